Background: an optimization exercise with open tools, aiming at a short achievable clock period and few clock cycles per item. Do not read the settings as production practice.
At most, simulation tests tie the RTL to the original design; equivalence was not proved.
Runs are listed by start time; runs that overlapped did not see each other's results, and the first one shown may already differ from the original design.
The series may have gaps, and a smaller design here may also do less where the tests do not look.
No functional check of the RTL was part of runs 1 and 2.
The flow treats the clock pin as an ideal source, which a real chip does not have.
Power is estimated from default activity; no workload was simulated.

==> design/flow/design.v <==
package risc_pkg;
    localparam int DATA_W     = 32;     
    localparam int INSTR_W    = 16;     
    localparam int REG_ADDR_W = 3;      
    localparam int NUM_REGS   = 8;      
    localparam int IMM6_W     = 6;      
    localparam int IMM9_W     = 9;      
    localparam int OPC_W      = 4;      
    typedef enum logic [OPC_W-1:0] {
        OP_NOP  = 4'd0,
        OP_ADD  = 4'd1,
        OP_SUB  = 4'd2,
        OP_AND  = 4'd3,
        OP_OR   = 4'd4,
        OP_XOR  = 4'd5,
        OP_ADDI = 4'd6,
        OP_LI   = 4'd7,
        OP_LW   = 4'd8,
        OP_SW   = 4'd9
    } opcode_t;
    typedef enum logic [1:0] {
        FWD_NONE = 2'd0,     
        FWD_MEM  = 2'd1,     
        FWD_WB   = 2'd2      
    } fwd_sel_t;
    typedef struct packed {
        logic                  valid;
        opcode_t               op;
        logic [REG_ADDR_W-1:0] rd;
        logic [REG_ADDR_W-1:0] rs1;
        logic [REG_ADDR_W-1:0] rs2;        
        logic [DATA_W-1:0]     imm;        
        logic                  reg_wr;
        logic                  mem_rd;
        logic                  mem_wr;
        logic                  use_imm;    
        logic                  uses_rs1;
        logic                  uses_rs2;
    } decoded_t;
    typedef struct packed {
        logic                  valid;
        logic                  reg_wr;
        logic                  mem_rd;
        logic                  mem_wr;
        logic [REG_ADDR_W-1:0] rd;
        logic [DATA_W-1:0]     result;       
        logic [DATA_W-1:0]     store_data;
    } ex_mem_t;
    typedef struct packed {
        logic              wr_en;
        logic              rd_en;
        logic [DATA_W-1:0] addr;
        logic [DATA_W-1:0] wdata;
    } dmem_req_t;
    typedef struct packed {
        logic                  wr_en;
        logic [REG_ADDR_W-1:0] rd;
        logic [DATA_W-1:0]     data;
    } wb_t;
endpackage
module risc_top (
    input  logic         risc_clk,
    input  logic         risc_rst,         
    input  logic [15:0]  instr_i,
    input  logic         instr_valid_i,
    output logic         instr_ready_o,
    output logic         dmem_wr_en_o,
    output logic         dmem_rd_en_o,
    output logic [31:0]  dmem_addr_o,
    output logic [31:0]  dmem_wdata_o,
    input  logic [31:0]  dmem_rdata_i,     
    output logic         carry_o,
    output logic         zero_o
);
    logic [3:0] i_op;
    logic       i_alu3, i_addi, i_li, i_lw, i_sw;
    logic [2:0] i_ra, i_rb, i_rc;
    assign i_op   = instr_i[15:12];
    assign i_alu3 = (i_op >= 4'd1) && (i_op <= 4'd5);
    assign i_addi = (i_op == 4'd6);
    assign i_li   = (i_op == 4'd7);
    assign i_lw   = (i_op == 4'd8);
    assign i_sw   = (i_op == 4'd9);
    assign i_ra   = (i_alu3 | i_addi | i_lw | i_sw) ? instr_i[8:6] : 3'd0;    
    assign i_rb   = i_alu3 ? instr_i[5:3] : 3'd0;
    assign i_rc   = i_sw ? instr_i[11:9] : 3'd0;                             
    logic        rdy_q;              
    logic        d_we, d_ld, d_st, d_flag;    
    logic        d_sub, d_logic, d_useimm;
    logic [1:0]  d_lop;
    logic [2:0]  d_rd, d_ra, d_rb, d_rc;
    logic [8:0]  d_imm;              
    logic        d_imms;             
    logic        stall_nx;
    assign instr_ready_o = rdy_q;
    assign stall_nx = rdy_q & d_ld & d_we & instr_valid_i &
                      ((i_ra == d_rd) | (i_rb == d_rd));
    always_ff @(posedge risc_clk or negedge risc_rst)
    begin
        if (!risc_rst)
        begin
            rdy_q  <= 1'b1;
            d_we   <= 1'b0;
            d_ld   <= 1'b0;
            d_st   <= 1'b0;
            d_flag <= 1'b0;
        end
        else
        begin
            rdy_q <= ~stall_nx;
            if (rdy_q)
            begin
                d_we   <= instr_valid_i & (i_alu3 | i_addi | i_li | i_lw) & (instr_i[11:9] != 3'd0);
                d_ld   <= instr_valid_i & i_lw;
                d_st   <= instr_valid_i & i_sw;
                d_flag <= instr_valid_i & (i_alu3 | i_addi);
            end
        end
    end
    always_ff @(posedge risc_clk)
    begin
        if (rdy_q)
        begin
            d_sub    <= (i_op == 4'd2);
            d_logic  <= (i_op == 4'd3) | (i_op == 4'd4) | (i_op == 4'd5);
            d_lop    <= i_op[1:0];       
            d_useimm <= i_addi | i_li | i_lw | i_sw;
            d_rd     <= instr_i[11:9];
            d_ra     <= i_ra;
            d_rb     <= i_rb;
            d_rc     <= i_rc;
            d_imm    <= i_li ? instr_i[8:0] : {{3{instr_i[5]}}, instr_i[5:0]};
            d_imms   <= i_li ? instr_i[8] : instr_i[5];
        end
    end
    logic        ex_we, ex_ld, ex_st, ex_flag;
    logic        ex_sub, ex_logic;
    logic [1:0]  ex_lop;
    logic [2:0]  ex_rd;
    logic [31:0] ex_a, ex_b, ex_c;
    logic        ex_cld;             
    logic [31:0] bx;
    logic [32:0] sum;
    logic [31:0] lres;
    logic [31:0] alu;
    assign bx   = ex_b ^ {32{ex_sub}};
    assign sum  = {1'b0, ex_a} + {1'b0, bx} + {32'd0, ex_sub};
    assign lres = (ex_lop == 2'd3) ? (ex_a & ex_b) :
                  (ex_lop == 2'd0) ? (ex_a | ex_b) : (ex_a ^ ex_b);
    assign alu  = ex_logic ? lres : sum[31:0];
    logic        m_we, m_flag, m_carry;
    logic        rd_q, wr_q;
    logic [2:0]  m_rd;
    logic [31:0] m_res;
    logic [31:0] m_wdata;
    logic [31:0] mval;               
    logic [31:0] regs [1:7];
    logic [7:1]  rvalid;             
    assign mval = rd_q ? dmem_rdata_i : m_res;
    function automatic logic [31:0] rf(input logic [2:0] s,
                                       input logic [7:1] v);
        rf = 32'd0;
        for (int k = 1; k < 8; k++)
            if (s == k[2:0] && v[k])
                rf = regs[k];
    endfunction
    function automatic logic [31:0] fwd(input logic [2:0]  s,
                                        input logic        exw,
                                        input logic [2:0]  exd,
                                        input logic [31:0] exv,
                                        input logic        mw,
                                        input logic [2:0]  md,
                                        input logic [31:0] mv,
                                        input logic [31:0] rv);
        if (exw && exd == s)
            fwd = exv;
        else if (mw && md == s)
            fwd = mv;
        else
            fwd = rv;
    endfunction
    logic [31:0] a_nx, b_nx, c_nx;
    assign a_nx = fwd(d_ra, ex_we, ex_rd, alu, m_we, m_rd, mval, rf(d_ra, rvalid));
    assign b_nx = d_useimm ? {{23{d_imms}}, d_imm}
                           : fwd(d_rb, ex_we, ex_rd, alu, m_we, m_rd, mval, rf(d_rb, rvalid));
    assign c_nx = fwd(d_rc, ex_we, ex_rd, alu, m_we, m_rd, mval, rf(d_rc, rvalid));
    always_ff @(posedge risc_clk or negedge risc_rst)
    begin
        if (!risc_rst)
        begin
            ex_we   <= 1'b0;
            ex_ld   <= 1'b0;
            ex_st   <= 1'b0;
            ex_flag <= 1'b0;
        end
        else
        begin
            ex_we   <= d_we & rdy_q;         
            ex_ld   <= d_ld & rdy_q;
            ex_st   <= d_st & rdy_q;
            ex_flag <= d_flag & rdy_q;
        end
    end
    always_ff @(posedge risc_clk)
    begin
        ex_sub   <= d_sub;
        ex_logic <= d_logic;
        ex_lop   <= d_lop;
        ex_rd    <= d_rd;
        ex_a     <= a_nx;
        ex_b     <= b_nx;
        ex_c     <= c_nx;
        ex_cld   <= ex_we & ex_ld & (ex_rd == d_rc);
    end
    always_ff @(posedge risc_clk or negedge risc_rst)
    begin
        if (!risc_rst)
        begin
            m_we    <= 1'b0;
            m_flag  <= 1'b0;
            rd_q    <= 1'b0;
            wr_q    <= 1'b0;
            carry_o <= 1'b0;
            zero_o  <= 1'b0;
            rvalid  <= '0;
        end
        else
        begin
            m_we   <= ex_we;
            m_flag <= ex_flag;
            rd_q   <= ex_ld;
            wr_q   <= ex_st;
            if (m_flag)
            begin
                carry_o <= m_carry;
                zero_o  <= (m_res == 32'd0);
            end
            if (m_we)
                rvalid[m_rd] <= 1'b1;
        end
    end
    always_ff @(posedge risc_clk)
    begin
        m_rd    <= ex_rd;
        m_res   <= alu;
        m_carry <= ~ex_logic & sum[32];
        m_wdata <= ex_cld ? dmem_rdata_i : ex_c;
        if (m_we)
            regs[m_rd] <= mval;
    end
    assign dmem_rd_en_o = rd_q;
    assign dmem_wr_en_o = wr_q;
    assign dmem_addr_o  = m_res;
    assign dmem_wdata_o = m_wdata;
endmodule
==> design/flow/run.sh <==
#!/bin/bash
# synth_recipe.tcl (not shown) runs the flow's synth.tcl, then flattens the netlist and writes it again
# the make line also repeats each setting of config.mk as NAME=value (left out here)
make -C /OpenROAD-flow-scripts/flow DESIGN_CONFIG=/design/flow/config.mk WORK_HOME=/design/flow/orfs CLKGATE_MAP_FILE= SYNTH_SCRIPT=/design/flow/synth_recipe.tcl finish
==> design/flow/config.mk <==
export PLATFORM = sky130hd
export DESIGN_NAME = risc_top
export DESIGN_NICKNAME = risc_top
export VERILOG_FILES = /design/flow/design.v
export SDC_FILE = /design/flow/constraint.sdc
export NUM_CORES = 4
export LEC_CHECK = 0
export CAP_MARGIN = 20
export CORE_MARGIN = 2
export CORE_UTILIZATION = 40
export SLEW_MARGIN = 20
==> design/flow/constraint.sdc <==
create_clock -name core_clock -period 6.8 [get_ports {risc_clk}]
set_input_delay 1.3600 -clock core_clock [delete_from_list [all_inputs] [get_ports {risc_clk}]]
set_output_delay 1.3600 -clock core_clock [all_outputs]
set_load 0.01 [all_outputs]
==> results.toml, run 1 <==
[sta]
tns_ns = 0
rsz0062_at_grt = "no"
min_period_ns = 4.08
skew_ns = 0.0290
holdWs_ns = 0.341
tightest_slew_ns = 1.14
max_freq_ghz = 0.245
slew_headroom_pct = 23.5
period_share_pct = 60.0
hold_violations = 0
slew_viol_final = 0
setup_viol = 0

[die]
initial_utilization_pct = 40.6
dieHeight_um = 249
dieArea_sq_um = 61900
rows = 89
io_pins = 120
coreArea_sq_um = 59100
fp.dieW_um = 249

[detailed_routing]
drt_pass1_iterations = 7
wl_per_cell_um = 26.5
vias_per_cell = 6.22
drc = 0
drt_iter0_drc = 2554
drt-total-wl_mm = 87.1
ant_nets = 0
via_count = 20424

[cells_and_area]
fin_cells = 3285
nets = 2627
layout_common_cells = "edfxtp_1 (250), nor2_1 (222), a22oi_1 (198)"
syn_to_final_growth_pct = 14.7
diodes = 0
final_common_cell = "edfxtp_1"
drive_gt1_share_pct = 8.72

[clocking]
cts_hold_buffers = 0
postCtsSetupRepairBufs = 0
ctsHtreeMaxLevel = 2
cts_root_buffer = "clkbuf_16"
cts_buffers = 49
path_clk_slew_ns = 0.06
cts_resized = 0
clock_latency_ns = 0.61
cts_sinks = 444
clockBufferDepth = 3
cts_tree = "done"

[pwr]
power_density_nw_per_um2 = 276
vdd_drop_max_uv = 175
leakagePower_nw = 10.4

[critical_path]
worst_setup_path_end_kind = "register"
r2r_start = "ex_sub$_DFF_P_"
regToRegSetupSlack_ns = 2.72
critical_path_class = "register to register"
worst_ep_required_time_ns = 7.32
crit_end = "ex_a[27]$_DFF_P_"
cp_max_fo = 19
crit_path_start = "ex_sub$_DFF_P_"
crit_arrival_ns = 4.59
r2r_end = "ex_a[27]$_DFF_P_"
start_kind = "register"
r2r_cells = 11

[yosys]
synth_area_leader_cell = "edfxtp_1"
synth_top_cell_area_share_pct = 31.3
synth.ff_latch_count = 444
syn_area_sq_um = 24000
post_synth_num_cell_types = 72
synth_area_leaders = "edfxtp_1 (31%), dfxtp_1 (14%), a22oi_1 (6.2%)"
syn_inst = 2456
yosysSeqAreaShare_pct = 48.0
synth_comb_area_leader = "compound AO/OA/AOI/OAI gates"
synth_xor_xnor_area_share_pct = 2.77
syn_avg_cell_area_sq_um = 9.77
muxShareOfSynthArea_pct = 5.00
synth_fp_nets = 2611
synth_compound_area_share_pct = 23.2
synth_warnings = 1
ys.flop_type = "edfxtp_1"
synth-adder-area-share_pct = 5.46
yosys.area_share.simple_pct = 10.5
synth_edf_count = 250
synthArstFlopShare_pct = 4.95

[place]
globalplace.congestion = 0.964
dp_hpwl_mm = 57.5
place.port_buffers = 119
dp_cells = 3194

[global_routing]
grt_overflow = 0
antenna_found_initial = 0
grt_pass1_wl_mm = 128
first_global_vias = 19948
groute.usage.overall_pct = 27.3
grt_max_degree = 65

[run]
drv_cap = 0

[status]
status = "finished clean"

[hold_path]
holdCritPathClass = "register to register"
-- routing by layer --
metal / vias to the layer above / routed length, um / global-route usage [%]
met1: 9888 / 36500 / 37.7
li1: 9228 / - / -
met3: 195 / 8910 / 5.54
met4: 0 / 2910 / 9.63
met5: - / 0 / 0
met2: 1113 / 38700 / 42.4
-- registers in the layout (all words and copies together), names as in the netlist, 2 cells and up --
signal,cells
d_imm,8
d_ra,3
ex_a,32
d_rb,3
regs,224
m_wdata,32
m_res,32
ex_lop,2
ex_c,32
m_rd,3
d_rd,3
d_rc,3
rvalid,7
ex_b,32
ex_rd,3
d_lop,2
-- how the worst min path moves through the flow --
stage | from | to | slack [ns] | depth (start not counted)
2_1_floorplan | d_logic$_DFFE_PP_ | ex_logic$_DFF_P_ | 0.32 | 0
3_3_place_gp | d_logic$_DFFE_PP_ | ex_logic$_DFF_P_ | 0.33 | 0
3_5_place_dp | d_lop[1]$_DFFE_PP_ | ex_lop[1]$_DFF_P_ | 0.33 | 0
4_1_cts | d_lop[1]$_DFFE_PP_ | ex_lop[1]$_DFF_P_ | 0.34 | 0
5_1_grt | d_lop[0]$_DFFE_PP_ | ex_lop[0]$_DFF_P_ | 0.35 | 0
6_report | d_lop[1]$_DFFE_PP_ | ex_lop[1]$_DFF_P_ | 0.34 | 0
-- worst max-delay path, stage by stage, from the launching register on --
cell,delay [ns]
dfxtp_2,0.74
buf_4,0.41
xor2_1,0.19
ha_1,0.29
and3_1,0.22
nor2b_1,0.13
a221o_1,0.42
o21ai_1,0.41
nand3_1,0.27
o31ai_1,0.30
a41oi_1,0.29
o31ai_1,0.30
-- layout make-up --
| type | count | area [sq um] |
|---|---|---|
| flip-flops and latches | 444 | 11500 |
| clock buffers | 61 | 1330 |
| repair buffers | 162 | 1510 |
| fillers | 5405 | 31600 |
| inverters | 127 | 477 |
| well taps | 773 | 967 |
| multi-input cells | 1688 | 11400 |
| clock inverters | 30 | 263 |
-- synth_stat cells (13+ instances only) --
cell type,count
nor2_1,228
xor2_1,37
a22oi_1,198
a221oi_1,13
nand4_1,20
mux2i_1,59
ha_1,103
dfrtp_1,21
a211oi_1,74
nand3_1,54
clkbuf_1,171
nand2_1,117
edfxtp_1,250
xnor2_1,39
buf_2,14
mux2_2,54
o211ai_1,27
a21o_1,14
and2_1,14
o21ai_0,167
a21oi_1,190
nor3_1,17
dfxtp_1,172
a31oi_1,83
inv_1,127
-- report_power, final --
| part | internal (mW) | switching, mW |
|---|---|---|
| logic | 0.581 | 0.991 |
| clock network | 1.51 | 1.13 |
| registers | 3.14 | 0.227 |
-- kinds of logic after synthesis --
logic type,after synthesis
XOR/XNOR,76
AND/OR/NAND/NOR,535
AO/OA/AOI/OAI,860
flip-flops,444
multiplexers,113
buffers and inverters,324
adder cells (fa/ha/maj),104
-- per-stage QoR --
stage | instance area (sq um) | setup WS, ns | util [%] | power, mW
after floorplan | 24000 | 3.29 | - | 4.23
after global placement | 25900 | 2.92 | 43.8 | 4.91
after detailed placement | 25900 | 2.81 | 43.8 | 4.94
after CTS | 27500 | 2.81 | 46.5 | 7.59
after global routing | 27500 | 2.63 | 46.5 | 7.87
final | 27500 | 2.72 | 46.5 | 7.58
==> inputs of run 2 (changes only) <==
--- a/design/flow/config.mk
+++ b/design/flow/config.mk
@@ -5,7 +5,10 @@
 export SDC_FILE = /design/flow/constraint.sdc
 export NUM_CORES = 4
 export LEC_CHECK = 0
+export ABC_CLOCK_PERIOD_IN_PS = 2000
 export CAP_MARGIN = 20
 export CORE_MARGIN = 2
 export CORE_UTILIZATION = 40
+export SETUP_SLACK_MARGIN = 4.6
 export SLEW_MARGIN = 20
+export TNS_END_PERCENT = 100
==> results.toml, run 2 <==
[status]
status = "finished clean"

[yosys]
synth.ff_latch_count = 444
synth_edf_count = 250
post_synth_num_cell_types = 72
yosysMostFrequentCell = "edfxtp_1"
synthArstFlopShare_pct = 4.95
synth_warnings = 1
ys.flop_type = "edfxtp_1"
synthTopCellsByCount = "edfxtp_1 (250), nor2_1 (228), a22oi_1 (198)"
synth_area_leader_cell = "edfxtp_1"
syn_avg_cell_area_sq_um = 9.77
synth_fp_nets = 2611
synth_area_leaders = "edfxtp_1 (31%), dfxtp_1 (14%), a22oi_1 (6.2%)"
yosysSeqAreaShare_pct = 48.0
synth_top_cell_area_share_pct = 31.3
syn_area_sq_um = 24000
syn_inst = 2456

[critical_path]
crit_top_cell = "buf_12"
crit_arrival_ns = 3.63
start_kind = "register"
cp_max_fo = 5
path_delay_family = "compound AO/OA/AOI/OAI gates"
worst_setup_path_end_kind = "register"
worst_ep_required_time_ns = 7.27
crit_chain = "buf_12, buf_16, buf_6, buf_12, buf_12, buf_12, xor2_4, ha_4, buf_6, a21oi_4, o21ai_2, a21oi_2, o21ai_2, or3_4, a2bb2oi_2, a41oi_4, o31ai_2"
r2r_cells = 17
regToRegSetupSlack_ns = 3.64
r2r_end = "ex_c[27]$_DFF_P_"
critical_path_class = "register to register"
slowest_stage = "dfxtp_4"
max_stage_delay_ns = 0.37
path_buf_inv = 7
r2r_start = "ex_sub$_DFF_P_"

[cells_and_area]
nets = 2855
largest_reg_flops = 224
syn_to_final_growth_pct = 34.1
final_common_cell = "edfxtp_1"
drive_gt1_share_pct = 31.7
largest_register = "regs"
diodes = 0
layout_common_cells = "edfxtp_1 (250), nor2_1 (208), a22oi_1 (191)"
fillCellCount = 4985

[detailed_routing]
ant_nets = 0
wl_per_cell_um = 28.2
via_count = 22312
vias_per_cell = 6.36
drt-total-wl_mm = 99.0
drt_iter0_drc = 3268
drt_pass1_iterations = 7
drc = 0

[place]
globalplace.congestion = 0.906
place.port_buffers = 119
dp_hpwl_mm = 56.9

[sta]
max_freq_ghz = 0.317
rsz0062_at_grt = "yes"
slew_headroom_pct = 30.6
min_period_ns = 3.16
tightest_slew_ns = 1.04
holdWs_ns = 0.348
hold_violations = 0
slew_viol_final = 0
skew_ns = 0.0264
period_share_pct = 46.5
tns_ns = 0
setup_viol = 0

[clocking]
cts_root_buffer = "clkbuf_16"
path_clk_slew_ns = 0.06
ctsHtreeMaxLevel = 2
clockBufferDepth = 3
cts_buffers = 47
clock_latency_ns = 0.61
cts_hold_buffers = 0
cts_sinks = 444
cts_tree = "done"

[die]
dieHeight_um = 249
fp.dieW_um = 249
io_pins = 120
rows = 89
coreArea_sq_um = 59100
dieArea_sq_um = 61900
initial_utilization_pct = 40.6

[hold_path]
min_to = "ex_lop[0]$_DFF_P_"
holdCritPathClass = "register to register"
hold_depth = 0
holdCritStartpoint = "d_lop[0]$_DFFE_PP_"

[global_routing]
grt_pass1_wl_mm = 141
groute.usage.overall_pct = 30.3
first_global_vias = 21230
grt_overflow = 0
grt_max_degree = 65
antenna_found_initial = 1

[run]
drv_cap = 0

[pwr]
power_density_nw_per_um2 = 257
leakagePower_nw = 12.2
vdd_drop_max_uv = 175
[run 2: cell counts after synthesis]
No cell type changed its count.
[run 2: cell type report]
cell class / count / area, sq um / share of cell area, %
Clock buffer: 68 / 1330 / 4.12
Clock inverter: 18 / 170 / 0.529
Inverter: 127 / 485 / 1.51
Multi-Input combinational cell: 1691 / 13500 / 41.9
Sequential cell: 444 / 11700 / 36.2
Tap cell: 773 / 967 / 3.01
Timing Repair Buffer: 389 / 4080 / 12.7
[run 2: how the worst max path moves through the flow]
stage	startpoint	endpoint	depth (start not counted)
2_1_floorplan	ex_sub$_DFF_P_	ex_c[13]$_DFF_P_	12
3_3_place_gp	ex_sub$_DFF_P_	ex_c[29]$_DFF_P_	11
3_5_place_dp	ex_sub$_DFF_P_	ex_c[29]$_DFF_P_	11
4_1_cts	rdy_q$_DFF_PN1_	instr_ready_o	1
5_1_grt	ex_sub$_DFF_P_	ex_b[21]$_DFF_P_	12
6_report	ex_sub$_DFF_P_	ex_c[27]$_DFF_P_	17
[run 2: layer usage]
metal	track usage, %	vias to the layer above	routed length [um]
li1	-	9688	-
met1	41.0	10865	39000
met2	47.1	1478	45100
met3	5.75	281	10300
met4	13.8	0	4450
met5	0	-	0
[run 2: what timing repair did]
| item | 4_1_cts | 5_1_grt |
|---|---|---|
| setup buffers | 162 | 58 |
| setup endpoints to repair | 299 | 235 |
| cloned | 10 | 3 |
| pin swaps | 124 | 104 |
| resized for setup | 774 | 190 |
[run 2: cells by family (layout without fill, tap and decap cells)]
family / after synthesis / after routing / share of synthesized area (%)
compound gates: 860 / 860 / 23.2
xor+xnor: 76 / 76 / 2.77
mux: 113 / 113 / 5.00
fa+ha+maj: 104 / 104 / 5.46
simple gates: 535 / 538 / 10.5
buf+inv: 324 / 602 / 5.14
flops: 444 / 444 / 48.0
[run 2: worst reg2reg max path, delay by kind of cell, from the launching register on]
| kind | cells | cell delay, ns |
|---|---|---|
| AND/OR/NAND/NOR | 1 | 0.34 |
| adder cells (fa/ha/maj) | 1 | 0.19 |
| flip-flops | 1 | 0.37 |
| buffers and inverters | 7 | 0.87 |
| XOR/XNOR | 1 | 0.15 |
| AO/OA/AOI/OAI | 7 | 1.12 |
[run 2: where the power goes]
part,total [mW],leakage (nW),internal [mW],switching (mW)
clock network,2.56,0.724,1.44,1.12
registers,3.39,4.06,3.16,0.231
logic,2.33,7.40,1.01,1.32
[run 2: stage by stage]
| stage | worst slack (ns) | power (mW) | util, % | area [sq um] | instances |
|---|---|---|---|---|---|
| 2_1_floorplan | 3.88 | 4.26 | - | 24300 | 2456 |
| 3_5_place_dp | 3.14 | 4.96 | 44.1 | 26100 | 3191 |
| 3_3_place_gp | 3.10 | 4.93 | 44.1 | 26100 | 3191 |
| 4_1_cts | 3.66 | 7.98 | 52.1 | 30800 | 3449 |
| 6_report | 3.64 | 8.28 | 54.4 | 32200 | 3510 |
| 5_1_grt | 3.57 | 8.54 | 54.4 | 32200 | 3510 |
==> inputs of run 3 (changes only) <==
--- a/design/flow/design.v
+++ b/design/flow/design.v
@@ -99,7 +99,7 @@
     begin
         if (!risc_rst)
         begin
-            rdy_q  <= 1'b1;
+            rdy_q  <= 1'b0;      
             d_we   <= 1'b0;
             d_ld   <= 1'b0;
             d_st   <= 1'b0;
@@ -139,13 +139,11 @@
     logic [2:0]  ex_rd;
     logic [31:0] ex_a, ex_b, ex_c;
     logic        ex_cld;             
-    logic [31:0] bx;
     logic [32:0] sum;
     logic [31:0] lres;
     logic [31:0] alu;
-    assign bx   = ex_b ^ {32{ex_sub}};
-    assign sum  = {1'b0, ex_a} + {1'b0, bx} + {32'd0, ex_sub};
-    assign lres = (ex_lop == 2'd3) ? (ex_a & ex_b) :
+    ks_add32 i_add (.a(ex_a), .b(ex_b), .ci(ex_sub), .s(sum[31:0]), .co(sum[32]));
+    assign lres = (ex_lop == 2'd3) ? (ex_a & ex_b) :    
                   (ex_lop == 2'd0) ? (ex_a | ex_b) : (ex_a ^ ex_b);
     assign alu  = ex_logic ? lres : sum[31:0];
     logic        m_we, m_flag, m_carry;
@@ -182,7 +180,7 @@
     logic [31:0] a_nx, b_nx, c_nx;
     assign a_nx = fwd(d_ra, ex_we, ex_rd, alu, m_we, m_rd, mval, rf(d_ra, rvalid));
     assign b_nx = d_useimm ? {{23{d_imms}}, d_imm}
-                           : fwd(d_rb, ex_we, ex_rd, alu, m_we, m_rd, mval, rf(d_rb, rvalid));
+                           : fwd(d_rb, ex_we, ex_rd, alu, m_we, m_rd, mval, rf(d_rb, rvalid)) ^ {32{d_sub}};
     assign c_nx = fwd(d_rc, ex_we, ex_rd, alu, m_we, m_rd, mval, rf(d_rc, rvalid));
     always_ff @(posedge risc_clk or negedge risc_rst)
     begin
@@ -253,3 +251,39 @@
     assign dmem_addr_o  = m_res;
     assign dmem_wdata_o = m_wdata;
 endmodule
+module ks_add32 (
+    input  logic [31:0] a,
+    input  logic [31:0] b,
+    input  logic        ci,
+    output logic [31:0] s,
+    output logic        co
+);
+    logic [31:0] p, x;
+    logic [31:0] g [0:5];
+    logic [31:0] t [0:5];
+    assign x = a ^ b;
+    always_comb
+    begin
+        g[0] = a & b;
+        g[0][0] = (a[0] & b[0]) | ((a[0] | b[0]) & ci);
+        t[0] = x;
+        for (int l = 0; l < 5; l++)
+        begin
+            for (int i = 0; i < 32; i++)
+            begin
+                if (i >= (1 << l))
+                begin
+                    g[l+1][i] = g[l][i] | (t[l][i] & g[l][i - (1 << l)]);
+                    t[l+1][i] = t[l][i] & t[l][i - (1 << l)];
+                end
+                else
+                begin
+                    g[l+1][i] = g[l][i];
+                    t[l+1][i] = t[l][i];
+                end
+            end
+        end
+    end
+    assign s  = x ^ {g[5][30:0], ci};
+    assign co = g[5][31];
+endmodule
==> design/flow/flow/run.sh (new file) <==
#!/bin/bash
# The standard layout, with the port buffers made of plain buffers (buf footprint, so the
# resizer can size them) instead of the default clkdlybuf4s50 delay cells
set -euo pipefail
bash standard.sh "BUFFER_PORTS_ARGS=-buffer_cell sky130_fd_sc_hd__buf_4" finish > standard_flow.log 2>&1
==> design/flow/standard.sh (new file) <==
#!/bin/bash
# synth_recipe.tcl (not shown) runs the flow's synth.tcl, then flattens the netlist and writes it again
# the make line also repeats each setting of config.mk as NAME=value (left out here)
make -C /OpenROAD-flow-scripts/flow DESIGN_CONFIG=/design/flow/config.mk WORK_HOME=/design/flow/orfs CLKGATE_MAP_FILE= SYNTH_SCRIPT=/design/flow/synth_recipe.tcl "${@:-finish}"
removed: design/flow/run.sh
==> results.toml, run 3 <==
[clocking]
cts_buffers = 48
cts_sinks = 444
clockBufferDepth = 3
cts_hold_buffers = 0
clock_latency_ns = 0.61
path_clk_slew_ns = 0.06
cts_tree = "done"
cts_root_buffer = "clkbuf_16"
ctsHtreeMaxLevel = 2

[sta]
min_period_ns = 3.12
tightest_slew_ns = 1.15
tns_ns = 0
hold_violations = 0
skew_ns = 0.0240
rsz0062_at_grt = "yes"
slew_viol_final = 0
slew_headroom_pct = 23.6
max_freq_ghz = 0.321
period_share_pct = 45.8
setup_viol = 0

[run]
drv_cap = 0

[cells_and_area]
drive_gt1_share_pct = 34.2
fillCellCount = 4791
syn_to_final_growth_pct = 33.8
stdcell_area_sq_um = 31100
nets = 2726
largest_register = "regs"
final_common_cell = "edfxtp_1"
largest_reg_flops = 224
layout_common_cells = "edfxtp_1 (250), buf_4 (204), a22oi_1 (202)"
fin_cells = 3407

[detailed_routing]
vias_per_cell = 6.54
drt_pass1_iterations = 11
drt_iter0_drc = 3651
via_count = 22281
drc = 0
wl_per_cell_um = 29.0
drt-total-wl_mm = 99.0
ant_nets = 0

[die]
io_pins = 120
dieHeight_um = 245
initial_utilization_pct = 40.4
coreArea_sq_um = 57600
rows = 88
dieArea_sq_um = 60100
fp.dieW_um = 245

[yosys]
synth_fp_nets = 2486
synth_warnings = 4
yosysMostFrequentCell = "edfxtp_1"
synth.ff_latch_count = 444
synth_area_leaders = "edfxtp_1 (32%), dfxtp_1 (15%), a22oi_1 (6.8%)"
ys.flop_type = "edfxtp_1"
post_synth_num_cell_types = 76
synth_edf_count = 250
synthTopCellsByCount = "edfxtp_1 (250), o21ai_0 (247), a22oi_1 (212)"
synth_top_cell_area_share_pct = 32.3
syn_inst = 2361
synth_area_leader_cell = "edfxtp_1"
syn_area_sq_um = 23300
yosysSeqAreaShare_pct = 49.4
syn_avg_cell_area_sq_um = 9.85
synthArstFlopShare_pct = 4.95

[critical_path]
cp_max_fo = 3
crit_arrival_ns = 3.56
worst_ep_required_time_ns = 7.24
start_kind = "register"
critical_path_class = "register to register"
worst_setup_path_end_kind = "register"

[pwr]
vdd_drop_max_uv = 191
comb_power_share_pct = 26.1
leakagePower_nw = 12.0
switching_share_pct = 30.9
p_int_mw = 5.67
seq_power_share_pct = 40.7
switchingPower_mw = 2.53
p_clk_share_pct = 33.2
power_density_nw_per_um2 = 264

[place]
globalplace.congestion = 0.950
dp_hpwl_mm = 54.9
place.port_buffers = 119
dp_cells = 3092
placed_area_sq_um = 25100

[global_routing]
groute.usage.overall_pct = 31.9
antenna_found_initial = 3
first_global_vias = 21872
grt_max_degree = 69
grt_overflow = 0
grt_pass1_wl_mm = 141

[status]
status = "finished clean"

[hold_path]
holdCritPathClass = "register to register"
==> run 3: layout make-up <==
cell class | instances | area (sq um) | share of cell area, %
diodes | 1 | 2.50 | 0.00804
flip-flops and latches | 444 | 11700 | 37.5
repair buffers | 390 | 4050 | 13.0
repair inverters | 1 | 5.00 | 0.0161
clock inverters | 20 | 236 | 0.759
multi-input cells | 1598 | 12400 | 39.7
inverters | 118 | 459 | 1.47
well taps | 765 | 957 | 3.07
clock buffers | 70 | 1390 | 4.45
==> run 3: cells by family after synthesis <==
kind of cell,Yosys count,share of synthesized area [%]
buf+inv,319,5.50
xor+xnor,51,1.92
mux,99,4.59
simple gates,584,12.2
fa+ha+maj,74,4.04
compound gates,790,22.3
flops,444,49.4
==> run 3: path summary, 6_finish.rpt <==
kind | slack (ns) | cells after the start | endpoint | startpoint
worst max-delay path | 3.68 | 13 | ex_b[20]$_DFF_P_ | ex_a[0]$_DFF_P_
min in group asynchronous | 0.66 | 1 | rvalid[3]$_DFFE_PN0P_ | risc_rst
worst max register to register | 3.68 | 13 | ex_b[20]$_DFF_P_ | ex_a[0]$_DFF_P_
max in group asynchronous | 5.85 | 1 | rdy_q$_DFF_PN0_ | risc_rst
worst min register to register | 0.34 | 0 | ex_logic$_DFF_P_ | d_logic$_DFFE_PP_
worst min-delay path | 0.34 | 0 | ex_logic$_DFF_P_ | d_logic$_DFFE_PP_
==> run 3: what timing repair did <==
action | CTS | global route
resized for setup | 446 | 204
gates cloned | 11 | 2
endpoints found under the setup margin | 208 | 199
pin swaps | 105 | 116
setup buffers | 159 | 51
==> run 3: per-stage QoR <==
step	power [mW]	hold WS [ns]	utilization, %	worst slack [ns]
after CTS	7.97	0.344	51.9	3.73
final	8.21	0.339	54.1	3.68
after detailed placement	4.79	0.329	43.6	3.30
after floorplan	4.15	0.323	-	3.98
after global placement	4.77	0.332	43.6	3.28
after global routing	8.44	0.355	54.1	3.58
==> run 3: power groups by stage <==
| stage | sequential, mW | combinational (mW) | clock (mW) |
|---|---|---|---|
| after floorplan | 3.29 | 0.857 | 0 |
| after global placement | 3.37 | 1.39 | 0 |
| after detailed placement | 3.38 | 1.41 | 0 |
| after CTS | 3.33 | 1.90 | 2.74 |
| after global routing | 3.35 | 2.25 | 2.85 |
| final | 3.34 | 2.14 | 2.72 |
==> run 3: worst max-delay path, cell delays in order (launching register included) <==
cell and delay [ns]:
dfxtp_2 0.33, fa_2 0.41, inv_2 0.07, fa_2 0.19, nand2b_4 0.13, a211o_4 0.15, a211oi_4 0.08, buf_4 0.17
o41a_4 0.38, a211o_1 0.29, a211o_4 0.39, o21ai_4 0.15, xor2_1 0.16, o21ai_1 0.07
==> run 3: metal layers <==
| metal | part of all wire (%) | GRT usage [%] |
|---|---|---|
| met1 | 34 | 38.0 |
| met2 | 44 | 49.6 |
| met3 | 13 | 9.06 |
| met4 | 8.3 | 22.2 |
| met5 | 0.027 | 0 |
Testbench counts for the RTL of run 3, summed over its fixed seeds: cycles 16,344, instructions 16,000.
==> inputs of run 4 (changes only) <==
==> design/flow/run.sh (new file) <==
#!/bin/bash
# synth_recipe.tcl (not shown) runs the flow's synth.tcl, then flattens the netlist and writes it again
# the make line also repeats each setting of config.mk as NAME=value (left out here)
make -C /OpenROAD-flow-scripts/flow DESIGN_CONFIG=/design/flow/config.mk WORK_HOME=/design/flow/orfs CLKGATE_MAP_FILE= SYNTH_SCRIPT=/design/flow/synth_recipe.tcl finish
removed: design/flow/flow/run.sh
removed: design/flow/standard.sh
==> results.toml, run 4 <==
[hold_path]
holdCritPathClass = "register to register"
hold_depth = 0
holdCritStartpoint = "d_lop[1]$_DFFE_PP_"
min_to = "ex_lop[1]$_DFF_P_"

[sta]
tns_ns = 0
slew_headroom_pct = 25.7
slew_viol_final = 0
max_freq_ghz = 0.319
setup_viol = 0
tightest_slew_ns = 1.11
hold_violations = 0
min_period_ns = 3.13
skew_ns = 0.0297
rsz0062_at_grt = "yes"
period_share_pct = 46.0

[critical_path]
start_kind = "register"
cp_max_fo = 3
crit_chain = "fa_2, inv_2, fa_2, nand2b_4, a211o_4, a211oi_4, o21ai_4, a21o_4, buf_12, xnor2_4, a21oi_2, xor2_1, o21ai_1"
r2r_end = "ex_b[26]$_DFF_P_"
worst_ep_required_time_ns = 7.22
path_delay_family = "compound AO/OA/AOI/OAI gates"
r2r_start = "ex_b[0]$_DFF_P_"
crit_top_cell = "fa_2"
regToRegSetupSlack_ns = 3.67
worst_setup_path_end_kind = "register"
crit_arrival_ns = 3.55
max_stage_delay_ns = 0.36
r2r_cells = 13
critical_path_class = "register to register"
path_buf_inv = 2
slowest_stage = "a211o_4"

[clocking]
clockBufferDepth = 3
ctsHtreeMaxLevel = 2
path_clk_slew_ns = 0.06
cts_buffers = 47
cts_sinks = 444
cts_hold_buffers = 0
cts_tree = "done"
clock_latency_ns = 0.62
cts_root_buffer = "clkbuf_16"

[cells_and_area]
stdcell_area_sq_um = 31000
syn_to_final_growth_pct = 33.3
drive_gt1_share_pct = 31.2
layout_common_cells = "edfxtp_1 (250), a22oi_1 (202), buf_4 (175)"
multiInputGateArea_sq_um = 12200
ff_latch_area_sq_um = 11600
nets = 2737
final_common_cell = "edfxtp_1"
largest_reg_flops = 224
largest_register = "regs"
fillCellCount = 4799

[yosys]
syn_area_sq_um = 23300
synth_area_leaders = "edfxtp_1 (32%), dfxtp_1 (15%), a22oi_1 (6.8%)"
yosysSeqAreaShare_pct = 49.4
synth_area_leader_cell = "edfxtp_1"
synthTopCellsByCount = "edfxtp_1 (250), o21ai_0 (247), a22oi_1 (212)"
ys.flop_type = "edfxtp_1"
synth_edf_count = 250
post_synth_num_cell_types = 76
synth_warnings = 4
synth_top_cell_area_share_pct = 32.3
synthArstFlopShare_pct = 4.95
syn_avg_cell_area_sq_um = 9.85
synth.ff_latch_count = 444
yosysMostFrequentCell = "edfxtp_1"
syn_inst = 2361
synth_fp_nets = 2486

[pwr]
seq_power_share_pct = 41.7
power_density_nw_per_um2 = 258
switching_share_pct = 31.0
p_int_mw = 5.53
leakagePower_nw = 11.9
vdd_drop_max_uv = 184
p_clk_share_pct = 32.1
comb_power_share_pct = 26.3
switchingPower_mw = 2.49

[run]
drv_cap = 0

[place]
placed_area_sq_um = 25400
place.port_buffers = 119
dp_hpwl_mm = 54.2
globalplace.congestion = 0.947

[detailed_routing]
drt-total-wl_mm = 102
drt_pass1_iterations = 10
drt_iter0_drc = 4009
via_count = 22606
drc = 0
ant_nets = 0
vias_per_cell = 6.61
wl_per_cell_um = 29.8

[global_routing]
antenna_found_initial = 8
grt_max_degree = 69
grt_overflow = 0
first_global_vias = 21523
grt_pass1_wl_mm = 143
groute.usage.overall_pct = 32.5

[die]
io_pins = 120
dieArea_sq_um = 60100
fp.dieW_um = 245
initial_utilization_pct = 40.4
coreArea_sq_um = 57600
rows = 88
dieHeight_um = 245

[status]
status = "finished clean"
## run 4: cell types whose count changed in the layout (fill, tap and decap cells not counted), sizes merged, moves of 2 or more
cell           delta
dlygate4sd2       +2
bufinv            -4
buf              -41
clkdlybuf4s50    +43
bufbuf            +3
clkinv            -9
clkbuf           +12
## run 4: per-layer routing
layer | part of all wire, % | vias up | global-route usage [%]
li1 | - | 9391 | -
met4 | 8.7 | 12 | 22.5
met2 | 43 | 1856 | 49.0
met5 | 0.12 | - | 0
met3 | 13 | 503 | 9.94
met1 | 35 | 10844 | 39.7
## run 4: final cells by class
cell class	count	area share, %
repair buffers	401	13.6
clock buffers	80	4.62
well taps	765	3.09
clock inverters	8	0.266
repair inverters	1	0.0161
inverters	118	1.45
multi-input cells	1599	39.3
diodes	2	0.0161
flip-flops and latches	444	37.6
## run 4: cell families after synthesis
logic type | count (synthesis) | synth area share, %
AO/OA/AOI/OAI | 790 | 22.3
AND/OR/NAND/NOR | 584 | 12.2
flip-flops | 444 | 49.4
buffers and inverters | 319 | 5.50
multiplexers | 99 | 4.59
adder cells (fa/ha/maj) | 74 | 4.04
XOR/XNOR | 51 | 1.92
## run 4: how the worst max path moves through the flow
stage | depth (start not counted) | from | slack, ns | endpoint
2_1_floorplan | 12 | ex_a[7]$_DFF_P_ | 3.98 | ex_b[20]$_DFF_P_
3_3_place_gp | 7 | dmem_rdata_i[17] | 3.28 | ex_b[17]$_DFF_P_
3_5_place_dp | 7 | dmem_rdata_i[17] | 3.29 | ex_b[17]$_DFF_P_
4_1_cts | 13 | ex_b[0]$_DFF_P_ | 3.74 | ex_c[30]$_DFF_P_
5_1_grt | 13 | ex_b[0]$_DFF_P_ | 3.61 | ex_b[26]$_DFF_P_
6_report | 13 | ex_b[0]$_DFF_P_ | 3.67 | ex_b[26]$_DFF_P_
## run 4: worst reg2reg max path, stage by stage, from the launching register on
cell and delay, ns:
dfxtp_2 0.34, fa_2 0.22, inv_2 0.04, fa_2 0.35
nand2b_4 0.16, a211o_4 0.36, a211oi_4 0.32, o21ai_4 0.12
a21o_4 0.27, buf_12 0.13, xnor2_4 0.16, a21oi_2 0.17
xor2_1 0.20, o21ai_1 0.12
## run 4: stage by stage
step / hold slack, ns / worst slack [ns] / instances / util [%] / power, mW
after global placement: 0.327 / 3.28 / 3090 / 44.1 / 4.79
after detailed placement: 0.328 / 3.29 / 3090 / 44.1 / 4.81
after global routing: 0.349 / 3.61 / 3416 / 53.9 / 8.24
final: 0.337 / 3.67 / 3418 / 53.9 / 8.01
after floorplan: 0.323 / 3.98 / 2361 / - / 4.15
after CTS: 0.338 / 3.74 / 3334 / 51.3 / 7.74
## run 4: power groups by stage
stage	Combinational, mW	Sequential [mW]	Clock, mW
floorplan	0.857	3.29	0
global placement	1.42	3.37	0
detailed placement	1.44	3.37	0
CTS	1.84	3.32	2.58
global route	2.21	3.34	2.68
finish	2.11	3.34	2.57
## run 4: timing repair
action                                  4_1_cts  5_1_grt
setup buffers                               142       80
endpoints found under the setup margin      209      205
gates cloned                                 14        2
gates resized for setup                     673      217
pin swaps                                    95       87
==> inputs of run 5 (changes only) <==
--- a/design/flow/design.v
+++ b/design/flow/design.v
@@ -137,24 +137,47 @@
     logic        ex_sub, ex_logic;
     logic [1:0]  ex_lop;
     logic [2:0]  ex_rd;
-    logic [31:0] ex_a, ex_b, ex_c;
+    logic [31:0] ex_a, ex_b, ex_c;   
     logic        ex_cld;             
-    logic [32:0] sum;
-    logic [31:0] lres;
+    logic [31:0] x;                  
+    logic [31:0] lres;               
+    logic [31:0] cy;                 
+    logic [31:0] alu0, alu1;         
     logic [31:0] alu;
-    ks_add32 i_add (.a(ex_a), .b(ex_b), .ci(ex_sub), .s(sum[31:0]), .co(sum[32]));
-    assign lres = (ex_lop == 2'd3) ? (ex_a & ex_b) :    
-                  (ex_lop == 2'd0) ? (ex_a | ex_b) : (ex_a ^ ex_b);
-    assign alu  = ex_logic ? lres : sum[31:0];
-    logic        m_we, m_flag, m_carry;
-    logic        rd_q, wr_q;
+    assign x    = ex_a ^ ex_b;
+    assign lres = (ex_lop == 2'd3) ? (ex_a & ex_b) :
+                  (ex_lop == 2'd0) ? (ex_a | ex_b) : x;
+    always_comb
+    begin
+        logic [31:0] g, t;
+        g    = ex_a & ex_b;
+        t    = x;
+        g[0] = g[0] | (t[0] & ex_sub);
+        for (int l = 0; l < 5; l++)
+            for (int i = 31; i >= 0; i--)
+                if (i >= (1 << l))
+                begin
+                    g[i] = g[i] | (t[i] & g[i - (1 << l)]);
+                    t[i] = t[i] & t[i - (1 << l)];
+                end
+        cy = {g[30:0], ex_sub};
+    end
+    assign alu0 = ex_logic ? lres : x;
+    assign alu1 = ex_logic ? lres : ~x;
+    assign alu  = (cy & alu1) | (~cy & alu0);
+    logic        m_we, m_flag, m_arith;
+    logic        m_a31, m_b31;       
+    logic        rd_q, wr_q;         
+    logic        m_ld;               
     logic [2:0]  m_rd;
     logic [31:0] m_res;
     logic [31:0] m_wdata;
     logic [31:0] mval;               
+    logic        m_carry;
     logic [31:0] regs [1:7];
     logic [7:1]  rvalid;             
-    assign mval = rd_q ? dmem_rdata_i : m_res;
+    assign mval = m_ld ? dmem_rdata_i : m_res;
+    assign m_carry = m_arith & ((m_a31 & m_b31) | ((m_a31 | m_b31) & ~m_res[31]));
     function automatic logic [31:0] rf(input logic [2:0] s,
                                        input logic [7:1] v);
         rf = 32'd0;
@@ -162,26 +185,23 @@
             if (s == k[2:0] && v[k])
                 rf = regs[k];
     endfunction
-    function automatic logic [31:0] fwd(input logic [2:0]  s,
-                                        input logic        exw,
-                                        input logic [2:0]  exd,
-                                        input logic [31:0] exv,
-                                        input logic        mw,
-                                        input logic [2:0]  md,
-                                        input logic [31:0] mv,
-                                        input logic [31:0] rv);
-        if (exw && exd == s)
-            fwd = exv;
-        else if (mw && md == s)
-            fwd = mv;
-        else
-            fwd = rv;
-    endfunction
+    logic        hxa, hxb, hxc;      
+    logic [31:0] oa, ob, oc;         
     logic [31:0] a_nx, b_nx, c_nx;
-    assign a_nx = fwd(d_ra, ex_we, ex_rd, alu, m_we, m_rd, mval, rf(d_ra, rvalid));
-    assign b_nx = d_useimm ? {{23{d_imms}}, d_imm}
-                           : fwd(d_rb, ex_we, ex_rd, alu, m_we, m_rd, mval, rf(d_rb, rvalid)) ^ {32{d_sub}};
-    assign c_nx = fwd(d_rc, ex_we, ex_rd, alu, m_we, m_rd, mval, rf(d_rc, rvalid));
+    logic [31:0] bimm;
+    logic [31:0] binv;
+    assign hxa  = ex_we && ex_rd == d_ra;
+    assign hxb  = ex_we && ex_rd == d_rb && !d_useimm;
+    assign hxc  = ex_we && ex_rd == d_rc;
+    assign oa   = (m_we && m_rd == d_ra) ? mval : rf(d_ra, rvalid);
+    assign ob   = (m_we && m_rd == d_rb) ? mval : rf(d_rb, rvalid);
+    assign oc   = (m_we && m_rd == d_rc) ? mval : rf(d_rc, rvalid);
+    assign bimm = {{23{d_imms}}, d_imm};
+    assign binv = {32{d_sub}};
+    assign a_nx = hxa ? alu : oa;
+    assign b_nx = hxb ? ((cy & (alu1 ^ binv)) | (~cy & (alu0 ^ binv)))
+                      : (d_useimm ? bimm : ob ^ binv);
+    assign c_nx = hxc ? alu : oc;
     always_ff @(posedge risc_clk or negedge risc_rst)
     begin
         if (!risc_rst)
@@ -240,8 +260,11 @@
     always_ff @(posedge risc_clk)
     begin
         m_rd    <= ex_rd;
+        m_ld    <= ex_ld;
         m_res   <= alu;
-        m_carry <= ~ex_logic & sum[32];
+        m_arith <= ~ex_logic;
+        m_a31   <= ex_a[31];
+        m_b31   <= ex_b[31];
         m_wdata <= ex_cld ? dmem_rdata_i : ex_c;
         if (m_we)
             regs[m_rd] <= mval;
@@ -251,39 +274,3 @@
     assign dmem_addr_o  = m_res;
     assign dmem_wdata_o = m_wdata;
 endmodule
-module ks_add32 (
-    input  logic [31:0] a,
-    input  logic [31:0] b,
-    input  logic        ci,
-    output logic [31:0] s,
-    output logic        co
-);
-    logic [31:0] p, x;
-    logic [31:0] g [0:5];
-    logic [31:0] t [0:5];
-    assign x = a ^ b;
-    always_comb
-    begin
-        g[0] = a & b;
-        g[0][0] = (a[0] & b[0]) | ((a[0] | b[0]) & ci);
-        t[0] = x;
-        for (int l = 0; l < 5; l++)
-        begin
-            for (int i = 0; i < 32; i++)
-            begin
-                if (i >= (1 << l))
-                begin
-                    g[l+1][i] = g[l][i] | (t[l][i] & g[l][i - (1 << l)]);
-                    t[l+1][i] = t[l][i] & t[l][i - (1 << l)];
-                end
-                else
-                begin
-                    g[l+1][i] = g[l][i];
-                    t[l+1][i] = t[l][i];
-                end
-            end
-        end
-    end
-    assign s  = x ^ {g[5][30:0], ci};
-    assign co = g[5][31];
-endmodule
==> design/flow/flow/run.sh (new file) <==
#!/bin/bash
# The standard layout (standard.sh) with three changes to how it is made:
#  - ABC maps the logic with flow/abc_speed.script (strash, dch, delay-driven map) instead of
#    ORFS's default speed script; the script is swapped in a private copy of ORFS's scripts/
#  - ADDER_MAP_FILE is empty, so adders stay plain logic for ABC instead of fa/ha cells
#  - port buffers are buf_4 (resizable within the buf footprint) instead of clkdlybuf4s50_1
# Registers, their names and cell types are those of the standard synthesis.
set -euo pipefail
W=$(pwd)
rm -rf "$W/orfs_scripts"
cp -r "$FLOW_HOME/scripts" "$W/orfs_scripts"
cp "$W/flow/abc_speed.script" "$W/orfs_scripts/abc_speed.script"
bash standard.sh "SCRIPTS_DIR=$W/orfs_scripts" "ADDER_MAP_FILE=" \
  "BUFFER_PORTS_ARGS=-buffer_cell sky130_fd_sc_hd__buf_4" finish > standard_flow.log 2>&1
==> design/flow/flow/abc_speed.script (new file) <==
strash
dch -f
map -D 800
topo
buffer -c
upsize -D 800
dnsize -D 800
stime -c
==> design/flow/standard.sh (new file) <==
#!/bin/bash
# synth_recipe.tcl (not shown) runs the flow's synth.tcl, then flattens the netlist and writes it again
# the make line also repeats each setting of config.mk as NAME=value (left out here)
make -C /OpenROAD-flow-scripts/flow DESIGN_CONFIG=/design/flow/config.mk WORK_HOME=/design/flow/orfs CLKGATE_MAP_FILE= SYNTH_SCRIPT=/design/flow/synth_recipe.tcl "${@:-finish}"
removed: design/flow/run.sh
==> results.toml, run 5 <==
[yosys]
synth.ff_latch_count = 447
synth_warnings = 1
ys.flop_type = "edfxtp_1"
synth_fp_nets = 3128
yosysSeqAreaShare_pct = 45.4
synth_area_leaders = "edfxtp_1 (29%), dfxtp_1 (14%), nand2_1 (8.8%)"
synth_top_cell_area_share_pct = 29.5
synthArstFlopShare_pct = 4.92
synthTopCellsByCount = "nand2_1 (597), inv_1 (336), edfxtp_1 (250)"
synth_area_leader_cell = "edfxtp_1"
syn_avg_cell_area_sq_um = 8.27
synth_edf_count = 250
post_synth_num_cell_types = 77
syn_inst = 3077
yosysMostFrequentCell = "nand2_1"
syn_area_sq_um = 25500

[critical_path]
path_delay_family = "flip-flops"
max_stage_delay_ns = 0.49
slowest_stage = "dfrtp_4"
path_buf_inv = 1
cp_max_fo = 2
worst_setup_path_end_kind = "primary output"
crit_chain = "buf_6"
worst_ep_required_time_ns = 5.44
start_kind = "register"
r2r_cells = 11
path_depth = 1
crit_arrival_ns = 1.24
critical_path_class = "register to primary output"

[pwr]
leakagePower_nw = 13.6
power_density_nw_per_um2 = 246
switchingPower_mw = 2.93
switching_share_pct = 34.5
seq_power_share_pct = 39.7
p_int_mw = 5.57
comb_power_share_pct = 27.3
p_clk_share_pct = 33.0
vdd_drop_max_uv = 213

[detailed_routing]
ant_nets = 0
wl_per_cell_um = 28.5
vias_per_cell = 6.33
drc = 0
drt_iter0_drc = 3347
via_count = 26991
drt_pass1_iterations = 6
drt-total-wl_mm = 121

[status]
status = "finished clean"

[die]
rows = 92
initial_utilization_pct = 40.4
dieHeight_um = 256
io_pins = 120
dieArea_sq_um = 65700
fp.dieW_um = 256
coreArea_sq_um = 63000

[cells_and_area]
largest_register = "regs"
nets = 3428
syn_to_final_growth_pct = 35.8
largest_reg_flops = 224
diodes = 0
final_common_cell = "nand2_1"
final_util_pct = 54.9
drive_gt1_share_pct = 31.1
layout_common_cells = "nand2_1 (539), inv_1 (325), edfxtp_1 (250)"

[sta]
period_share_pct = 38.2
skew_ns = 0.0440
rsz0062_at_grt = "yes"
hold_violations = 0
max_freq_ghz = 0.385
setup_viol = 0
min_period_ns = 2.60
worst_slack_ns = 4.20
tightest_slew_ns = 1.10
slew_headroom_pct = 26.0
tns_ns = 0
slew_viol_final = 0

[global_routing]
grt_pass1_wl_mm = 170
grt_overflow = 0
first_global_vias = 25628
groute.usage.overall_pct = 35.0
antenna_found_initial = 0
grt_max_degree = 65

[clocking]
path_clk_slew_ns = 0.06
ctsHtreeMaxLevel = 2
cts_hold_buffers = 0
clock_latency_ns = 0.65
clockBufferDepth = 3
cts_root_buffer = "clkbuf_16"
cts_buffers = 51
cts_sinks = 447
cts_tree = "done"

[run]
drv_cap = 0

[place]
pre_cts_ws_ns = 3.30
dp_hpwl_mm = 76.9
place.port_buffers = 119
globalplace.congestion = 0.963

[hold_path]
holdCritPathClass = "register to register"
hold_depth = 0
## run 5: worst paths after layout
| check | start | endpoint | slack [ns] |
|---|---|---|---|
| setup / recovery | rdy_q$_DFF_PN0_ | instr_ready_o | 4.20 |
| hold / removal | d_logic$_DFFE_PP_ | ex_logic$_DFF_P_ | 0.34 |
| setup reg to reg | d_rb[0]$_DFFE_PP_ | ex_b[0]$_DFF_P_ | 4.35 |
| hold reg to reg | d_logic$_DFFE_PP_ | ex_logic$_DFF_P_ | 0.34 |
| max in group asynchronous | risc_rst | rdy_q$_DFF_PN0_ | 5.83 |
| min in group asynchronous | risc_rst | m_we$_DFF_PN0_ | 0.63 |
## run 5: what timing repair did
item                                    CTS  global route
endpoints found under the hold margin     0             0
resized for setup                       466           343
setup buffers                           121            91
pin swaps                                97           153
endpoints found under the setup margin  222           240
cloned                                   16             6
## run 5: logic make-up after synthesis
logic type / count (synthesis) / share of synthesized area, %
and+or+nand+nor: 1074 / 19.0
AOI/OAI and AO/OA: 966 / 24.6
buffers and inverters: 512 / 8.05
DFF: 447 / 45.4
xor gates and xnor gates: 43 / 1.48
muxes: 35 / 1.55
## run 5: power by group through the flow
stage          clock network, mW  registers [mW]  logic (mW)
6_report                    2.81            3.38        2.32
5_1_grt                     2.91            3.39        2.45
4_1_cts                     2.81            3.36        2.05
3_5_place_dp                   0            3.38        1.78
3_3_place_gp                   0            3.39        1.75
2_1_floorplan                  0            3.32        1.06
## run 5: layer usage
metal | up-vias | wire length, um | global-route usage (%)
met5 | - | 0 | 0
met4 | 0 | 9600 | 23.3
met3 | 474 | 14100 | 6.88
met2 | 1896 | 51300 | 52.6
met1 | 12996 | 46400 | 45.8
li1 | 11625 | - | -
## run 5: layout make-up
type                    instances  area [sq um]
well taps                     846          1060
multi-input cells            2123         14200
clock inverters                28           289
flip-flops and latches        447         11700
inverters                     361          1520
clock buffers                  66          1370
repair buffers                391          4400
repair inverters                2          16.3
fillers                      5568         28400
## run 5: stage by stage
step | total power [mW] | hold slack, ns | std cells | cell area (sq um)
floorplan | 4.39 | 0.323 | 3077 | 25500
global placement | 5.14 | 0.326 | 3936 | 27200
detailed placement | 5.16 | 0.329 | 3936 | 27200
CTS | 8.22 | 0.343 | 4167 | 32200
global route | 8.74 | 0.350 | 4264 | 34600
finish | 8.50 | 0.345 | 4264 | 34600
Testbench counts for the RTL of run 5, summed over its fixed seeds: cycles 16,344, instructions 16,000.
==> inputs of run 6 (changes only) <==
--- a/design/flow/design.v
+++ b/design/flow/design.v
@@ -85,50 +85,59 @@
     assign i_rb   = i_alu3 ? instr_i[5:3] : 3'd0;
     assign i_rc   = i_sw ? instr_i[11:9] : 3'd0;                             
     logic        rdy_q;              
+    logic        stall_q;            
+    logic        rdi;                
     logic        d_we, d_ld, d_st, d_flag;    
-    logic        d_sub, d_logic, d_useimm;
+    logic        d_sub, d_logic, d_useimm, d_nli;
     logic [1:0]  d_lop;
-    logic [2:0]  d_rd, d_ra, d_rb, d_rc;
+    logic [2:0]  d_rd, d_ra, d_rb, d_rc;      
+    logic [2:0]  d_ra_f, d_rb_f;              
     logic [8:0]  d_imm;              
     logic        d_imms;             
     logic        stall_nx;
     assign instr_ready_o = rdy_q;
-    assign stall_nx = rdy_q & d_ld & d_we & instr_valid_i &
+    assign rdi           = ~stall_q;
+    assign stall_nx = rdi & d_ld & d_we & instr_valid_i &
                       ((i_ra == d_rd) | (i_rb == d_rd));
     always_ff @(posedge risc_clk or negedge risc_rst)
     begin
         if (!risc_rst)
         begin
-            rdy_q  <= 1'b0;      
-            d_we   <= 1'b0;
-            d_ld   <= 1'b0;
-            d_st   <= 1'b0;
-            d_flag <= 1'b0;
+            rdy_q   <= 1'b0;     
+            stall_q <= 1'b0;
+            d_we    <= 1'b0;
+            d_ld    <= 1'b0;
+            d_st    <= 1'b0;
+            d_flag  <= 1'b0;
         end
         else
         begin
-            rdy_q <= ~stall_nx;
-            if (rdy_q)
+            rdy_q   <= ~stall_nx;
+            stall_q <= stall_nx;
+            if (rdi)
             begin
-                d_we   <= instr_valid_i & (i_alu3 | i_addi | i_li | i_lw) & (instr_i[11:9] != 3'd0);
-                d_ld   <= instr_valid_i & i_lw;
-                d_st   <= instr_valid_i & i_sw;
-                d_flag <= instr_valid_i & (i_alu3 | i_addi);
+                d_we   <= instr_valid_i & rdy_q & (i_alu3 | i_addi | i_li | i_lw) & (instr_i[11:9] != 3'd0);
+                d_ld   <= instr_valid_i & rdy_q & i_lw;
+                d_st   <= instr_valid_i & rdy_q & i_sw;
+                d_flag <= instr_valid_i & rdy_q & (i_alu3 | i_addi);
             end
         end
     end
     always_ff @(posedge risc_clk)
     begin
-        if (rdy_q)
+        if (rdi)
         begin
             d_sub    <= (i_op == 4'd2);
             d_logic  <= (i_op == 4'd3) | (i_op == 4'd4) | (i_op == 4'd5);
             d_lop    <= i_op[1:0];       
             d_useimm <= i_addi | i_li | i_lw | i_sw;
+            d_nli    <= ~i_li;
             d_rd     <= instr_i[11:9];
             d_ra     <= i_ra;
             d_rb     <= i_rb;
             d_rc     <= i_rc;
+            d_ra_f   <= instr_i[8:6];
+            d_rb_f   <= instr_i[5:3];
             d_imm    <= i_li ? instr_i[8:0] : {{3{instr_i[5]}}, instr_i[5:0]};
             d_imms   <= i_li ? instr_i[8] : instr_i[5];
         end
@@ -137,8 +146,8 @@
     logic        ex_sub, ex_logic;
     logic [1:0]  ex_lop;
     logic [2:0]  ex_rd;
-    logic [31:0] ex_a, ex_b, ex_c;   
-    logic        ex_cld;             
+    logic [31:0] ex_a, ex_b;         
+    logic [2:0]  ex_rc;              
     logic [31:0] x;                  
     logic [31:0] lres;               
     logic [31:0] cy;                 
@@ -178,30 +187,38 @@
     logic [7:1]  rvalid;             
     assign mval = m_ld ? dmem_rdata_i : m_res;
     assign m_carry = m_arith & ((m_a31 & m_b31) | ((m_a31 | m_b31) & ~m_res[31]));
-    function automatic logic [31:0] rf(input logic [2:0] s,
-                                       input logic [7:1] v);
-        rf = 32'd0;
+    function automatic logic [31:0] rdnx(input logic [2:0] s,
+                                         input logic       mw,
+                                         input logic [2:0] md,
+                                         input logic [31:0] mv,
+                                         input logic [7:1] v);
+        rdnx = 32'd0;
         for (int k = 1; k < 8; k++)
             if (s == k[2:0] && v[k])
-                rf = regs[k];
+                rdnx = regs[k];
+        if (mw && md == s)
+            rdnx = mv;
     endfunction
-    logic        hxa, hxb, hxc;      
-    logic [31:0] oa, ob, oc;         
-    logic [31:0] a_nx, b_nx, c_nx;
+    logic [31:0] rfa_q, rfb_q;
+    always_ff @(posedge risc_clk)
+    begin
+        rfa_q <= rdi ? rdnx(instr_i[8:6], m_we, m_rd, mval, rvalid) : rdnx(d_ra_f, m_we, m_rd, mval, rvalid);
+        rfb_q <= rdi ? rdnx(instr_i[5:3], m_we, m_rd, mval, rvalid) : rdnx(d_rb_f, m_we, m_rd, mval, rvalid);
+    end
+    logic        hxa, hxb;           
+    logic [31:0] oa, ob;             
+    logic [31:0] a_nx, b_nx;
     logic [31:0] bimm;
     logic [31:0] binv;
     assign hxa  = ex_we && ex_rd == d_ra;
     assign hxb  = ex_we && ex_rd == d_rb && !d_useimm;
-    assign hxc  = ex_we && ex_rd == d_rc;
-    assign oa   = (m_we && m_rd == d_ra) ? mval : rf(d_ra, rvalid);
-    assign ob   = (m_we && m_rd == d_rb) ? mval : rf(d_rb, rvalid);
-    assign oc   = (m_we && m_rd == d_rc) ? mval : rf(d_rc, rvalid);
+    assign oa   = (m_we && m_rd == d_ra) ? mval : (rfa_q & {32{d_nli}});     
+    assign ob   = (m_we && m_rd == d_rb) ? mval : rfb_q;
     assign bimm = {{23{d_imms}}, d_imm};
     assign binv = {32{d_sub}};
     assign a_nx = hxa ? alu : oa;
     assign b_nx = hxb ? ((cy & (alu1 ^ binv)) | (~cy & (alu0 ^ binv)))
                       : (d_useimm ? bimm : ob ^ binv);
-    assign c_nx = hxc ? alu : oc;
     always_ff @(posedge risc_clk or negedge risc_rst)
     begin
         if (!risc_rst)
@@ -213,10 +230,10 @@
         end
         else
         begin
-            ex_we   <= d_we & rdy_q;         
-            ex_ld   <= d_ld & rdy_q;
-            ex_st   <= d_st & rdy_q;
-            ex_flag <= d_flag & rdy_q;
+            ex_we   <= d_we & rdi;           
+            ex_ld   <= d_ld & rdi;
+            ex_st   <= d_st & rdi;
+            ex_flag <= d_flag & rdi;
         end
     end
     always_ff @(posedge risc_clk)
@@ -227,8 +244,7 @@
         ex_rd    <= d_rd;
         ex_a     <= a_nx;
         ex_b     <= b_nx;
-        ex_c     <= c_nx;
-        ex_cld   <= ex_we & ex_ld & (ex_rd == d_rc);
+        ex_rc    <= d_rc;
     end
     always_ff @(posedge risc_clk or negedge risc_rst)
     begin
@@ -265,7 +281,7 @@
         m_arith <= ~ex_logic;
         m_a31   <= ex_a[31];
         m_b31   <= ex_b[31];
-        m_wdata <= ex_cld ? dmem_rdata_i : ex_c;
+        m_wdata <= rdnx(ex_rc, m_we, m_rd, mval, rvalid);      
         if (m_we)
             regs[m_rd] <= mval;
     end
==> results.toml, run 6 <==
[yosys]
synth_comb_area_leader = "compound AO/OA/AOI/OAI gates"
syn_area_sq_um = 29600
synth_area_leaders = "edfxtp_1 (26%), dfxtp_1 (14%), nand2_1 (6.9%)"
yosys.area_share.simple_pct = 18.0
synth_fp_nets = 3824
yosysSeqAreaShare_pct = 41.9
synth_area_leader_cell = "edfxtp_1"
synthArstFlopShare_pct = 4.73
post_synth_num_cell_types = 71
synth_xor_xnor_area_share_pct = 1.66
yosysMostFrequentCell = "nand2_1"
ys.flop_type = "edfxtp_1"
synth_compound_area_share_pct = 29.6
syn_inst = 3773
synth.ff_latch_count = 486
synth_top_cell_area_share_pct = 25.8
synth-adder-area-share_pct = 0
synth_edf_count = 254
muxShareOfSynthArea_pct = 0
synth_warnings = 1
synthTopCellsByCount = "nand2_1 (544), nor2_1 (412), inv_1 (370)"
syn_avg_cell_area_sq_um = 7.84

[cells_and_area]
largest_register = "regs"
nets = 3998
final_util_pct = 52.8
syn_to_final_growth_pct = 30.5
fin_cells = 4953
drive_gt1_share_pct = 23.4
fillCellCount = 6612
final_common_cell = "nand2_1"
stdcell_area_sq_um = 38600
layout_common_cells = "nand2_1 (523), inv_1 (354), nor2_1 (338)"
largest_reg_flops = 224

[critical_path]
critical_path_class = "input pin to register"
worst_setup_path_end_kind = "register"
path_buf_inv = 6
cp_max_fo = 8
regToRegSetupSlack_ns = 4.35
crit_chain = "buf_12, inv_8, nand4_1, buf_12, buf_8, buf_16, buf_12, nor2_4, a221oi_2, o21ai_1, a21oi_1, o21ai_1, o221ai_1, nand2_1"
start_kind = "input pin"
crit_top_cell = "buf_12"
path_delay_family = "buffers and inverters"
max_stage_delay_ns = 0.18
crit_arrival_ns = 3.10
worst_ep_required_time_ns = 7.33
slowest_stage = "buf_16"

[detailed_routing]
via_count = 32751
ant_nets = 0
vias_per_cell = 6.61
wl_per_cell_um = 29.3
drt-total-wl_mm = 145
drt_pass1_iterations = 19
drc = 0
drt_iter0_drc = 5579

[clocking]
cts_tree = "done"
ctsHtreeMaxLevel = 2
cts_hold_buffers = 0
clockBufferDepth = 3
cts_sinks = 486
path_clk_slew_ns = 0.06
cts_buffers = 54
cts_root_buffer = "clkbuf_16"
clock_latency_ns = 0.65

[die]
initial_utilization_pct = 40.5
dieHeight_um = 276
io_pins = 120
fp.dieW_um = 276
rows = 99
dieArea_sq_um = 76100
coreArea_sq_um = 73100

[pwr]
vdd_drop_max_uv = 212
power_density_nw_per_um2 = 262
leakagePower_nw = 14.8

[global_routing]
grt_overflow = 0
grt_use_met2_pct = 52.7
grtUsageMet3_pct = 10.8
antenna_found_initial = 8
groute.usage.overall_pct = 35.0
first_global_vias = 29840
grt_use_met1_pct = 43.1
grt_max_degree = 68
grt_pass1_wl_mm = 196
grt_most_used_layer = "met2"

[sta]
period_share_pct = 37.8
holdWs_ns = 0.343
tightest_slew_ns = 1.07
hold_violations = 0
tns_ns = 0
max_freq_ghz = 0.389
min_period_ns = 2.57
rsz0062_at_grt = "yes"
slew_viol_final = 0
skew_ns = 0.0258
slew_headroom_pct = 28.4
setup_viol = 0

[place]
dp_hpwl_mm = 78.0
place.port_buffers = 119
placed_area_sq_um = 31400
dp_cells = 4671
globalplace.congestion = 0.994

[hold_path]
holdCritPathClass = "register to register"

[run]
drv_cap = 0

[status]
status = "finished clean"
-- run 6: cell count changes after synthesis, moves of 39 or more --
| cell | change |
|---|---|
| a2111oi_0 | +55 |
| a221oi_1 | +63 |
| clkbuf_1 | +53 |
| nand2_1 | -53 |
| nand4_1 | +39 |
| nor2_1 | +202 |
| o211ai_1 | +70 |
| o21ai_1 | +123 |
| o221ai_1 | -62 |
| o22ai_1 | +104 |
-- run 6: final timing paths --
check,from,end,depth (start not counted)
worst max-delay path,instr_i[6],rfa_q[9]$_DFF_P_,14
worst min-delay path,d_logic$_DFFE_PN_,ex_logic$_DFF_P_,0
worst max register to register,d_ra_f[2]$_DFFE_PN_,rfa_q[9]$_DFF_P_,10
worst min register to register,d_logic$_DFFE_PN_,ex_logic$_DFF_P_,0
max in group asynchronous,risc_rst,m_we$_DFF_PN0_,1
min in group asynchronous,risc_rst,rvalid[5]$_DFFE_PN0P_,1
-- run 6: metal layers --
layer	vias up	share of wire [%]	wire (um)
met5	-	0.039	56
met4	8	8.8	12700
met3	853	15	21100
met2	2574	42	60800
met1	15251	35	50600
li1	14065	-	-
-- run 6: power breakdown --
group          internal, mW  switching [mW]
logic                  1.04            2.12
registers              3.53           0.283
clock network          1.85            1.29
total                  6.41            3.69
-- run 6: area by class of cell --
type                    instances  area, sq um  area share (%)
flip-flops and latches        486        12500            32.5
diodes                          2         5.00          0.0130
multi-input cells            2648        16900            43.9
repair buffers                345         4340            11.3
inverters                     410         1670            4.33
repair inverters                2         32.5          0.0843
clock inverters                25          320           0.830
well taps                     959         1200            3.11
clock buffers                  76         1550            4.01
-- run 6: kinds of logic (layout without fill, tap and decap cells) --
kind of cell              count (synthesis)  count (layout)
xor gates and xnor gates                 56              56
other                                     0               2
buffers and inverters                   647             858
and+or+nand+nor                        1218            1226
DFF                                     486             486
AOI/OAI and AO/OA                      1366            1366
-- run 6: worst reg2reg max path: stages, from the launching register on --
cell and delay (ns):
edfxtp_1 0.53, inv_2 0.10, nand4_1 0.12, buf_6 0.39
nor2_1 0.14, a221oi_1 0.35, o21ai_1 0.14, a21oi_1 0.19
o211ai_1 0.13, o211ai_1 0.14, nand2_1 0.10
-- run 6: what timing repair did --
item / in CTS / in global routing
pin swaps: 89 / 145
setup buffers: 73 / 70
cloned: 21 / 15
gates resized for setup: 456 / 361
endpoints found under the setup margin: 469 / 294
-- run 6: per-stage QoR --
step / power [mW] / worst slack [ns]
finish: 10.1 / 4.23
global route: 10.4 / 4.20
CTS: 9.69 / 4.25
detailed placement: 6.31 / 3.06
global placement: 6.30 / 3.07
floorplan: 5.30 / 4.14
Testbench counts for the RTL of run 6, summed over its fixed seeds: cycles 16,344, instructions 16,000.
==> inputs of run 7 (changes only) <==
==> design/flow/flow/run.sh (replaced) <==
#!/bin/bash
# The standard layout (standard.sh) with these changes to how it is made:
#  - ABC maps the logic with flow/abc_speed.script (strash, dch, delay-driven map) instead of
#    ORFS's default speed script; the script is swapped in a private copy of ORFS's scripts/
#  - ADDER_MAP_FILE is empty, so adders stay plain logic for ABC instead of fa/ha cells
#  - port buffers are buf_4 (resizable within the buf footprint) instead of clkdlybuf4s50_1
set -euo pipefail
W=$(pwd)
rm -rf "$W/orfs_scripts"
cp -r "$FLOW_HOME/scripts" "$W/orfs_scripts"
cp "$W/flow/abc_speed.script" "$W/orfs_scripts/abc_speed.script"
ARGS=("SCRIPTS_DIR=$W/orfs_scripts" "ADDER_MAP_FILE=" "BUFFER_PORTS_ARGS=-buffer_cell sky130_fd_sc_hd__buf_4")
bash standard.sh "${ARGS[@]}" cts > standard_flow_cts.log 2>&1
RESULTS_DIR="$W/orfs/results/$FLOW_PLATFORM/risc_top/base" \
  openroad -no_init -exit "$W/flow/clock_root.tcl" > clock_root.log 2>&1
bash standard.sh "${ARGS[@]}" finish > standard_flow_finish.log 2>&1
==> design/flow/flow/clock_root.tcl (new file) <==
read_db $::env(RESULTS_DIR)/4_cts.odb
set block [ord::get_db_block]
set port_net [$block findNet risc_clk]
set root ""
foreach it [$port_net getITerms] {
  set inst [$it getInst]
  if {[string match "*clkbuf*" [[$inst getMaster] getName]]} { set root $inst }
}
if {$root eq "" || [llength [$port_net getITerms]] != 1} {
  puts "clock_root: no single root buffer on the clock port, layout left as it is"
  exit 0
}
set out_net [[$root findITerm X] getNet]
set sinks {}
foreach it [$out_net getITerms] {
  if {[$it getInst] ne $root} { lappend sinks $it }
}
if {[llength $sinks] > 4 || [llength [$out_net getBTerms]] > 0} {
  puts "clock_root: root buffer drives [llength $sinks] pins, layout left as it is"
  exit 0
}
puts "clock_root: removing [$root getName], port now drives [llength $sinks] buffers"
foreach it $sinks {
  $it disconnect
  $it connect $port_net
}
foreach it [$root getITerms] { $it disconnect }
odb::dbInst_destroy $root
odb::dbNet_destroy $out_net
write_db $::env(RESULTS_DIR)/4_cts.odb
==> results.toml, run 7 <==
[global_routing]
groute.usage.overall_pct = 34.7
grt_max_degree = 68
antenna_found_initial = 5
grt_pass1_wl_mm = 195
grt_overflow = 0
first_global_vias = 29792

[sta]
max_freq_ghz = 0.370
skew_ns = 0.0250
slew_viol_final = 0
slew_headroom_pct = 29.4
setup_viol = 0
min_period_ns = 2.70
period_share_pct = 39.8
rsz0062_at_grt = "yes"
tightest_slew_ns = 1.05
tns_ns = 0
hold_violations = 0

[die]
rows = 99
dieHeight_um = 276
io_pins = 120
dieArea_sq_um = 76100
fp.dieW_um = 276
coreArea_sq_um = 73100
initial_utilization_pct = 40.5

[pwr]
leakagePower_nw = 14.9
p_int_mw = 6.44
power_density_nw_per_um2 = 261
p_clk_share_pct = 30.4
switchingPower_mw = 3.69
switching_share_pct = 36.4
seq_power_share_pct = 37.6
vdd_drop_max_uv = 212
comb_power_share_pct = 32.0

[detailed_routing]
met3_length_mm = 21.0
drt_pass1_iterations = 19
via_count = 32948
wl_met1_mm = 51.3
wl_per_cell_um = 29.5
vias_per_cell = 6.63
wl_met2_mm = 60.9
drt-total-wl_mm = 146
drc = 0
drt_iter0_drc = 5614
ant_nets = 0
top_layer = "met5"

[clocking]
ctsHtreeMaxLevel = 2
clockBufferDepth = 3
cts_tree = "done"
cts_root_buffer = "clkbuf_16"
cts_buffers = 54
clock_latency_ns = 0.45
cts_sinks = 486
path_clk_slew_ns = 0.06

[yosys]
syn_inst = 3773
synth_warnings = 1
synth.ff_latch_count = 486
synthArstFlopShare_pct = 4.73
synth_edf_count = 254
syn_avg_cell_area_sq_um = 7.84
synth_fp_nets = 3824
synth_area_leaders = "edfxtp_1 (26%), dfxtp_1 (14%), nand2_1 (6.9%)"
ys.flop_type = "edfxtp_1"
synth_area_leader_cell = "edfxtp_1"
syn_area_sq_um = 29600
yosysMostFrequentCell = "nand2_1"
yosysSeqAreaShare_pct = 41.9
synth_top_cell_area_share_pct = 25.8
post_synth_num_cell_types = 71
synthTopCellsByCount = "nand2_1 (544), nor2_1 (412), inv_1 (370)"

[cells_and_area]
final_common_cell = "nand2_1"
largest_register = "regs"
multiInputGateArea_sq_um = 17100
largest_reg_flops = 224
layout_common_cells = "nand2_1 (523), inv_1 (350), nor2_1 (334)"
drive_gt1_share_pct = 24.3
stdcell_area_sq_um = 38800
final_util_pct = 53.1
fillCellCount = 6604
syn_to_final_growth_pct = 31.4
ff_latch_area_sq_um = 12500
nets = 4010

[run]
drv_cap = 0

[status]
status = "finished clean"

[critical_path]
critical_path_class = "input pin to register"
worst_ep_required_time_ns = 7.13
crit_arrival_ns = 3.03
worst_setup_path_end_kind = "register"
start_kind = "input pin"
cp_max_fo = 8

[place]
place.port_buffers = 119
placed_area_sq_um = 31400
globalplace.congestion = 0.994
dp_hpwl_mm = 78.0

[hold_path]
holdCritPathClass = "register to register"
==> run 7: worst max-delay path, cell delays in order <==
cell	delay [ns]
buf_12	0.11
inv_8	0.04
nand4_1	0.12
buf_12	0.15
buf_12	0.13
buf_16	0.18
nor2_4	0.04
a221oi_2	0.18
o21ai_1	0.09
a21oi_1	0.27
o21ai_1	0.11
o221ai_1	0.17
nand2_1	0.07
==> run 7: layout make-up <==
| cell class | instances | share of cell area (%) |
|---|---|---|
| multi-input cells | 2648 | 44.0 |
| clock inverters | 25 | 0.825 |
| flip-flops and latches | 486 | 32.2 |
| diodes | 3 | 0.0193 |
| well taps | 959 | 3.09 |
| repair buffers | 358 | 11.4 |
| clock buffers | 75 | 3.92 |
| inverters | 410 | 4.36 |
| repair inverters | 2 | 0.0838 |
==> run 7: routing by layer <==
| metal | up-vias | global-route usage [%] |
|---|---|---|
| li1 | 14104 | - |
| met1 | 15289 | 42.9 |
| met2 | 2670 | 52.4 |
| met3 | 881 | 10.5 |
| met4 | 4 | 22.8 |
| met5 | - | 0 |
==> run 7: power groups by stage <==
stage	Clock [mW]	Combinational, mW	Sequential (mW)
CTS	3.15	2.76	3.78
detailed placement	0	2.51	3.80
finish	3.08	3.24	3.81
global placement	0	2.50	3.80
global route	3.19	3.41	3.82
floorplan	0	1.58	3.72
==> run 7: logic make-up after synthesis <==
| family | Yosys count | share of synthesized area (%) |
|---|---|---|
| AO/OA/AOI/OAI | 1366 | 29.6 |
| AND/OR/NAND/NOR | 1218 | 18.0 |
| buffers and inverters | 647 | 8.80 |
| flip-flops | 486 | 41.9 |
| XOR/XNOR | 56 | 1.66 |
==> run 7: stage by stage <==
stage	std cells	hold slack [ns]	total power [mW]	setup WS (ns)
floorplan	3773	0.323	5.30	4.14
global route	4963	0.364	10.4	4.03
detailed placement	4671	0.331	6.31	3.06
global placement	4671	0.326	6.30	3.07
CTS	4866	0.348	9.69	4.25
finish	4966	0.345	10.1	4.10
==> run 7: timing repair <==
item                                    4_1_cts  5_1_grt
hold buffers                                  0        0
endpoints found under the setup margin      469      344
setup buffers                                73       82
gates resized for setup                     456      381
cloned                                       21       16
pin swaps                                    89      157
==> run 7: worst paths after layout <==
check                                      start               endpoint  slack, ns  depth (start not counted)
max reg2reg                rvalid[1]$_DFFE_PN0P_       rfa_q[1]$_DFF_P_       4.26                          9
max                                   instr_i[6]       rfa_q[8]$_DFF_P_       4.10                         13
max in group asynchronous               risc_rst  rvalid[5]$_DFFE_PN0P_       5.58                          1
min                            d_logic$_DFFE_PN_       ex_logic$_DFF_P_       0.34                          0
min reg2reg                    d_logic$_DFFE_PN_       ex_logic$_DFF_P_       0.34                          0
min in group asynchronous               risc_rst  rvalid[6]$_DFFE_PN0P_       0.86                          1
==> inputs of run 8 (changes only) <==
--- a/design/flow/design.v
+++ b/design/flow/design.v
@@ -91,11 +91,21 @@
     logic        d_sub, d_logic, d_useimm, d_nli;
     logic [1:0]  d_lop;
     logic [2:0]  d_rd, d_ra, d_rb, d_rc;      
-    logic [2:0]  d_ra_f, d_rb_f;              
+    logic [7:1]  sel_a, sel_b;                
+    logic [7:1]  sel_a_h, sel_b_h;            
+    logic [7:1]  i_sel_a, i_sel_b;
     logic [8:0]  d_imm;              
     logic        d_imms;             
     logic        stall_nx;
     assign instr_ready_o = rdy_q;
+    always_comb
+    begin
+        for (int k = 1; k < 8; k++)
+        begin
+            i_sel_a[k] = (instr_i[8:6] == k[2:0]);
+            i_sel_b[k] = (instr_i[5:3] == k[2:0]);
+        end
+    end
     assign rdi           = ~stall_q;
     assign stall_nx = rdi & d_ld & d_we & instr_valid_i &
                       ((i_ra == d_rd) | (i_rb == d_rd));
@@ -104,6 +114,8 @@
         if (!risc_rst)
         begin
             rdy_q   <= 1'b0;     
+            sel_a_h <= '0;
+            sel_b_h <= '0;
             stall_q <= 1'b0;
             d_we    <= 1'b0;
             d_ld    <= 1'b0;
@@ -116,12 +128,19 @@
             stall_q <= stall_nx;
             if (rdi)
             begin
+                sel_a_h <= i_sel_a;
+                sel_b_h <= i_sel_b;
                 d_we   <= instr_valid_i & rdy_q & (i_alu3 | i_addi | i_li | i_lw) & (instr_i[11:9] != 3'd0);
                 d_ld   <= instr_valid_i & rdy_q & i_lw;
                 d_st   <= instr_valid_i & rdy_q & i_sw;
                 d_flag <= instr_valid_i & rdy_q & (i_alu3 | i_addi);
             end
         end
+    end
+    always_ff @(posedge risc_clk)
+    begin
+        sel_a <= rdi ? i_sel_a : sel_a_h;
+        sel_b <= rdi ? i_sel_b : sel_b_h;
     end
     always_ff @(posedge risc_clk)
     begin
@@ -136,8 +155,6 @@
             d_ra     <= i_ra;
             d_rb     <= i_rb;
             d_rc     <= i_rc;
-            d_ra_f   <= instr_i[8:6];
-            d_rb_f   <= instr_i[5:3];
             d_imm    <= i_li ? instr_i[8:0] : {{3{instr_i[5]}}, instr_i[5:0]};
             d_imms   <= i_li ? instr_i[8] : instr_i[5];
         end
@@ -184,27 +201,24 @@
     logic [31:0] mval;               
     logic        m_carry;
     logic [31:0] regs [1:7];
-    logic [7:1]  rvalid;             
     assign mval = m_ld ? dmem_rdata_i : m_res;
     assign m_carry = m_arith & ((m_a31 & m_b31) | ((m_a31 | m_b31) & ~m_res[31]));
+    function automatic logic [31:0] rdsel(input logic [7:1] sel);
+        rdsel = 32'd0;
+        for (int k = 1; k < 8; k++)
+            rdsel = rdsel | (regs[k] & {32{sel[k]}});
+    endfunction
     function automatic logic [31:0] rdnx(input logic [2:0] s,
                                          input logic       mw,
                                          input logic [2:0] md,
-                                         input logic [31:0] mv,
-                                         input logic [7:1] v);
+                                         input logic [31:0] mv);
         rdnx = 32'd0;
         for (int k = 1; k < 8; k++)
-            if (s == k[2:0] && v[k])
+            if (s == k[2:0])
                 rdnx = regs[k];
         if (mw && md == s)
             rdnx = mv;
     endfunction
-    logic [31:0] rfa_q, rfb_q;
-    always_ff @(posedge risc_clk)
-    begin
-        rfa_q <= rdi ? rdnx(instr_i[8:6], m_we, m_rd, mval, rvalid) : rdnx(d_ra_f, m_we, m_rd, mval, rvalid);
-        rfb_q <= rdi ? rdnx(instr_i[5:3], m_we, m_rd, mval, rvalid) : rdnx(d_rb_f, m_we, m_rd, mval, rvalid);
-    end
     logic        hxa, hxb;           
     logic [31:0] oa, ob;             
     logic [31:0] a_nx, b_nx;
@@ -212,8 +226,8 @@
     logic [31:0] binv;
     assign hxa  = ex_we && ex_rd == d_ra;
     assign hxb  = ex_we && ex_rd == d_rb && !d_useimm;
-    assign oa   = (m_we && m_rd == d_ra) ? mval : (rfa_q & {32{d_nli}});     
-    assign ob   = (m_we && m_rd == d_rb) ? mval : rfb_q;
+    assign oa   = (m_we && m_rd == d_ra) ? mval : (rdsel(sel_a) & {32{d_nli}});     
+    assign ob   = (m_we && m_rd == d_rb) ? mval : rdsel(sel_b);
     assign bimm = {{23{d_imms}}, d_imm};
     assign binv = {32{d_sub}};
     assign a_nx = hxa ? alu : oa;
@@ -256,7 +270,8 @@
             wr_q    <= 1'b0;
             carry_o <= 1'b0;
             zero_o  <= 1'b0;
-            rvalid  <= '0;
+            for (int k = 1; k < 8; k++)
+                regs[k] <= '0;
         end
         else
         begin
@@ -270,7 +285,7 @@
                 zero_o  <= (m_res == 32'd0);
             end
             if (m_we)
-                rvalid[m_rd] <= 1'b1;
+                regs[m_rd] <= mval;
         end
     end
     always_ff @(posedge risc_clk)
@@ -281,9 +296,7 @@
         m_arith <= ~ex_logic;
         m_a31   <= ex_a[31];
         m_b31   <= ex_b[31];
-        m_wdata <= rdnx(ex_rc, m_we, m_rd, mval, rvalid);      
-        if (m_we)
-            regs[m_rd] <= mval;
+        m_wdata <= rdnx(ex_rc, m_we, m_rd, mval);      
     end
     assign dmem_rd_en_o = rd_q;
     assign dmem_wr_en_o = wr_q;
==> results.toml, run 8 <==
[critical_path]
path_delay_family = "compound AO/OA/AOI/OAI gates"
crit_arrival_ns = 2.70
slowest_stage = "o21ai_0"
worst_ep_required_time_ns = 7.08
crit_chain = "buf_4, nand2_1, o21ai_0, nand2_1, o21ai_0, a21oi_1, o21a_1, o21ai_1"
start_kind = "input pin"
cp_max_fo = 4
r2r_cells = 7
path_buf_inv = 1
max_stage_delay_ns = 0.45
r2r_end = "ex_b[7]$_DFF_P_"
critical_path_class = "input pin to register"
regToRegSetupSlack_ns = 4.45
r2r_start = "m_ld$_DFF_P_"
worst_setup_path_end_kind = "register"

[pwr]
vdd_drop_max_uv = 203
switching_share_pct = 42.7
p_clk_share_pct = 23.4
leakagePower_nw = 12.9
seq_power_share_pct = 38.0
power_density_nw_per_um2 = 383
p_int_mw = 6.56
switchingPower_mw = 4.89
comb_power_share_pct = 38.6

[global_routing]
grt_overflow = 0
grt_max_degree = 171
antenna_found_initial = 1
groute.usage.overall_pct = 31.2
first_global_vias = 23980
grt_pass1_wl_mm = 151

[yosys]
synth_area_leader_cell = "dfrtp_1"
ys.flop_type = "dfrtp_1"
post_synth_num_cell_types = 70
syn_area_sq_um = 25000
syn_inst = 3344
synthTopCellsByCount = "nand2_1 (723), o21ai_0 (441), inv_1 (272)"
yosysSeqAreaShare_pct = 41.5
synth_warnings = 2
synth_area_leaders = "dfrtp_1 (25%), dfxtp_1 (13%), nand2_1 (11%)"
synth.ff_latch_count = 440
synth_edf_count = 27
yosysMostFrequentCell = "nand2_1"
synth_fp_nets = 3395
synth_top_cell_area_share_pct = 25.5
synthArstFlopShare_pct = 57.7
syn_avg_cell_area_sq_um = 7.47

[sta]
max_freq_ghz = 0.413
slew_viol_final = 0
setup_viol = 0
period_share_pct = 35.6
rsz0062_at_grt = "yes"
tightest_slew_ns = 1.28
skew_ns = 0.0362
slew_headroom_pct = 14.0
tns_ns = 0
hold_violations = 0
min_period_ns = 2.42

[clocking]
path_clk_slew_ns = 0.06
ctsHtreeMaxLevel = 2
clockBufferDepth = 3
cts_hold_buffers = 0
cts_tree = "done"
cts_sinks = 440
cts_buffers = 49
cts_root_buffer = "clkbuf_16"
clock_latency_ns = 0.43

[cells_and_area]
fillCellCount = 6132
largest_register = "regs"
diodes = 0
drive_gt1_share_pct = 16.5
final_common_cell = "nand2_1"
nets = 3481
fin_cells = 4308
syn_to_final_growth_pct = 19.8
largest_reg_flops = 224
multiInputGateArea_sq_um = 13300
layout_common_cells = "nand2_1 (706), o21ai_0 (417), inv_1 (256)"
ff_latch_area_sq_um = 10500

[place]
globalplace.congestion = 0.976
dp_hpwl_mm = 65.3
dp_cells = 4155
place.port_buffers = 119

[die]
io_pins = 120
dieArea_sq_um = 64400
dieHeight_um = 254
initial_utilization_pct = 40.5
rows = 91
fp.dieW_um = 254
coreArea_sq_um = 61700

[detailed_routing]
drt-total-wl_mm = 104
drt_pass1_iterations = 7
drc = 0
vias_per_cell = 6.09
via_count = 26220
drt_iter0_drc = 3547
wl_per_cell_um = 24.1
ant_nets = 0

[run]
drv_cap = 0

[hold_path]
holdCritPathClass = "register to register"
hold_depth = 0
min_to = "ex_rc[2]$_DFF_P_"
holdCritStartpoint = "d_rc[2]$_SDFFCE_PN0N_"

[status]
status = "finished clean"
==> run 8: changes by cell type in the layout (fill, tap and decap cells not counted), sizes merged, moves of 119 or more <==
cell    previous run  this run
edfxtp           254        27
inv              397       278
nor2             427       226
buf              344       216
nand2            552       728
dfrtp             23       254
==> run 8: repair_timing <==
| item | CTS | global route |
|---|---|---|
| gates cloned | 1 | 7 |
| resized for setup | 235 | 105 |
| setup buffers | 18 | 36 |
| pin swaps | 2 | 21 |
| endpoints found under the setup margin | 242 | 381 |
| hold endpoints to repair | 0 | 0 |
==> run 8: worst max-delay path by stage <==
stage,endpoint,cells past startpoint,startpoint,slack [ns]
finish,ex_b[7]$_DFF_P_,8,dmem_rdata_i[7],4.38
global route,ex_b[0]$_DFF_P_,9,dmem_rdata_i[0],4.31
CTS,zero_o,1,zero_o$_DFFE_PN0P_,4.30
detailed placement,ex_b[30]$_DFF_P_,9,d_useimm$_DFFE_PN_,3.56
global placement,ex_a[31]$_DFF_P_,9,m_rd[0]$_DFF_P_,3.57
floorplan,rdy_q$_DFF_PN0_,8,instr_i[13],4.54
==> run 8: stage by stage <==
stage          worst slack, ns  hold slack, ns  utilization [%]  cell area (sq um)  power, mW
6_report                  4.38           0.333             48.5              29900       11.4
5_1_grt                   4.31           0.339             48.5              29900       12.1
4_1_cts                   4.30           0.332             47.2              29200       11.2
3_5_place_dp              3.56           0.328             43.1              26600       8.24
3_3_place_gp              3.57           0.325             43.1              26600       8.22
2_1_floorplan             4.54           0.323                -              25000       6.64
==> run 8: final cells by class <==
cell class | count | share of cell area, %
clock inverters | 13 | 0.498
repair inverters | 1 | 0.0251
well taps | 837 | 3.50
inverters | 285 | 3.74
flip-flops and latches | 440 | 35.1
clock buffers | 78 | 4.98
multi-input cells | 2430 | 44.6
repair buffers | 224 | 7.54
==> run 8: kinds of logic after synthesis <==
logic type	after synthesis	synth area share, %
AO/OA/AOI/OAI	1169	28.6
flip-flops	440	41.5
XOR/XNOR	31	1.09
AND/OR/NAND/NOR	1227	21.4
buffers and inverters	477	7.47
==> run 8: layer usage <==
layer / wire length (um) / GRT usage [%]
met5: 0 / 0
met4: 5780 / 15.2
met3: 12800 / 5.83
met2: 43000 / 45.3
met1: 42400 / 44.4
==> run 8: power groups by stage <==
stage	Clock, mW	Sequential (mW)	Combinational [mW]
after floorplan	0	4.06	2.59
after global placement	0	4.29	3.93
after detailed placement	0	4.27	3.97
after CTS	2.78	4.31	4.12
after global routing	2.82	4.44	4.81
final	2.68	4.36	4.42
Testbench counts for the RTL of run 8, summed over its fixed seeds: cycles 16,344, instructions 16,000.

==> static timing again, ports no longer ideal <==
The flow's constraints put no driver on any port. The routed layouts listed below were extracted and timed again, unchanged, in two steps.
Step 1 assumes that a clkbuf_16 drives the clock port and a buf_2 every other input.
Step 2, shift: input delay + t, output delay - t, t = (earliest + latest rising clock arrival at the registers) / 2. This alone moves slack from input paths to output paths.
Slacks: no drivers / after step 1 / after step 2; pairs: no drivers / after step 1.
run	t, ns	slack for setup (ns)	worst hold slack (ns)	worst setup path after step 2	clock arrival spread, ns
run 1	0.659	2.721 / 2.721 / 2.721	0.341 / 0.341 / 0.341	register to register	0.029 / 0.030
run 2	0.657	3.641 / 3.641 / 3.273	0.348 / 0.348 / 0.348	input to register	0.031 / 0.031
run 3	0.665	3.682 / 3.682 / 3.474	0.339 / 0.339 / 0.339	input to register	0.025 / 0.025
run 4	0.670	3.670 / 3.670 / 3.167	0.337 / 0.337 / 0.337	input to register	0.032 / 0.032
run 5	0.689	4.203 / 4.138 / 3.922	0.345 / 0.345 / 0.345	input to register	0.044 / 0.044
run 6	0.713	4.226 / 4.193 / 3.523	0.343 / 0.343 / 0.343	input to register	0.031 / 0.030
run 7	0.578	4.095 / 4.174 / 3.596	0.345 / 0.345 / 0.345	input to register	0.032 / 0.032
run 8	0.536	4.377 / 4.387 / 3.944	0.333 / 0.333 / 0.333	input to register	0.039 / 0.039
After both steps setup and hold are still met in every run listed. For run 6, which loses most, drivers alone change the setup slack by -0.033 ns; drivers and shift together by -0.703 ns.
